Context: an optimization exercise on an open-source flow, tuned for small area and a short achievable clock period. The choices shown serve that exercise and are no tape-out recipe.
Only simulation tests tie the RTL to the original design; equivalence was not proved.
Runs are listed by start time; runs that overlapped did not see each other's results, and the first one shown may already differ from the original design.
Some runs may be left out. An edit can pass the tests and still lose a function that they never use.
Power figures rest on the tool's default switching activity, not on a simulated workload.

`design/flow/design.v`:
```
package alu_op_pkg;
    localparam logic [6:0] cmd_add    = 7'd1;
    localparam logic [6:0] cmd_slt    = 7'd2;
    localparam logic [6:0] cmd_sltu   = 7'd3;
    localparam logic [6:0] cmd_xor    = 7'd4;
    localparam logic [6:0] cmd_or     = 7'd5;
    localparam logic [6:0] cmd_and    = 7'd6;
    localparam logic [6:0] cmd_sll    = 7'd7;
    localparam logic [6:0] cmd_srl    = 7'd8;
    localparam logic [6:0] cmd_sra    = 7'd9;
    localparam logic [6:0] cmd_sub    = 7'd10;
    localparam logic [6:0] cmd_andn   = 7'd64;
    localparam logic [6:0] cmd_clmul  = 7'd65;
    localparam logic [6:0] cmd_clmulh = 7'd66;
    localparam logic [6:0] cmd_clmulr = 7'd67;
    localparam logic [6:0] cmd_clz    = 7'd68;
    localparam logic [6:0] cmd_cpop   = 7'd69;
    localparam logic [6:0] cmd_ctz    = 7'd70;
    localparam logic [6:0] cmd_max    = 7'd71;
    localparam logic [6:0] cmd_maxu   = 7'd72;
    localparam logic [6:0] cmd_min    = 7'd73;
    localparam logic [6:0] cmd_minu   = 7'd74;
    localparam logic [6:0] cmd_orcb   = 7'd75;
    localparam logic [6:0] cmd_orn    = 7'd76;
    localparam logic [6:0] cmd_rev8   = 7'd77;
    localparam logic [6:0] cmd_rol    = 7'd78;
    localparam logic [6:0] cmd_ror    = 7'd79;
    localparam logic [6:0] cmd_bclr   = 7'd80;
    localparam logic [6:0] cmd_bext   = 7'd81;
    localparam logic [6:0] cmd_binv   = 7'd82;
    localparam logic [6:0] cmd_bset   = 7'd83;
    localparam logic [6:0] cmd_sextb  = 7'd84;
    localparam logic [6:0] cmd_sexth  = 7'd85;
    localparam logic [6:0] cmd_sh1add = 7'd86;
    localparam logic [6:0] cmd_sh2add = 7'd87;
    localparam logic [6:0] cmd_sh3add = 7'd88;
    localparam logic [6:0] cmd_xnor   = 7'd89;
    localparam logic [6:0] cmd_zexth  = 7'd90;
    typedef union packed {
        logic [6:0] raw;               
        struct packed {
            logic       b_ext;         
            logic [5:0] index;         
        } fields;
    } alu_cmd_u;
endpackage
package branch_pkg;
    localparam logic [2:0] br_none = 3'd0;    
    localparam logic [2:0] br_eq   = 3'd1;
    localparam logic [2:0] br_ne   = 3'd2;
    localparam logic [2:0] br_lt   = 3'd3;
    localparam logic [2:0] br_ge   = 3'd4;
endpackage
`timescale 1ns/1ps
import alu_op_pkg::*;
import branch_pkg::*;
module compare_unit #(
    parameter int XLEN = 32
) (
    input  alu_op_pkg::alu_cmd_u alu_cmd_i,
    input  logic [2:0]        zero_cmd_i,
    input  logic [XLEN-1:0]   rs1_i,
    input  logic [XLEN-1:0]   rs2_i,
    output logic              less_o,
    output logic              equal_o,
    output logic              branch_flag_o
);
    logic            is_unsigned;
    logic            rs1_ext;
    logic            rs2_ext;
    logic [XLEN:0]   diff;
    assign is_unsigned = (alu_cmd_i.raw == cmd_sltu) || (alu_cmd_i.raw == cmd_maxu) ||
                         (alu_cmd_i.raw == cmd_minu);
    assign rs1_ext     = is_unsigned ? 1'b0 : rs1_i[XLEN-1];
    assign rs2_ext     = is_unsigned ? 1'b0 : rs2_i[XLEN-1];
    assign diff    = {rs1_ext, rs1_i} - {rs2_ext, rs2_i};
    assign less_o  = diff[XLEN];
    assign equal_o = (rs1_i == rs2_i);
    always_comb begin
        case (zero_cmd_i)
            br_eq:   branch_flag_o = equal_o;
            br_ne:   branch_flag_o = ~equal_o;
            br_lt:   branch_flag_o = less_o;
            br_ge:   branch_flag_o = ~less_o;    
            default: branch_flag_o = 1'b0;
        endcase
    end
endmodule
`timescale 1ns/1ps
import alu_op_pkg::*;
module base_int_unit #(
    parameter int XLEN = 32
) (
    input  alu_op_pkg::alu_cmd_u alu_cmd_i,
    input  logic [XLEN-1:0]   rs1_i,
    input  logic [XLEN-1:0]   rs2_i,
    input  logic              less_i,
    output logic [XLEN-1:0]   int_result_o
);
    localparam int SHAMT_W = $clog2(XLEN);
    logic [SHAMT_W-1:0] shamt;
    assign shamt = rs2_i[SHAMT_W-1:0];    
    always_comb begin
        int_result_o = '0;    
        case (alu_cmd_i.raw)
            cmd_add:  int_result_o = rs1_i + rs2_i;
            cmd_sub:  int_result_o = rs1_i - rs2_i;
            cmd_slt,
            cmd_sltu: int_result_o = XLEN'(less_i);    
            cmd_xor:  int_result_o = rs1_i ^ rs2_i;
            cmd_or:   int_result_o = rs1_i | rs2_i;
            cmd_and:  int_result_o = rs1_i & rs2_i;
            cmd_sll:  int_result_o = rs1_i << shamt;
            cmd_srl:  int_result_o = rs1_i >> shamt;
            cmd_sra:  int_result_o = $signed(rs1_i) >>> shamt;
            default: begin
                int_result_o = '0;
            end
        endcase
    end
endmodule
`timescale 1ns/1ps
import alu_op_pkg::*;
module bit_count_unit #(
    parameter int XLEN = 32
) (
    input  alu_op_pkg::alu_cmd_u alu_cmd_i,
    input  logic [XLEN-1:0]   rs1_i,
    output logic [XLEN-1:0]   count_o
);
    logic [XLEN-1:0] lead_cnt;
    logic [XLEN-1:0] trail_cnt;
    logic [XLEN-1:0] pop_cnt;
    always_comb begin
        lead_cnt  = XLEN'(XLEN);    
        trail_cnt = XLEN'(XLEN);
        pop_cnt   = '0;
        for (int i = 0; i < XLEN; i++) begin
            if (rs1_i[i]) lead_cnt = XLEN'(XLEN - 1 - i);    
            pop_cnt = pop_cnt + XLEN'(rs1_i[i]);
        end
        for (int i = XLEN - 1; i >= 0; i--) begin
            if (rs1_i[i]) trail_cnt = XLEN'(i);    
        end
    end
    always_comb begin
        case (alu_cmd_i.raw)
            cmd_clz:  count_o = lead_cnt;
            cmd_ctz:  count_o = trail_cnt;
            cmd_cpop: count_o = pop_cnt;
            default:  count_o = '0;
        endcase
    end
endmodule
`timescale 1ns/1ps
import alu_op_pkg::*;
module clmul_unit #(
    parameter int XLEN = 32
) (
    input  alu_op_pkg::alu_cmd_u alu_cmd_i,
    input  logic [XLEN-1:0]   rs1_i,
    input  logic [XLEN-1:0]   rs2_i,
    output logic [XLEN-1:0]   product_o
);
    logic [2*XLEN-1:0] prod;
    always_comb begin
        prod = '0;
        for (int i = 0; i < XLEN; i++) begin
            if (rs2_i[i]) prod = prod ^ ({{XLEN{1'b0}}, rs1_i} << i);
        end
    end
    always_comb begin
        case (alu_cmd_i.raw)
            cmd_clmul:  product_o = prod[XLEN-1:0];
            cmd_clmulh: product_o = prod[2*XLEN-1:XLEN];
            cmd_clmulr: product_o = prod[2*XLEN-2:XLEN-1];    
            default:    product_o = '0;
        endcase
    end
endmodule
`timescale 1ns/1ps
import alu_op_pkg::*;
module bitmanip_unit #(
    parameter int XLEN = 32
) (
    input  alu_op_pkg::alu_cmd_u alu_cmd_i,
    input  logic [XLEN-1:0]   rs1_i,
    input  logic [XLEN-1:0]   rs2_i,
    input  logic              less_i,
    output logic [XLEN-1:0]   b_result_o
);
    localparam int SHAMT_W = $clog2(XLEN);
    logic [SHAMT_W-1:0]  shamt;
    logic [XLEN-1:0]     bit_mask;
    logic [2*XLEN-1:0]   rot_left;
    logic [2*XLEN-1:0]   rot_right;
    logic [XLEN-1:0]     count;
    logic [XLEN-1:0]     product;
    assign shamt     = rs2_i[SHAMT_W-1:0];           
    assign bit_mask  = XLEN'(1) << shamt;            
    assign rot_left  = {rs1_i, rs1_i} << shamt;
    assign rot_right = {rs1_i, rs1_i} >> shamt;
    bit_count_unit #(.XLEN(XLEN)) u_bit_count (
        .alu_cmd_i (alu_cmd_i),
        .rs1_i     (rs1_i),
        .count_o   (count)
    );
    clmul_unit #(.XLEN(XLEN)) u_clmul (
        .alu_cmd_i (alu_cmd_i),
        .rs1_i     (rs1_i),
        .rs2_i     (rs2_i),
        .product_o (product)
    );
    always_comb begin
        b_result_o = '0;
        case (alu_cmd_i.raw)
            cmd_andn:   b_result_o = rs1_i & ~rs2_i;
            cmd_orn:    b_result_o = rs1_i | ~rs2_i;
            cmd_xnor:   b_result_o = ~(rs1_i ^ rs2_i);
            cmd_orcb: begin
                for (int i = 0; i < XLEN; i += 8) begin
                    b_result_o[i +: 8] = {8{|rs1_i[i +: 8]}};    
                end
            end
            cmd_rev8: begin
                for (int i = 0; i < XLEN; i += 8) begin
                    b_result_o[i +: 8] = rs1_i[XLEN-8-i +: 8];
                end
            end
            cmd_rol:    b_result_o = rot_left[2*XLEN-1:XLEN];
            cmd_ror:    b_result_o = rot_right[XLEN-1:0];
            cmd_bclr:   b_result_o = rs1_i & ~bit_mask;
            cmd_bext:   b_result_o = XLEN'(rs1_i[shamt]);
            cmd_binv:   b_result_o = rs1_i ^ bit_mask;
            cmd_bset:   b_result_o = rs1_i | bit_mask;
            cmd_sextb:  b_result_o = {{(XLEN-8){rs1_i[7]}}, rs1_i[7:0]};
            cmd_sexth:  b_result_o = {{(XLEN-16){rs1_i[15]}}, rs1_i[15:0]};
            cmd_zexth:  b_result_o = {{(XLEN-16){1'b0}}, rs1_i[15:0]};
            cmd_sh1add: b_result_o = (rs1_i << 1) + rs2_i;
            cmd_sh2add: b_result_o = (rs1_i << 2) + rs2_i;
            cmd_sh3add: b_result_o = (rs1_i << 3) + rs2_i;
            cmd_max,
            cmd_maxu:   b_result_o = less_i ? rs2_i : rs1_i;
            cmd_min,
            cmd_minu:   b_result_o = less_i ? rs1_i : rs2_i;
            cmd_clz,
            cmd_ctz,
            cmd_cpop:   b_result_o = count;
            cmd_clmul,
            cmd_clmulh,
            cmd_clmulr: b_result_o = product;
            default: begin
                b_result_o = '0;
            end
        endcase
    end
endmodule
`timescale 1ns/1ps
import alu_op_pkg::*;
import branch_pkg::*;
module result_reg #(
    parameter int XLEN = 32
) (
    input  logic              clk_i,
    input  logic              reset_i,
    input  alu_op_pkg::alu_cmd_u alu_cmd_i,
    input  logic [2:0]        zero_cmd_i,
    input  logic [XLEN-1:0]   int_result_i,
    input  logic [XLEN-1:0]   b_result_i,
    input  logic              branch_flag_i,
    output logic [XLEN-1:0]   rd_data_o,
    output logic              zero_o
);
    logic [XLEN-1:0] sel_result;
    assign sel_result = alu_cmd_i.fields.b_ext ? b_result_i : int_result_i;
    always_ff @(posedge clk_i) begin
        if (reset_i) begin
            rd_data_o <= '0;
            zero_o    <= 1'b0;
        end else begin
            rd_data_o <= sel_result;
            zero_o    <= branch_flag_i;    
        end
    end
endmodule
`timescale 1ns/1ps
import alu_op_pkg::*;
module alu_top #(
    parameter int XLEN = 32
) (
    input  logic              clk_i,
    input  logic              reset_i,
    input  logic [6:0]        alu_cmd_i,
    input  logic [2:0]        zero_cmd_i,
    input  logic [XLEN-1:0]   rs1_data_i,
    input  logic [XLEN-1:0]   rs2_data_i,
    output logic [XLEN-1:0]   rd_data_o,
    output logic              zero_o
);
    logic              less;
    logic              branch_flag;
    logic [XLEN-1:0]   int_result;
    logic [XLEN-1:0]   b_result;
    compare_unit #(.XLEN(XLEN)) u_compare (
        .alu_cmd_i     (alu_cmd_i),
        .zero_cmd_i    (zero_cmd_i),
        .rs1_i         (rs1_data_i),
        .rs2_i         (rs2_data_i),
        .less_o        (less),
        .equal_o       (),
        .branch_flag_o (branch_flag)
    );
    base_int_unit #(.XLEN(XLEN)) u_base_int (
        .alu_cmd_i    (alu_cmd_i),
        .rs1_i        (rs1_data_i),
        .rs2_i        (rs2_data_i),
        .less_i       (less),
        .int_result_o (int_result)
    );
    bitmanip_unit #(.XLEN(XLEN)) u_bitmanip (
        .alu_cmd_i  (alu_cmd_i),
        .rs1_i      (rs1_data_i),
        .rs2_i      (rs2_data_i),
        .less_i     (less),
        .b_result_o (b_result)
    );
    result_reg #(.XLEN(XLEN)) u_result_reg (
        .clk_i         (clk_i),
        .reset_i       (reset_i),
        .alu_cmd_i     (alu_cmd_i),
        .zero_cmd_i    (zero_cmd_i),
        .int_result_i  (int_result),
        .b_result_i    (b_result),
        .branch_flag_i (branch_flag),
        .rd_data_o     (rd_data_o),
        .zero_o        (zero_o)
    );
endmodule
```
`design/flow/constraint.sdc`:
```
create_clock -name core_clock -period 7.5 [get_ports {clk_i}]
set_input_delay 1.5000 -clock core_clock [delete_from_list [all_inputs] [get_ports {clk_i}]]
set_output_delay 1.5000 -clock core_clock [all_outputs]
set_load 0.01 [all_outputs]
```
`design/flow/config.mk`:
```
export PLATFORM = sky130hd
export DESIGN_NAME = alu_top
export DESIGN_NICKNAME = alu_top
export VERILOG_FILES = /design/flow/design.v
export SDC_FILE = /design/flow/constraint.sdc
export NUM_CORES = 4
export LEC_CHECK = 0
export CAP_MARGIN = 20
export CORE_MARGIN = 2
export CORE_UTILIZATION = 40
export SLEW_MARGIN = 20
```
`design/flow/run.sh`:
```
#!/bin/bash
# synth_recipe.tcl (not shown) runs the flow's synth.tcl, then flattens the netlist and writes it again
# the make line also repeats each setting of config.mk as NAME=value (left out here)
make -C /OpenROAD-flow-scripts/flow DESIGN_CONFIG=/design/flow/config.mk WORK_HOME=/design/flow/orfs CLKGATE_MAP_FILE= SYNTH_SCRIPT=/design/flow/synth_recipe.tcl finish
```
==> impl_metrics.env, run 1 <==
export IMPL_critPathRequiredTime_ns=7.69
export IMPL_synth_seq_area_share=0.01924
export IMPL_tightest_slew_ns=1.242
export IMPL_cap_violations=0
export IMPL_initial_utilization=0.4032
export IMPL_layout_drive_gt1_share=0.08793
export IMPL_rsz0062_at_grt="false"
export IMPL_endpoint_kind="flip-flop"
export IMPL_ys_flop_type="dfxtp_1"
export IMPL_status="timing/DRC/antenna clean"
export IMPL_dp_hpwl_um=155700
export IMPL_drtIter0Drc=6678
export IMPL_netlist_area_mm2=0.03433
export IMPL_ant_nets=0
export IMPL_hold_path_class="in -> reg"
export IMPL_cp_startpoint="rs1_data_i[27]"
export IMPL_globalplace_congestion=1.148
export IMPL_syn_area_per_cell_um2=6.530
export IMPL_ys_ff_latch=33
export IMPL_design_area_mm2=0.03691
export IMPL_cts_buffers=5
export IMPL_dieWidth_um=297.0
export IMPL_post_cts_repair_setup_buffers=0
export IMPL_grt_start_max_net_pins=117
export IMPL_dieHeight_um=297.0
export IMPL_worst_ep_arrival_time_ns=7.36
export IMPL_cts_tree="built"
export IMPL_finalNetCount=5521
export IMPL_antenna_found_initial=30
export IMPL_p_int_mw=1.964
export IMPL_placed_area_mm2=0.03671
export IMPL_area_growth_pct=7.523
export IMPL_hold_depth=3
export IMPL_pre_cts_slack_ns=-0.08846
export IMPL_yosys_warnings=6
export IMPL_pwr_share_clk=0.052
export IMPL_start_kind="primary input"
export IMPL_overflow=0
export IMPL_core_mm2=0.08515
export IMPL_switching_share=0.6042
export IMPL_final_hold_viol_count=0
export IMPL_wire_per_inst_um=34.34
export IMPL_synthCells=5257
export IMPL_synth_edff_count=0
export IMPL_vias=41870
export IMPL_clock_sink_count=33
export IMPL_htreeDepth=2
export IMPL_rows=107
export IMPL_drcViolationCount=0
export IMPL_hold_path_endpoint="u_result_reg.rd_data_o[9]$_SDFF_PP0_"
export IMPL_clk_pin_slew_ns=0.08
export IMPL_synth_net_count=5650
export IMPL_vias_per_cell=6.664
export IMPL_power_density_mw_per_mm2=134.4
export IMPL_cts_root_buf="clkbuf_16"
export IMPL_power_frac_seq=0.041
export IMPL_grt_pass1_wl_um=301800
export IMPL_max_freq_ghz=0.1395
export IMPL_ctsLongestPathBuffers=2
export IMPL_io_buffers=108
export IMPL_period_minus_slack_ns=7.168
export IMPL_fin_setup_tns_ns=0
export IMPL_period_share=0.9557
export IMPL_p_comb_frac=0.907
export IMPL_dieArea_mm2=0.08818
export IMPL_critPathMaxFanout=2
export IMPL_grt_total_usage=0.4683
export IMPL_switchingPower_mw=2.998
export IMPL_async_reset_ff_frac=0
export IMPL_wl_um=215800
export IMPL_finalMaxSlewViolations=0
export IMPL_hold_path_startpoint="rs2_data_i[9]"
export IMPL_setup_violations=0
export IMPL_grt_pass1_vias=38190
export IMPL_critPathKind="in -> reg"
export IMPL_irDropWorstVdd_mv=0.1795
export IMPL_dr_pass1_iters=6
export IMPL_ys_types=88
export IMPL_io_pins=109
export IMPL_power_leakage_nw=14.42
export IMPL_fin_ws_ns=0.3324
export IMPL_slew_headroom=0.1722
## cells in the mapped netlist, types with 17 or more instances
| library cell | count | area share |
|---|---|---|
| a2111oi_0 | 26 | 0.0066 |
| a211oi_1 | 43 | 0.0094 |
| a21o_1 | 46 | 0.010 |
| a21oi_1 | 228 | 0.033 |
| a221o_1 | 20 | 0.0058 |
| a221oi_1 | 53 | 0.014 |
| a22oi_1 | 56 | 0.012 |
| a31oi_1 | 46 | 0.0084 |
| buf_1 | 81 | 0.0089 |
| buf_2 | 18 | 0.0026 |
| clkbuf_1 | 382 | 0.042 |
| dfxtp_1 | 33 | 0.019 |
| fa_1 | 29 | 0.017 |
| ha_1 | 288 | 0.10 |
| inv_1 | 118 | 0.013 |
| mux2_2 | 41 | 0.013 |
| mux2i_1 | 81 | 0.024 |
| mux4_2 | 43 | 0.028 |
| nand2_1 | 1333 | 0.15 |
| nand2b_1 | 25 | 0.0046 |
| nand3_1 | 74 | 0.011 |
| nand4_1 | 17 | 0.0031 |
| nor2_1 | 327 | 0.036 |
| nor2b_1 | 19 | 0.0035 |
| nor3_1 | 78 | 0.011 |
| nor4_1 | 30 | 0.0055 |
| o2111ai_1 | 38 | 0.0097 |
| o211ai_1 | 45 | 0.0098 |
| o21ai_0 | 217 | 0.032 |
| o21bai_1 | 26 | 0.0057 |
| o221ai_1 | 28 | 0.0071 |
| o22ai_1 | 50 | 0.0091 |
| or3_1 | 21 | 0.0038 |
| xnor2_1 | 834 | 0.21 |
| xor2_1 | 229 | 0.058 |
## cells by family after synthesis
| logic type | after synthesis | share of synthesized area |
|---|---|---|
| AND/OR/NAND/NOR | 1995 | 0.2401 |
| buffers and inverters | 605 | 0.06725 |
| XOR/XNOR | 1066 | 0.2730 |
| adder cells (fa/ha/maj) | 317 | 0.1219 |
| flip-flops | 33 | 0.01924 |
| AO/OA/AOI/OAI | 1076 | 0.2132 |
| multiplexers | 165 | 0.06528 |
## worst max path at each step
stage	endpoint	cells after the start
CTS	u_result_reg.rd_data_o[2]$_SDFF_PP0_	23
finish	u_result_reg.rd_data_o[2]$_SDFF_PP0_	23
floorplan	u_result_reg.rd_data_o[2]$_SDFF_PP0_	24
global route	u_result_reg.rd_data_o[2]$_SDFF_PP0_	23
global placement	u_result_reg.rd_data_o[2]$_SDFF_PP0_	23
detailed placement	u_result_reg.rd_data_o[2]$_SDFF_PP0_	23
## power by group through the flow
stage | registers, mW | clock network [mW] | logic, mW
after floorplan | 0.207 | 0 | 2.79
after global placement | 0.205 | 0 | 4.28
after detailed placement | 0.205 | 0 | 4.29
after CTS | 0.201 | 0.257 | 4.31
after global routing | 0.202 | 0.259 | 4.67
final | 0.202 | 0.257 | 4.50
## critical path, cell delays in order
cell       delay (ns)
buf_2            0.11
inv_1            0.22
fa_1             0.48
fa_1             0.53
inv_1            0.06
fa_1             0.48
inv_1            0.07
fa_1             0.49
fa_1             0.51
fa_1             0.50
inv_1            0.04
ha_1             0.20
fa_1             0.41
xnor2_1          0.17
nor3_1           0.07
a221oi_2         0.28
o21ai_0          0.14
a2111oi_1        0.35
nand4_1          0.12
a311oi_1         0.26
o21ai_0          0.14
a21oi_1          0.14
a31oi_1          0.09
## final cells by class
| cell class | count | area, µm² |
|---|---|---|
| flip-flops and latches | 33 | 660.6 |
| clock inverters | 1 | 5.005 |
| multi-input cells | 4619 | 31490 |
| clock buffers | 7 | 152.6 |
| well taps | 1144 | 1431 |
| fillers | 9129 | 48240 |
| diodes | 10 | 25.02 |
| repair buffers | 349 | 2699 |
| inverters | 120 | 450.4 |
## per-stage QoR
step / util / power [mW] / hold WS, ns / std cells
CTS: 0.4330 / 4.769 / 1.642 / 6273
detailed placement: 0.4311 / 4.493 / 1.978 / 6265
finish: 0.4335 / 4.962 / 1.656 / 6283
global placement: 0.4311 / 4.484 / 1.980 / 6265
global route: 0.4332 / 5.132 / 1.712 / 6274
floorplan: - / 3.000 / 1.657 / 5257
## flip-flops by register name, indices dropped and copies added, names as in the netlist
name                    flops
u_result_reg.rd_data_o     32
u_result_reg.zero_o         1
## per-layer routing
layer,GRT usage,part of all wire
met5,0,0.00062
met4,0.3010,0.078
met3,0.1154,0.13
met2,0.6725,0.40
met1,0.6204,0.39
## cells in the final DEF, fill, tap and decap left out, types with 46 or more instances in the layout
master	synthesis	routed
a21o_1	46	46
o22ai_1	50	50
nor2_1	327	323
nor3_1	78	69
nand2_1	1333	1333
buf_4	4	236
o21ai_0	217	216
nand3_1	74	73
a31oi_1	46	46
a21oi_1	228	228
inv_1	118	117
a22oi_1	56	56
xnor2_1	834	833
buf_2	18	59
ha_1	288	288
xor2_1	229	229
a221oi_1	53	52
mux2i_1	81	79
## repair_timing
action | in CTS | in global routing
hold buffers | 0 | 0
resized for setup | 0 | 2
endpoints found under the setup margin | 0 | 1
==> run 2, diff against run 1 <==
==> design/flow/design.v (replaced) <==
package alu_op_pkg;
    localparam logic [6:0] cmd_add    = 7'd1;
    localparam logic [6:0] cmd_slt    = 7'd2;
    localparam logic [6:0] cmd_sltu   = 7'd3;
    localparam logic [6:0] cmd_xor    = 7'd4;
    localparam logic [6:0] cmd_or     = 7'd5;
    localparam logic [6:0] cmd_and    = 7'd6;
    localparam logic [6:0] cmd_sll    = 7'd7;
    localparam logic [6:0] cmd_srl    = 7'd8;
    localparam logic [6:0] cmd_sra    = 7'd9;
    localparam logic [6:0] cmd_sub    = 7'd10;
    localparam logic [6:0] cmd_andn   = 7'd64;
    localparam logic [6:0] cmd_clmul  = 7'd65;
    localparam logic [6:0] cmd_clmulh = 7'd66;
    localparam logic [6:0] cmd_clmulr = 7'd67;
    localparam logic [6:0] cmd_clz    = 7'd68;
    localparam logic [6:0] cmd_cpop   = 7'd69;
    localparam logic [6:0] cmd_ctz    = 7'd70;
    localparam logic [6:0] cmd_max    = 7'd71;
    localparam logic [6:0] cmd_maxu   = 7'd72;
    localparam logic [6:0] cmd_min    = 7'd73;
    localparam logic [6:0] cmd_minu   = 7'd74;
    localparam logic [6:0] cmd_orcb   = 7'd75;
    localparam logic [6:0] cmd_orn    = 7'd76;
    localparam logic [6:0] cmd_rev8   = 7'd77;
    localparam logic [6:0] cmd_rol    = 7'd78;
    localparam logic [6:0] cmd_ror    = 7'd79;
    localparam logic [6:0] cmd_bclr   = 7'd80;
    localparam logic [6:0] cmd_bext   = 7'd81;
    localparam logic [6:0] cmd_binv   = 7'd82;
    localparam logic [6:0] cmd_bset   = 7'd83;
    localparam logic [6:0] cmd_sextb  = 7'd84;
    localparam logic [6:0] cmd_sexth  = 7'd85;
    localparam logic [6:0] cmd_sh1add = 7'd86;
    localparam logic [6:0] cmd_sh2add = 7'd87;
    localparam logic [6:0] cmd_sh3add = 7'd88;
    localparam logic [6:0] cmd_xnor   = 7'd89;
    localparam logic [6:0] cmd_zexth  = 7'd90;
    typedef union packed {
        logic [6:0] raw;               
        struct packed {
            logic       b_ext;         
            logic [5:0] index;         
        } fields;
    } alu_cmd_u;
endpackage
package branch_pkg;
    localparam logic [2:0] br_none = 3'd0;    
    localparam logic [2:0] br_eq   = 3'd1;
    localparam logic [2:0] br_ne   = 3'd2;
    localparam logic [2:0] br_lt   = 3'd3;
    localparam logic [2:0] br_ge   = 3'd4;
endpackage
`timescale 1ns/1ps
import branch_pkg::*;
module compare_unit (
    input  logic [31:0] a,
    input  logic [31:0] b,
    input  logic        is_unsigned,
    input  logic [2:0]  zero_cmd_i,
    output logic        less,
    output logic        flag
);
    logic equal;
    assign less  = {a[31] ^ ~is_unsigned, a[30:0]} < {b[31] ^ ~is_unsigned, b[30:0]};
    assign equal = (a == b);
    always_comb begin
        case (zero_cmd_i)
            br_eq:   flag = equal;
            br_ne:   flag = ~equal;
            br_lt:   flag = less;
            br_ge:   flag = ~less;
            default: flag = 1'b0;
        endcase
    end
endmodule
`timescale 1ns/1ps
module base_int_unit (
    input  logic [31:0] a,
    input  logic [31:0] b,
    input  logic        sub,
    input  logic [3:0]  shn,       
    output logic [31:0] sum
);
    logic [31:0] ax, by;
    assign ax  = ({32{shn[0]}} & a) | ({32{shn[1]}} & {a[30:0], 1'b0}) |
                 ({32{shn[2]}} & {a[29:0], 2'b0}) | ({32{shn[3]}} & {a[28:0], 3'b0});
    assign by  = b ^ {32{sub}};
    assign sum = ax + by + {31'b0, sub};
endmodule
module popcount32 (
    input  logic [31:0] x,
    output logic [5:0]  y
);
    logic s1, c2, s3, c4, s5, c6, s7, c8, s9, c10, s11, c12, s13, c14, s15, c16, s17, c18, s19, c20, s21, c22, s23, c24, s25, c26, s27, c28, s29, c30, s31, c32, s33, c34, s35, c36, s37, c38, s39, c40, s41, c42, s43, c44, s45, c46, s47, c48, s49, c50, s51, c52, s53, c54, s55, c56, s57, c58, s59, c60, s61, c62;
    assign s1 = x[0] ^ x[1] ^ x[2];
    assign c2 = (x[0] & x[1]) | (x[0] & x[2]) | (x[1] & x[2]);
    assign s3 = x[3] ^ x[4] ^ x[5];
    assign c4 = (x[3] & x[4]) | (x[3] & x[5]) | (x[4] & x[5]);
    assign s5 = x[6] ^ x[7] ^ x[8];
    assign c6 = (x[6] & x[7]) | (x[6] & x[8]) | (x[7] & x[8]);
    assign s7 = x[9] ^ x[10] ^ x[11];
    assign c8 = (x[9] & x[10]) | (x[9] & x[11]) | (x[10] & x[11]);
    assign s9 = x[12] ^ x[13] ^ x[14];
    assign c10 = (x[12] & x[13]) | (x[12] & x[14]) | (x[13] & x[14]);
    assign s11 = x[15] ^ x[16] ^ x[17];
    assign c12 = (x[15] & x[16]) | (x[15] & x[17]) | (x[16] & x[17]);
    assign s13 = x[18] ^ x[19] ^ x[20];
    assign c14 = (x[18] & x[19]) | (x[18] & x[20]) | (x[19] & x[20]);
    assign s15 = x[21] ^ x[22] ^ x[23];
    assign c16 = (x[21] & x[22]) | (x[21] & x[23]) | (x[22] & x[23]);
    assign s17 = x[24] ^ x[25] ^ x[26];
    assign c18 = (x[24] & x[25]) | (x[24] & x[26]) | (x[25] & x[26]);
    assign s19 = x[27] ^ x[28] ^ x[29];
    assign c20 = (x[27] & x[28]) | (x[27] & x[29]) | (x[28] & x[29]);
    assign s21 = s1 ^ s3 ^ s5;
    assign c22 = (s1 & s3) | (s1 & s5) | (s3 & s5);
    assign s23 = s7 ^ s9 ^ s11;
    assign c24 = (s7 & s9) | (s7 & s11) | (s9 & s11);
    assign s25 = s13 ^ s15 ^ s17;
    assign c26 = (s13 & s15) | (s13 & s17) | (s15 & s17);
    assign s27 = s19 ^ x[30] ^ x[31];
    assign c28 = (s19 & x[30]) | (s19 & x[31]) | (x[30] & x[31]);
    assign s29 = c2 ^ c4 ^ c6;
    assign c30 = (c2 & c4) | (c2 & c6) | (c4 & c6);
    assign s31 = c8 ^ c10 ^ c12;
    assign c32 = (c8 & c10) | (c8 & c12) | (c10 & c12);
    assign s33 = c14 ^ c16 ^ c18;
    assign c34 = (c14 & c16) | (c14 & c18) | (c16 & c18);
    assign s35 = s21 ^ s23 ^ s25;
    assign c36 = (s21 & s23) | (s21 & s25) | (s23 & s25);
    assign s37 = c22 ^ c24 ^ c26;
    assign c38 = (c22 & c24) | (c22 & c26) | (c24 & c26);
    assign s39 = c28 ^ s29 ^ s31;
    assign c40 = (c28 & s29) | (c28 & s31) | (s29 & s31);
    assign s41 = c30 ^ c32 ^ c34;
    assign c42 = (c30 & c32) | (c30 & c34) | (c32 & c34);
    assign s43 = c36 ^ s37 ^ s39;
    assign c44 = (c36 & s37) | (c36 & s39) | (s37 & s39);
    assign s45 = c38 ^ c40 ^ s41;
    assign c46 = (c38 & c40) | (c38 & s41) | (c40 & s41);
    assign s47 = s43 ^ s33 ^ c20;
    assign c48 = (s43 & s33) | (s43 & c20) | (s33 & c20);
    assign s49 = c48 ^ c44 ^ s45;
    assign c50 = (c48 & c44) | (c48 & s45) | (c44 & s45);
    assign s51 = c50 ^ c46 ^ c42;
    assign c52 = (c50 & c46) | (c50 & c42) | (c46 & c42);
    assign s53 = s35 ^ s27;
    assign c54 = s35 & s27;
    assign s55 = s47 ^ c54;
    assign c56 = s47 & c54;
    assign s57 = s49 ^ c56;
    assign c58 = s49 & c56;
    assign s59 = s51 ^ c58;
    assign c60 = s51 & c58;
    assign s61 = c52 ^ c60;
    assign c62 = c52 & c60;
    assign y = {c62, s61, s59, s57, s55, s53};
endmodule
module lzc32 (
    input  logic [31:0] x,
    output logic [5:0]  y
);
    always_comb begin
        logic [15:0] v1; logic [15:0] p1;
        logic [7:0]  v2; logic [1:0] p2 [8];
        logic [3:0]  v3; logic [2:0] p3 [4];
        logic [1:0]  v4; logic [3:0] p4 [2];
        logic        v5; logic [4:0] p5;
        for (int i = 0; i < 16; i++) begin
            v1[i] = x[2*i+1] | x[2*i];
            p1[i] = ~x[2*i+1];
        end
        for (int i = 0; i < 8; i++) begin
            v2[i] = v1[2*i+1] | v1[2*i];
            p2[i] = v1[2*i+1] ? {1'b0, p1[2*i+1]} : {1'b1, p1[2*i]};
        end
        for (int i = 0; i < 4; i++) begin
            v3[i] = v2[2*i+1] | v2[2*i];
            p3[i] = v2[2*i+1] ? {1'b0, p2[2*i+1]} : {1'b1, p2[2*i]};
        end
        for (int i = 0; i < 2; i++) begin
            v4[i] = v3[2*i+1] | v3[2*i];
            p4[i] = v3[2*i+1] ? {1'b0, p3[2*i+1]} : {1'b1, p3[2*i]};
        end
        v5 = v4[1] | v4[0];
        p5 = v4[1] ? {1'b0, p4[1]} : {1'b1, p4[0]};
        y  = v5 ? {1'b0, p5} : 6'd32;
    end
endmodule
`timescale 1ns/1ps
module clmul_unit (
    input  logic [31:0] x,
    input  logic [31:0] y,
    output logic [31:0] p
);
    always_comb begin
        for (int k = 0; k < 32; k++) begin
            logic [31:0] t;
            t = '0;
            for (int i = 0; i <= k; i++) t[i] = x[i] & y[k-i];
            p[k] = ^t;
        end
    end
endmodule
`timescale 1ns/1ps
module bitmanip_unit (
    input  logic [31:0] x,
    input  logic [4:0]  sh,
    input  logic        is_rot,
    input  logic        fill,
    output logic [31:0] rot,
    output logic [31:0] shifted
);
    logic [31:0] tmask;
    always_comb begin
        rot = x;
        for (int k = 0; k < 5; k++)
            if (sh[k]) rot = (rot >> (1 << k)) | (rot << (32 - (1 << k)));
    end
    assign tmask   = 32'hffff_ffff >> sh;    
    assign shifted = (rot & (tmask | {32{is_rot}})) | ({32{fill}} & ~tmask);
endmodule
`timescale 1ns/1ps
module result_reg (
    input  logic        clk_i,
    input  logic [31:0] res,
    input  logic        flag,
    output logic [31:0] rd_data_o,
    output logic        zero_o
);
    always_ff @(posedge clk_i) begin
        rd_data_o <= res;
        zero_o    <= flag;
    end
endmodule
`timescale 1ns/1ps
import alu_op_pkg::*;
import branch_pkg::*;
module alu_top (
    input  logic        clk_i,
    input  logic        reset_i,
    input  logic [6:0]  alu_cmd_i,
    input  logic [2:0]  zero_cmd_i,
    input  logic [31:0] rs1_data_i,
    input  logic [31:0] rs2_data_i,
    output logic [31:0] rd_data_o,
    output logic        zero_o
);
    logic [31:0] a, b;
    logic [6:0]  c;
    logic [4:0]  sh;
    assign a  = rs1_data_i;
    assign b  = rs2_data_i;
    assign c  = alu_cmd_i;
    assign sh = b[4:0];
    logic op_add, op_slt, op_sltu, op_xor, op_or, op_and, op_sll, op_srl, op_sra, op_sub;
    logic op_andn, op_clmul, op_clmulh, op_clmulr, op_clz, op_cpop, op_ctz;
    logic op_max, op_maxu, op_min, op_minu, op_orcb, op_orn, op_rev8, op_rol, op_ror;
    logic op_bclr, op_bext, op_binv, op_bset, op_sextb, op_sexth;
    logic op_sh1, op_sh2, op_sh3, op_xnor, op_zexth;
    assign op_add    = c == cmd_add;
    assign op_slt    = c == cmd_slt;
    assign op_sltu   = c == cmd_sltu;
    assign op_xor    = c == cmd_xor;
    assign op_or     = c == cmd_or;
    assign op_and    = c == cmd_and;
    assign op_sll    = c == cmd_sll;
    assign op_srl    = c == cmd_srl;
    assign op_sra    = c == cmd_sra;
    assign op_sub    = c == cmd_sub;
    assign op_andn   = c == cmd_andn;
    assign op_clmul  = c == cmd_clmul;
    assign op_clmulh = c == cmd_clmulh;
    assign op_clmulr = c == cmd_clmulr;
    assign op_clz    = c == cmd_clz;
    assign op_cpop   = c == cmd_cpop;
    assign op_ctz    = c == cmd_ctz;
    assign op_max    = c == cmd_max;
    assign op_maxu   = c == cmd_maxu;
    assign op_min    = c == cmd_min;
    assign op_minu   = c == cmd_minu;
    assign op_orcb   = c == cmd_orcb;
    assign op_orn    = c == cmd_orn;
    assign op_rev8   = c == cmd_rev8;
    assign op_rol    = c == cmd_rol;
    assign op_ror    = c == cmd_ror;
    assign op_bclr   = c == cmd_bclr;
    assign op_bext   = c == cmd_bext;
    assign op_binv   = c == cmd_binv;
    assign op_bset   = c == cmd_bset;
    assign op_sextb  = c == cmd_sextb;
    assign op_sexth  = c == cmd_sexth;
    assign op_sh1    = c == cmd_sh1add;
    assign op_sh2    = c == cmd_sh2add;
    assign op_sh3    = c == cmd_sh3add;
    assign op_xnor   = c == cmd_xnor;
    assign op_zexth  = c == cmd_zexth;
    function automatic logic [31:0] rev32_(input logic [31:0] x);
        for (int i = 0; i < 32; i++) rev32_[i] = x[31-i];
    endfunction
    logic less, flag;
    compare_unit u_cmp (
        .a (a), .b (b),
        .is_unsigned (op_sltu | op_maxu | op_minu),
        .zero_cmd_i (zero_cmd_i),
        .less (less), .flag (flag)
    );
    logic [31:0] sum;
    base_int_unit u_add (
        .a (a), .b (b),
        .sub (~c[6] & c[3]),
        .shn ({c[6] & c[3], c[6] & c[0], c[6] & c[1] & ~c[0], ~c[6]}),
        .sum (sum)
    );
    logic        rev_sel;
    logic [31:0] ra, rb, rev_b;
    assign rev_sel = c[1] & ~(c[0] & c[3]);
    assign rev_b   = rev32_(b);
    assign ra      = rev_sel ? rev32_(a) : a;
    assign rb      = ~c[1] ? b : (c[0] ? rev_b : {rev_b[30:0], 1'b0});
    logic [31:0] rot, shifted;
    bitmanip_unit u_shift (
        .x (ra), .sh (sh),
        .is_rot (c[6]),
        .fill (~c[6] & c[3] & c[0] & a[31]),
        .rot (rot), .shifted (shifted)
    );
    logic [31:0] cl;
    clmul_unit u_clmul (.x (ra), .y (rb), .p (cl));
    logic [31:0] sx, sx_out;
    assign sx     = (~c[6] | c[3]) ? shifted : cl;    
    assign sx_out = rev_sel ? rev32_(sx) : sx;
    logic [5:0] lz, pc, cnt;
    lzc32      u_lzc (.x (ra), .y (lz));
    popcount32 u_pop (.x (a), .y (pc));
    assign cnt = c[0] ? pc : lz;    
    logic [31:0] bmask, y;
    assign bmask = 32'd1 << sh;
    assign y     = ((c[4] & ~c[3]) ? bmask : b) ^ {32{c[6] & ~c[1]}};
    logic r_sum, r_and, r_or, r_xor, r_sx, r_cnt, r_a, r_b, r_orcb, r_rev8;
    logic r_sextb, r_sexth, r_zexth, bit0, nr;
    assign nr      = ~reset_i;
    assign r_sum   = nr & (op_add | op_sub | op_sh1 | op_sh2 | op_sh3);
    assign r_and   = nr & (op_and | op_andn | op_bclr);
    assign r_or    = nr & (op_or | op_orn | op_bset);
    assign r_xor   = nr & (op_xor | op_xnor | op_binv);
    assign r_sx    = nr & (op_sll | op_srl | op_sra | op_rol | op_ror |
                           op_clmul | op_clmulh | op_clmulr);
    assign r_cnt   = nr & (op_clz | op_ctz | op_cpop);
    assign r_a     = nr & (((op_max | op_maxu) & ~less) | ((op_min | op_minu) & less));
    assign r_b     = nr & (((op_max | op_maxu) & less) | ((op_min | op_minu) & ~less));
    assign r_orcb  = nr & op_orcb;
    assign r_rev8  = nr & op_rev8;
    assign r_sextb = nr & op_sextb;
    assign r_sexth = nr & op_sexth;
    assign r_zexth = nr & op_zexth;
    assign bit0    = nr & (((op_slt | op_sltu) & less) | (op_bext & rot[0]));
    logic [31:0] orcb, rev8, ext, res;
    always_comb begin
        for (int i = 0; i < 4; i++) begin
            orcb[8*i +: 8] = {8{|a[8*i +: 8]}};
            rev8[8*i +: 8] = a[24-8*i +: 8];
        end
        ext[7:0]   = {8{r_sextb | r_sexth | r_zexth}} & a[7:0];
        ext[15:8]  = ({8{r_sexth | r_zexth}} & a[15:8]) | {8{r_sextb & a[7]}};
        ext[31:16] = {16{(r_sextb & a[7]) | (r_sexth & a[15])}};
    end
    assign res = ({32{r_sum}}  & sum)
               | ({32{r_and}}  & (a & y))
               | ({32{r_or}}   & (a | y))
               | ({32{r_xor}}  & (a ^ y))
               | ({32{r_sx}}   & sx_out)
               | ({32{r_cnt}}  & {26'b0, cnt})
               | ({32{r_a}}    & a)
               | ({32{r_b}}    & b)
               | ({32{r_orcb}} & orcb)
               | ({32{r_rev8}} & rev8)
               | ext
               | {31'b0, bit0};
    result_reg u_reg (
        .clk_i (clk_i), .res (res), .flag (nr & flag),
        .rd_data_o (rd_data_o), .zero_o (zero_o)
    );
endmodule
==> impl_metrics.env, run 2 <==
export IMPL_cts_resized=0
export IMPL_layout_drive_gt1_share=0.1122
export IMPL_highest_layer="met5"
export IMPL_power_density_mw_per_mm2=181.5
export IMPL_final_common_cell="nor2_1"
export IMPL_pre_cts_slack_ns=0.4045
export IMPL_wl_met3_um=14370
export IMPL_dr_pass1_iters=6
export IMPL_cap_violations=0
export IMPL_period_minus_slack_ns=6.819
export IMPL_period_share=0.9092
export IMPL_hold_path_class="in -> reg"
export IMPL_cts_root_buf="clkbuf_16"
export IMPL_wl_um=112300
export IMPL_dieWidth_um=231.5
export IMPL_ys_types=85
export IMPL_crit_slowest_cell="clkdlybuf4s50_1"
export IMPL_reg_largest_list="u_reg.rd_data_o: 32 flops, u_reg.zero_o: 1 flops"
export IMPL_synth_net_count=3192
export IMPL_place_inst=3649
export IMPL_met2_length_um=46760
export IMPL_hold_depth=2
export IMPL_worst_path_most_repeated_cell="fa_1"
export IMPL_grt_total_usage=0.4079
export IMPL_max_freq_ghz=0.1467
export IMPL_synth_most_common_cell="nor2_1"
export IMPL_clk_pin_slew_ns=0.07
export IMPL_rsz0062_at_grt="false"
export IMPL_instances_no_fill=3660
export IMPL_largest_reg_flops=32
export IMPL_placed_area_mm2=0.02308
export IMPL_post_cts_repair_setup_buffers=0
export IMPL_grt_start_max_net_pins=53
export IMPL_finalMaxSlewViolations=0
export IMPL_pwr_share_clk=0.050
export IMPL_yosys_top_cells_count="653 x nor2_1, 438 x xnor2_1, 163 x nand2_1"
export IMPL_clock_sink_count=33
export IMPL_ant_nets=0
export IMPL_vias_per_cell=6.599
export IMPL_multiInputGateArea_mm2=0.01870
export IMPL_wire_per_inst_um=30.67
export IMPL_dieArea_mm2=0.05357
export IMPL_worst_ep_arrival_time_ns=7.00
export IMPL_vias=24150
export IMPL_drcViolationCount=0
export IMPL_grt_pass1_wl_um=161300
export IMPL_ys_ff_latch=33
export IMPL_fin_util=0.4538
export IMPL_synthCells=2954
export IMPL_final_cell_mix="650 x nor2_1, 438 x xnor2_1, 171 x buf_4, 163 x nand2_1, 140 x inv_1"
export IMPL_async_reset_ff_frac=0
export IMPL_power_leakage_nw=9.392
export IMPL_overflow=0
export IMPL_io_buffers=108
export IMPL_dieHeight_um=231.5
export IMPL_core_mm2=0.05120
export IMPL_syn_area_per_cell_um2=7.005
export IMPL_synth_seq_area_share=0.03192
export IMPL_ys_flop_type="dfxtp_1"
export IMPL_initial_utilization=0.4042
export IMPL_area_growth_pct=12.26
export IMPL_io_pins=109
export IMPL_irDropWorstVdd_mv=0.2732
export IMPL_crit_chain="clkdlybuf4s50_1 -> fa_1 -> fa_1 -> inv_1 -> fa_1 -> fa_1 -> fa_1 -> fa_1 -> inv_1 -> fa_1 -> ha_1 -> ha_1 -> nand2_1 -> o21ai_0 -> a221o_1 -> a221oi_1 -> o21ai_0 -> a21o_1"
export IMPL_synth_edff_count=0
export IMPL_rows=83
export IMPL_p_comb_frac=0.904
export IMPL_drtIter0Drc=3597
export IMPL_ctsLongestPathBuffers=2
export IMPL_switching_share=0.5871
export IMPL_antenna_found_initial=8
export IMPL_finalNetCount=3214
export IMPL_final_hold_viol_count=0
export IMPL_endpoint_kind="flip-flop"
export IMPL_cts_buffers=5
export IMPL_wl_met1_um=43100
export IMPL_fin_setup_tns_ns=0
export IMPL_synth_top_cell_by_area="xnor2_1"
export IMPL_max_stage_delay_ns=0.61
export IMPL_cts_hold_buffers=0
export IMPL_status="timing/DRC/antenna clean"
export IMPL_regMostFlops="u_reg.rd_data_o"
export IMPL_critPathRequiredTime_ns=7.68
export IMPL_globalplace_congestion=1.077
export IMPL_slew_headroom=0.2161
export IMPL_dp_hpwl_um=82060
export IMPL_synthTopCellsByArea="xnor2_1 19%, nor2_1 12%, ha_1 8.2%"
export IMPL_fin_ws_ns=0.6813
export IMPL_critPathKind="in -> reg"
export IMPL_synth_top_area_frac=0.1854
export IMPL_critPathMaxFanout=2
export IMPL_p_int_mw=1.741
export IMPL_design_area_mm2=0.02323
export IMPL_start_kind="primary input"
export IMPL_n_fill_cell=5225
export IMPL_yosys_warnings=9
export IMPL_grt_pass1_vias=22600
export IMPL_setup_violations=0
export IMPL_netlist_area_mm2=0.02069
export IMPL_power_frac_seq=0.046
export IMPL_htreeDepth=2
export IMPL_switchingPower_mw=2.476
export IMPL_regArea_um2=660.6
export IMPL_tightest_slew_ns=1.167
export IMPL_cts_tree="built"
## run 2: cell types whose count changed after synthesis, moves of 42 or more
cell      delta
nand2_1   -1170
clkbuf_1   -230
nor3_1      -47
o22ai_1     -42
buf_2       +44
xor2_1     -116
ha_1       -153
o21ai_0    -119
a21oi_1     -97
nor2_1     +326
buf_1       -47
xnor2_1    -396
## run 2: area by class of cell
cell class / count / share of cell area
Multi-Input combinational cell: 2515 / 0.8049
Timing Repair Buffer: 278 / 0.1005
Tap cell: 680 / 0.03662
Sequential cell: 33 / 0.02844
Inverter: 143 / 0.02311
Clock buffer: 5 / 0.005386
Clock inverter: 3 / 0.0007540
Antenna cell: 3 / 0.0003232
## run 2: power by group through the flow
stage / Clock [mW] / Combinational [mW] / Sequential [mW]
detailed placement: 0 / 3.62 / 0.199
floorplan: 0 / 2.25 / 0.202
CTS: 0.213 / 3.64 / 0.195
global route: 0.218 / 3.93 / 0.196
global placement: 0 / 3.60 / 0.199
finish: 0.212 / 3.81 / 0.195
## run 2: critical path: cells and delay by family
family	cells	cell delay, ns
compound gates	5	0.94
fa+ha+maj	9	3.72
buf+inv	3	0.73
simple gates	1	0.09
## run 2: per-layer routing
layer  track usage  up-vias
li1              -    10260
met1        0.5309    11640
met2        0.6078     1809
met3       0.09916      429
met4        0.2431       10
met5             0        -
## run 2: worst paths after layout
path | slack (ns) | end | from
worst min-delay path | 1.82 | u_reg.zero_o$_DFF_P_ | reset_i
worst max-delay path | 0.68 | u_reg.rd_data_o[4]$_DFF_P_ | rs1_data_i[1]
## run 2: stage by stage
stage	power (mW)	hold WS, ns
after floorplan	2.450	1.572
after global placement	3.799	2.109
after detailed placement	3.815	2.113
after CTS	4.043	1.816
after global routing	4.348	1.880
final	4.217	1.817
## run 2: kinds of logic after synthesis
logic type | after synthesis | synth area share
buf+inv | 406 | 0.08084
fa+ha+maj | 162 | 0.1077
xor+xnor | 570 | 0.2539
flops | 33 | 0.03192
simple gates | 985 | 0.1975
compound gates | 613 | 0.2078
mux | 185 | 0.1203
==> run 3, diff against run 2 <==
--- a/design/flow/design.v
+++ b/design/flow/design.v
@@ -83,9 +83,22 @@
     output logic [31:0] sum
 );
-    logic [31:0] ax, by;
+    logic [31:0] ax, by, g, p, G, P;
     assign ax  = ({32{shn[0]}} & a) | ({32{shn[1]}} & {a[30:0], 1'b0}) |
                  ({32{shn[2]}} & {a[29:0], 2'b0}) | ({32{shn[3]}} & {a[28:0], 3'b0});
     assign by  = b ^ {32{sub}};
-    assign sum = ax + by + {31'b0, sub};
+    always_comb begin
+        g = ax & by;
+        p = ax ^ by;
+        G = g;
+        P = p;
+        G[0] = g[0] | (p[0] & sub);
+        for (int k = 0; k < 5; k++)
+            for (int i = 0; i < 32; i++)
+                if (i[k]) begin
+                    G[i] = G[i] | (P[i] & G[((i >> k) << k) - 1]);
+                    P[i] = P[i] & P[((i >> k) << k) - 1];
+                end
+        sum = p ^ {G[30:0], sub};
+    end
 endmodule
 module popcount32 (
@@ -93,68 +106,68 @@
     output logic [5:0]  y
 );
-    logic s1, c2, s3, c4, s5, c6, s7, c8, s9, c10, s11, c12, s13, c14, s15, c16, s17, c18, s19, c20, s21, c22, s23, c24, s25, c26, s27, c28, s29, c30, s31, c32, s33, c34, s35, c36, s37, c38, s39, c40, s41, c42, s43, c44, s45, c46, s47, c48, s49, c50, s51, c52, s53, c54, s55, c56, s57, c58, s59, c60, s61, c62;
-    assign s1 = x[0] ^ x[1] ^ x[2];
-    assign c2 = (x[0] & x[1]) | (x[0] & x[2]) | (x[1] & x[2]);
-    assign s3 = x[3] ^ x[4] ^ x[5];
-    assign c4 = (x[3] & x[4]) | (x[3] & x[5]) | (x[4] & x[5]);
-    assign s5 = x[6] ^ x[7] ^ x[8];
-    assign c6 = (x[6] & x[7]) | (x[6] & x[8]) | (x[7] & x[8]);
-    assign s7 = x[9] ^ x[10] ^ x[11];
-    assign c8 = (x[9] & x[10]) | (x[9] & x[11]) | (x[10] & x[11]);
-    assign s9 = x[12] ^ x[13] ^ x[14];
-    assign c10 = (x[12] & x[13]) | (x[12] & x[14]) | (x[13] & x[14]);
-    assign s11 = x[15] ^ x[16] ^ x[17];
-    assign c12 = (x[15] & x[16]) | (x[15] & x[17]) | (x[16] & x[17]);
-    assign s13 = x[18] ^ x[19] ^ x[20];
-    assign c14 = (x[18] & x[19]) | (x[18] & x[20]) | (x[19] & x[20]);
-    assign s15 = x[21] ^ x[22] ^ x[23];
-    assign c16 = (x[21] & x[22]) | (x[21] & x[23]) | (x[22] & x[23]);
-    assign s17 = x[24] ^ x[25] ^ x[26];
-    assign c18 = (x[24] & x[25]) | (x[24] & x[26]) | (x[25] & x[26]);
-    assign s19 = x[27] ^ x[28] ^ x[29];
-    assign c20 = (x[27] & x[28]) | (x[27] & x[29]) | (x[28] & x[29]);
-    assign s21 = s1 ^ s3 ^ s5;
-    assign c22 = (s1 & s3) | (s1 & s5) | (s3 & s5);
-    assign s23 = s7 ^ s9 ^ s11;
-    assign c24 = (s7 & s9) | (s7 & s11) | (s9 & s11);
-    assign s25 = s13 ^ s15 ^ s17;
-    assign c26 = (s13 & s15) | (s13 & s17) | (s15 & s17);
-    assign s27 = s19 ^ x[30] ^ x[31];
-    assign c28 = (s19 & x[30]) | (s19 & x[31]) | (x[30] & x[31]);
-    assign s29 = c2 ^ c4 ^ c6;
-    assign c30 = (c2 & c4) | (c2 & c6) | (c4 & c6);
-    assign s31 = c8 ^ c10 ^ c12;
-    assign c32 = (c8 & c10) | (c8 & c12) | (c10 & c12);
-    assign s33 = c14 ^ c16 ^ c18;
-    assign c34 = (c14 & c16) | (c14 & c18) | (c16 & c18);
-    assign s35 = s21 ^ s23 ^ s25;
-    assign c36 = (s21 & s23) | (s21 & s25) | (s23 & s25);
-    assign s37 = c22 ^ c24 ^ c26;
-    assign c38 = (c22 & c24) | (c22 & c26) | (c24 & c26);
-    assign s39 = c28 ^ s29 ^ s31;
-    assign c40 = (c28 & s29) | (c28 & s31) | (s29 & s31);
-    assign s41 = c30 ^ c32 ^ c34;
-    assign c42 = (c30 & c32) | (c30 & c34) | (c32 & c34);
-    assign s43 = c36 ^ s37 ^ s39;
-    assign c44 = (c36 & s37) | (c36 & s39) | (s37 & s39);
-    assign s45 = c38 ^ c40 ^ s41;
-    assign c46 = (c38 & c40) | (c38 & s41) | (c40 & s41);
-    assign s47 = s43 ^ s33 ^ c20;
-    assign c48 = (s43 & s33) | (s43 & c20) | (s33 & c20);
-    assign s49 = c48 ^ c44 ^ s45;
-    assign c50 = (c48 & c44) | (c48 & s45) | (c44 & s45);
-    assign s51 = c50 ^ c46 ^ c42;
-    assign c52 = (c50 & c46) | (c50 & c42) | (c46 & c42);
-    assign s53 = s35 ^ s27;
-    assign c54 = s35 & s27;
-    assign s55 = s47 ^ c54;
-    assign c56 = s47 & c54;
-    assign s57 = s49 ^ c56;
-    assign c58 = s49 & c56;
-    assign s59 = s51 ^ c58;
-    assign c60 = s51 & c58;
-    assign s61 = c52 ^ c60;
-    assign c62 = c52 & c60;
-    assign y = {c62, s61, s59, s57, s55, s53};
+    logic s32, c33, s36, c37, s40, c41, s44, c45, s48, c49, s52, c53, s56, c57, s60, c61, s64, c65, s68, c69, s72, c73, s76, c77, s80, c81, s84, c85, s88, c89, s92, c93, s96, c97, s100, c101, s104, c105, s108, c109, s112, c113, s116, c117, s120, c121, s124, c125, s128, c129, s132, c133, s136, c137, s140, c141, s144, c145, s148, c149, s152, c153;
+    assign s32 = x[0] ^ x[1] ^ x[2];
+    assign c33 = ((x[0] ^ x[1]) & x[2]) | (~(x[0] ^ x[1]) & x[0]);
+    assign s36 = x[3] ^ x[4] ^ x[5];
+    assign c37 = ((x[3] ^ x[4]) & x[5]) | (~(x[3] ^ x[4]) & x[3]);
+    assign s40 = x[6] ^ x[7] ^ x[8];
+    assign c41 = ((x[6] ^ x[7]) & x[8]) | (~(x[6] ^ x[7]) & x[6]);
+    assign s44 = x[9] ^ x[10] ^ x[11];
+    assign c45 = ((x[9] ^ x[10]) & x[11]) | (~(x[9] ^ x[10]) & x[9]);
+    assign s48 = x[12] ^ x[13] ^ x[14];
+    assign c49 = ((x[12] ^ x[13]) & x[14]) | (~(x[12] ^ x[13]) & x[12]);
+    assign s52 = x[15] ^ x[16] ^ x[17];
+    assign c53 = ((x[15] ^ x[16]) & x[17]) | (~(x[15] ^ x[16]) & x[15]);
+    assign s56 = x[18] ^ x[19] ^ x[20];
+    assign c57 = ((x[18] ^ x[19]) & x[20]) | (~(x[18] ^ x[19]) & x[18]);
+    assign s60 = x[21] ^ x[22] ^ x[23];
+    assign c61 = ((x[21] ^ x[22]) & x[23]) | (~(x[21] ^ x[22]) & x[21]);
+    assign s64 = x[24] ^ x[25] ^ x[26];
+    assign c65 = ((x[24] ^ x[25]) & x[26]) | (~(x[24] ^ x[25]) & x[24]);
+    assign s68 = x[27] ^ x[28] ^ x[29];
+    assign c69 = ((x[27] ^ x[28]) & x[29]) | (~(x[27] ^ x[28]) & x[27]);
+    assign s72 = x[30] ^ x[31] ^ s32;
+    assign c73 = ((x[30] ^ x[31]) & s32) | (~(x[30] ^ x[31]) & x[30]);
+    assign s76 = s36 ^ s40 ^ s44;
+    assign c77 = ((s36 ^ s40) & s44) | (~(s36 ^ s40) & s36);
+    assign s80 = s48 ^ s52 ^ s56;
+    assign c81 = ((s48 ^ s52) & s56) | (~(s48 ^ s52) & s48);
+    assign s84 = s60 ^ s64 ^ s68;
+    assign c85 = ((s60 ^ s64) & s68) | (~(s60 ^ s64) & s60);
+    assign s88 = s72 ^ s76 ^ s80;
+    assign c89 = ((s72 ^ s76) & s80) | (~(s72 ^ s76) & s72);
+    assign s92 = s84 ^ s88;
+    assign c93 = s84 & s88;
+    assign s96 = c33 ^ c37 ^ c41;
+    assign c97 = ((c33 ^ c37) & c41) | (~(c33 ^ c37) & c33);
+    assign s100 = c45 ^ c49 ^ c53;
+    assign c101 = ((c45 ^ c49) & c53) | (~(c45 ^ c49) & c45);
+    assign s104 = c57 ^ c61 ^ c65;
+    assign c105 = ((c57 ^ c61) & c65) | (~(c57 ^ c61) & c57);
+    assign s108 = c69 ^ c73 ^ c77;
+    assign c109 = ((c69 ^ c73) & c77) | (~(c69 ^ c73) & c69);
+    assign s112 = c81 ^ c85 ^ s96;
+    assign c113 = ((c81 ^ c85) & s96) | (~(c81 ^ c85) & c81);
+    assign s116 = s100 ^ s104 ^ c89;
+    assign c117 = ((s100 ^ s104) & c89) | (~(s100 ^ s104) & s100);
+    assign s120 = s108 ^ s112 ^ c93;
+    assign c121 = ((s108 ^ s112) & c93) | (~(s108 ^ s112) & s108);
+    assign s124 = s116 ^ s120;
+    assign c125 = s116 & s120;
+    assign s128 = c97 ^ c101 ^ c105;
+    assign c129 = ((c97 ^ c101) & c105) | (~(c97 ^ c101) & c97);
+    assign s132 = c109 ^ c113 ^ s128;
+    assign c133 = ((c109 ^ c113) & s128) | (~(c109 ^ c113) & c109);
+    assign s136 = c117 ^ s132 ^ c121;
+    assign c137 = ((c117 ^ s132) & c121) | (~(c117 ^ s132) & c117);
+    assign s140 = c125 ^ s136;
+    assign c141 = c125 & s136;
+    assign s144 = c129 ^ c133 ^ c137;
+    assign c145 = ((c129 ^ c133) & c137) | (~(c129 ^ c133) & c129);
+    assign s148 = c141 ^ s144;
+    assign c149 = c141 & s144;
+    assign s152 = c145 ^ c149;
+    assign c153 = c145 & c149;
+    assign y = {c153, s152, s148, s140, s124, s92};
 endmodule
 module lzc32 (
--- a/design/flow/config.mk
+++ b/design/flow/config.mk
@@ -9,3 +9,4 @@
 export CORE_MARGIN = 2
 export CORE_UTILIZATION = 40
+export SETUP_SLACK_MARGIN = 2.5
 export SLEW_MARGIN = 20
==> impl_metrics.env, run 3 <==
export IMPL_status="timing/DRC/antenna clean"
export IMPL_hold_path_class="in -> reg"
export IMPL_synthSimpleGateAreaFrac=0.1822
export IMPL_synth_top_cell_by_area="xnor2_1"
export IMPL_synth_compound_area_share=0.2301
export IMPL_area_growth_pct=24.05
export IMPL_globalplace_congestion=1.090
export IMPL_drtIter0Drc=4170
export IMPL_critPathKind="in -> reg"
export IMPL_n_fill_cell=5037
export IMPL_critPathMaxFanout=6
export IMPL_cts_buffers=5
export IMPL_fin_util=0.5011
export IMPL_tightest_slew_ns=1.142
export IMPL_fin_setup_tns_ns=0
export IMPL_async_reset_ff_frac=0
export IMPL_power_density_mw_per_mm2=180.0
export IMPL_clock_sink_count=33
export IMPL_synth_xor_area_frac=0.2615
export IMPL_dieArea_mm2=0.05354
export IMPL_synth_comb_area_leader="XOR/XNOR gates"
export IMPL_grt_total_usage=0.4446
export IMPL_layout_drive_gt1_share=0.1991
export IMPL_grt_pass1_wl_um=173400
export IMPL_grt_start_max_net_pins=66
export IMPL_pre_cts_slack_ns=0.7655
export IMPL_drcViolationCount=0
export IMPL_critPathRequiredTime_ns=7.66
export IMPL_cts_hold_buffers=0
export IMPL_regMostFlops="u_reg.rd_data_o"
export IMPL_slew_headroom=0.2172
export IMPL_power_leakage_nw=10.48
export IMPL_initial_utilization=0.4040
export IMPL_overflow=0
export IMPL_period_share=0.6963
export IMPL_largest_reg_flops=32
export IMPL_synthTopCellsByArea="xnor2_1 21%, nor2_1 11%, ha_1 8.2%"
export IMPL_worst_ep_arrival_time_ns=5.38
export IMPL_synth_most_common_cell="nor2_1"
export IMPL_finalMaxSlewViolations=0
export IMPL_ys_flop_type="dfxtp_1"
export IMPL_wl_um=123500
export IMPL_synthMuxAreaShare=0.1232
export IMPL_period_minus_slack_ns=5.223
export IMPL_synth_net_count=3132
export IMPL_clk_pin_slew_ns=0.06
export IMPL_max_freq_ghz=0.1915
export IMPL_synth_top_area_frac=0.2058
export IMPL_synth_seq_area_share=0.03194
export IMPL_core_mm2=0.05120
export IMPL_cap_violations=0
export IMPL_dieWidth_um=231.4
export IMPL_irDropWorstVdd_mv=0.3394
export IMPL_vias_per_cell=6.822
export IMPL_htreeDepth=2
export IMPL_io_buffers=108
export IMPL_grt_pass1_vias=23440
export IMPL_final_hold_viol_count=0
export IMPL_place_inst=3624
export IMPL_synth_edff_count=0
export IMPL_yosys_warnings=10
export IMPL_ys_ff_latch=33
export IMPL_rows=83
export IMPL_reg_largest_list="u_reg.rd_data_o: 32 flops, u_reg.zero_o: 1 flops"
export IMPL_cts_root_buf="clkbuf_16"
export IMPL_design_area_mm2=0.02566
export IMPL_endpoint_kind="flip-flop"
export IMPL_synthCells=2916
export IMPL_yosys_top_cells_count="584 x nor2_1, 486 x xnor2_1, 182 x nand2_1"
export IMPL_setup_violations=0
export IMPL_instances_no_fill=3758
export IMPL_fin_ws_ns=2.277
export IMPL_cts_tree="built"
export IMPL_synthAdderAreaFrac=0.09135
export IMPL_rsz0062_at_grt="true"
export IMPL_dp_hpwl_um=88270
export IMPL_dieHeight_um=231.4
export IMPL_io_pins=109
export IMPL_syn_area_per_cell_um2=7.093
export IMPL_ctsLongestPathBuffers=2
export IMPL_ant_nets=0
export IMPL_start_kind="primary input"
export IMPL_final_cell_mix="578 x nor2_1, 460 x xnor2_1, 247 x buf_4, 179 x nand2_1, 132 x a21oi_1"
export IMPL_wire_per_inst_um=32.87
export IMPL_dr_pass1_iters=7
export IMPL_antenna_found_initial=11
export IMPL_vias=25640
export IMPL_final_common_cell="nor2_1"
export IMPL_ys_types=92
export IMPL_netlist_area_mm2=0.02068
export IMPL_placed_area_mm2=0.02311
export IMPL_finalNetCount=3289
[run 3: cell count changes in the layout (fill, tap and decap cells not counted), sizes merged, moves of 18 or more]
cell | previous run | this run
xor2 | 113 | 68
clkdlybuf4s50 | 100 | 41
buf | 178 | 316
xnor2 | 438 | 487
o21ai | 105 | 86
nor2 | 653 | 585
fa | 27 | 5
inv | 142 | 106
clkdlybuf4s15 | 0 | 18
nand2 | 163 | 182
a21oi | 131 | 152
mux2i | 109 | 154
nand3 | 42 | 22
[run 3: worst max-delay path: stages]
cell           delay [ns]
dlygate4sd2_1        0.61
inv_1                0.18
ha_1                 0.34
nand4_1              0.30
or3_1                0.47
nand3b_1             0.23
o2111ai_4            0.28
buf_6                0.15
mux2i_4              0.09
nor2b_4              0.19
buf_12               0.19
buf_6                0.13
buf_4                0.14
a221oi_4             0.44
o21ai_1              0.14
[run 3: final timing paths]
kind,start,end,slack (ns),cells after the start
worst max-delay path,rs2_data_i[19],u_reg.rd_data_o[3]$_DFF_P_,2.28,15
worst min-delay path,rs1_data_i[31],u_reg.rd_data_o[31]$_DFF_P_,1.68,3
[run 3: repair_timing]
action | CTS | global route
setup endpoints to repair | 33 | 32
resized for setup | 321 | 121
cloned | 3 | 3
setup buffers | 87 | 29
pin swaps | 37 | 28
[run 3: logic make-up (layout without fill, tap and decap cells)]
logic type	count (synthesis)	in the layout
adders and majority gates	150	150
AOI/OAI and AO/OA	663	664
DFF	33	33
and+or+nand+nor	912	914
other	0	4
xor gates and xnor gates	579	579
muxes	205	205
buffers and inverters	374	529
[run 3: final cells by class]
| cell class | count | area, µm² | area share |
|---|---|---|---|
| diodes | 4 | 10.01 | 0.0003901 |
| clock buffers | 5 | 125.1 | 0.004877 |
| clock inverters | 3 | 17.52 | 0.0006828 |
| inverters | 117 | 493.0 | 0.01921 |
| multi-input cells | 2512 | 19740 | 0.7693 |
| flip-flops and latches | 33 | 660.6 | 0.02575 |
| well taps | 680 | 850.8 | 0.03316 |
| repair buffers | 404 | 3761 | 0.1466 |
[run 3: report_power, final]
group / switching [mW] / internal [mW]
Combinational: 2.45 / 1.75
Clock: 0.101 / 0.122
Sequential: 0.0126 / 0.190
Total: 2.56 / 2.06
[run 3: layer usage]
layer / vias up / track usage / wire length (µm) / share of wire
li1: 10540 / - / - / -
met1: 12230 / 0.5702 / 45530 / 0.37
met2: 2293 / 0.6423 / 49550 / 0.40
met3: 558 / 0.1576 / 19210 / 0.16
met4: 18 / 0.2490 / 9090 / 0.074
met5: - / 0 / 127 / 0.0010
[run 3: metrics by stage]
step | hold slack [ns] | power [mW]
floorplan | 1.624 | 2.529
global placement | 2.088 | 3.791
detailed placement | 2.101 | 3.795
CTS | 1.722 | 4.278
global route | 1.663 | 4.766
finish | 1.683 | 4.619
==> run 4, diff against run 3 <==
--- a/design/flow/design.v
+++ b/design/flow/design.v
@@ -102,72 +102,40 @@
     end
 endmodule
-module popcount32 (
-    input  logic [31:0] x,
-    output logic [5:0]  y
+module popcount16 (
+    input  logic [15:0] x,
+    output logic [4:0]  y
 );
-    logic s32, c33, s36, c37, s40, c41, s44, c45, s48, c49, s52, c53, s56, c57, s60, c61, s64, c65, s68, c69, s72, c73, s76, c77, s80, c81, s84, c85, s88, c89, s92, c93, s96, c97, s100, c101, s104, c105, s108, c109, s112, c113, s116, c117, s120, c121, s124, c125, s128, c129, s132, c133, s136, c137, s140, c141, s144, c145, s148, c149, s152, c153;
-    assign s32 = x[0] ^ x[1] ^ x[2];
-    assign c33 = ((x[0] ^ x[1]) & x[2]) | (~(x[0] ^ x[1]) & x[0]);
-    assign s36 = x[3] ^ x[4] ^ x[5];
-    assign c37 = ((x[3] ^ x[4]) & x[5]) | (~(x[3] ^ x[4]) & x[3]);
-    assign s40 = x[6] ^ x[7] ^ x[8];
-    assign c41 = ((x[6] ^ x[7]) & x[8]) | (~(x[6] ^ x[7]) & x[6]);
-    assign s44 = x[9] ^ x[10] ^ x[11];
-    assign c45 = ((x[9] ^ x[10]) & x[11]) | (~(x[9] ^ x[10]) & x[9]);
-    assign s48 = x[12] ^ x[13] ^ x[14];
-    assign c49 = ((x[12] ^ x[13]) & x[14]) | (~(x[12] ^ x[13]) & x[12]);
-    assign s52 = x[15] ^ x[16] ^ x[17];
-    assign c53 = ((x[15] ^ x[16]) & x[17]) | (~(x[15] ^ x[16]) & x[15]);
-    assign s56 = x[18] ^ x[19] ^ x[20];
-    assign c57 = ((x[18] ^ x[19]) & x[20]) | (~(x[18] ^ x[19]) & x[18]);
-    assign s60 = x[21] ^ x[22] ^ x[23];
-    assign c61 = ((x[21] ^ x[22]) & x[23]) | (~(x[21] ^ x[22]) & x[21]);
-    assign s64 = x[24] ^ x[25] ^ x[26];
-    assign c65 = ((x[24] ^ x[25]) & x[26]) | (~(x[24] ^ x[25]) & x[24]);
-    assign s68 = x[27] ^ x[28] ^ x[29];
-    assign c69 = ((x[27] ^ x[28]) & x[29]) | (~(x[27] ^ x[28]) & x[27]);
-    assign s72 = x[30] ^ x[31] ^ s32;
-    assign c73 = ((x[30] ^ x[31]) & s32) | (~(x[30] ^ x[31]) & x[30]);
-    assign s76 = s36 ^ s40 ^ s44;
-    assign c77 = ((s36 ^ s40) & s44) | (~(s36 ^ s40) & s36);
-    assign s80 = s48 ^ s52 ^ s56;
-    assign c81 = ((s48 ^ s52) & s56) | (~(s48 ^ s52) & s48);
-    assign s84 = s60 ^ s64 ^ s68;
-    assign c85 = ((s60 ^ s64) & s68) | (~(s60 ^ s64) & s60);
-    assign s88 = s72 ^ s76 ^ s80;
-    assign c89 = ((s72 ^ s76) & s80) | (~(s72 ^ s76) & s72);
-    assign s92 = s84 ^ s88;
-    assign c93 = s84 & s88;
-    assign s96 = c33 ^ c37 ^ c41;
-    assign c97 = ((c33 ^ c37) & c41) | (~(c33 ^ c37) & c33);
-    assign s100 = c45 ^ c49 ^ c53;
-    assign c101 = ((c45 ^ c49) & c53) | (~(c45 ^ c49) & c45);
-    assign s104 = c57 ^ c61 ^ c65;
-    assign c105 = ((c57 ^ c61) & c65) | (~(c57 ^ c61) & c57);
-    assign s108 = c69 ^ c73 ^ c77;
-    assign c109 = ((c69 ^ c73) & c77) | (~(c69 ^ c73) & c69);
-    assign s112 = c81 ^ c85 ^ s96;
-    assign c113 = ((c81 ^ c85) & s96) | (~(c81 ^ c85) & c81);
-    assign s116 = s100 ^ s104 ^ c89;
-    assign c117 = ((s100 ^ s104) & c89) | (~(s100 ^ s104) & s100);
-    assign s120 = s108 ^ s112 ^ c93;
-    assign c121 = ((s108 ^ s112) & c93) | (~(s108 ^ s112) & s108);
-    assign s124 = s116 ^ s120;
-    assign c125 = s116 & s120;
-    assign s128 = c97 ^ c101 ^ c105;
-    assign c129 = ((c97 ^ c101) & c105) | (~(c97 ^ c101) & c97);
-    assign s132 = c109 ^ c113 ^ s128;
-    assign c133 = ((c109 ^ c113) & s128) | (~(c109 ^ c113) & c109);
-    assign s136 = c117 ^ s132 ^ c121;
-    assign c137 = ((c117 ^ s132) & c121) | (~(c117 ^ s132) & c117);
-    assign s140 = c125 ^ s136;
-    assign c141 = c125 & s136;
-    assign s144 = c129 ^ c133 ^ c137;
-    assign c145 = ((c129 ^ c133) & c137) | (~(c129 ^ c133) & c129);
-    assign s148 = c141 ^ s144;
-    assign c149 = c141 & s144;
-    assign s152 = c145 ^ c149;
-    assign c153 = c145 & c149;
-    assign y = {c153, s152, s148, s140, s124, s92};
+    logic s16, c17, s20, c21, s24, c25, s28, c29, s32, c33, s36, c37, s40, c41, s44, c45, s48, c49, s52, c53, s56, c57, s60, c61, s64, c65, s68, c69, s72, c73;
+    assign s16 = x[0] ^ x[1] ^ x[2];
+    assign c17 = ((x[0] ^ x[1]) & x[2]) | (~(x[0] ^ x[1]) & x[0]);
+    assign s20 = x[3] ^ x[4] ^ x[5];
+    assign c21 = ((x[3] ^ x[4]) & x[5]) | (~(x[3] ^ x[4]) & x[3]);
+    assign s24 = x[6] ^ x[7] ^ x[8];
+    assign c25 = ((x[6] ^ x[7]) & x[8]) | (~(x[6] ^ x[7]) & x[6]);
+    assign s28 = x[9] ^ x[10] ^ x[11];
+    assign c29 = ((x[9] ^ x[10]) & x[11]) | (~(x[9] ^ x[10]) & x[9]);
+    assign s32 = x[12] ^ x[13] ^ x[14];
+    assign c33 = ((x[12] ^ x[13]) & x[14]) | (~(x[12] ^ x[13]) & x[12]);
+    assign s36 = x[15] ^ s16 ^ s20;
+    assign c37 = ((x[15] ^ s16) & s20) | (~(x[15] ^ s16) & x[15]);
+    assign s40 = s24 ^ s28 ^ s32;
+    assign c41 = ((s24 ^ s28) & s32) | (~(s24 ^ s28) & s24);
+    assign s44 = s36 ^ s40;
+    assign c45 = s36 & s40;
+    assign s48 = c17 ^ c21 ^ c25;
+    assign c49 = ((c17 ^ c21) & c25) | (~(c17 ^ c21) & c17);
+    assign s52 = c29 ^ c33 ^ c37;
+    assign c53 = ((c29 ^ c33) & c37) | (~(c29 ^ c33) & c29);
+    assign s56 = c41 ^ s48 ^ c45;
+    assign c57 = ((c41 ^ s48) & c45) | (~(c41 ^ s48) & c41);
+    assign s60 = s52 ^ s56;
+    assign c61 = s52 & s56;
+    assign s64 = c49 ^ c53 ^ c57;
+    assign c65 = ((c49 ^ c53) & c57) | (~(c49 ^ c53) & c49);
+    assign s68 = c61 ^ s64;
+    assign c69 = c61 & s64;
+    assign s72 = c65 ^ c69;
+    assign c73 = c65 & c69;
+    assign y = {c73, s72, s68, s60, s44};
 endmodule
 module lzc32 (
@@ -238,13 +206,30 @@
 module result_reg (
     input  logic        clk_i,
-    input  logic [31:0] res,
-    input  logic        flag,
+    input  logic [31:0] main_i,
+    input  logic [31:0] sx_i,
+    input  logic        rev_i,
+    input  logic [5:0]  cnt_x_i,
+    input  logic [4:0]  cnt_y_i,
+    input  logic        flag_i,
     output logic [31:0] rd_data_o,
     output logic        zero_o
 );
+    logic [31:0] main_q, sx_q, sx_out;
+    logic        rev_q;
+    logic [5:0]  cnt_x_q, cnt;
+    logic [4:0]  cnt_y_q;
     always_ff @(posedge clk_i) begin
-        rd_data_o <= res;
-        zero_o    <= flag;
+        main_q  <= main_i;
+        sx_q    <= sx_i;
+        rev_q   <= rev_i;
+        cnt_x_q <= cnt_x_i;
+        cnt_y_q <= cnt_y_i;
+        zero_o  <= flag_i;
+    end
+    always_comb begin
+        for (int i = 0; i < 32; i++) sx_out[i] = rev_q ? sx_q[31-i] : sx_q[i];
     end
+    assign cnt       = cnt_x_q + {1'b0, cnt_y_q};
+    assign rd_data_o = main_q | sx_out | {26'b0, cnt};
 endmodule
 `timescale 1ns/1ps
@@ -342,11 +327,9 @@
     logic [31:0] cl;
     clmul_unit u_clmul (.x (ra), .y (rb), .p (cl));
-    logic [31:0] sx, sx_out;
-    assign sx     = (~c[6] | c[3]) ? shifted : cl;    
-    assign sx_out = rev_sel ? rev32_(sx) : sx;
-    logic [5:0] lz, pc, cnt;
+    logic [5:0] lz, cnt_x;
+    logic [4:0] pc_lo, pc_hi, cnt_y;
     lzc32      u_lzc (.x (ra), .y (lz));
-    popcount32 u_pop (.x (a), .y (pc));
-    assign cnt = c[0] ? pc : lz;    
+    popcount16 u_pop_lo (.x (a[15:0]),  .y (pc_lo));
+    popcount16 u_pop_hi (.x (a[31:16]), .y (pc_hi));
     logic [31:0] bmask, y;
     assign bmask = 32'd1 << sh;
@@ -370,5 +353,5 @@
     assign r_zexth = nr & op_zexth;
     assign bit0    = nr & (((op_slt | op_sltu) & less) | (op_bext & rot[0]));
-    logic [31:0] orcb, rev8, ext, res;
+    logic [31:0] orcb, rev8, ext, main_res, sx;
     always_comb begin
         for (int i = 0; i < 4; i++) begin
@@ -380,18 +363,22 @@
         ext[31:16] = {16{(r_sextb & a[7]) | (r_sexth & a[15])}};
     end
-    assign res = ({32{r_sum}}  & sum)
-               | ({32{r_and}}  & (a & y))
-               | ({32{r_or}}   & (a | y))
-               | ({32{r_xor}}  & (a ^ y))
-               | ({32{r_sx}}   & sx_out)
-               | ({32{r_cnt}}  & {26'b0, cnt})
-               | ({32{r_a}}    & a)
-               | ({32{r_b}}    & b)
-               | ({32{r_orcb}} & orcb)
-               | ({32{r_rev8}} & rev8)
-               | ext
-               | {31'b0, bit0};
+    assign main_res = ({32{r_sum}}  & sum)
+                    | ({32{r_and}}  & (a & y))
+                    | ({32{r_or}}   & (a | y))
+                    | ({32{r_xor}}  & (a ^ y))
+                    | ({32{r_a}}    & a)
+                    | ({32{r_b}}    & b)
+                    | ({32{r_orcb}} & orcb)
+                    | ({32{r_rev8}} & rev8)
+                    | ext
+                    | {31'b0, bit0};
+    assign sx    = ({32{r_sx & (~c[6] | c[3])}} & shifted) | ({32{r_sx & ~(~c[6] | c[3])}} & cl);
+    assign cnt_x = {6{r_cnt}} & (c[0] ? {1'b0, pc_lo} : lz);    
+    assign cnt_y = {5{r_cnt & c[0]}} & pc_hi;
     result_reg u_reg (
-        .clk_i (clk_i), .res (res), .flag (nr & flag),
+        .clk_i (clk_i),
+        .main_i (main_res), .sx_i (sx), .rev_i (rev_sel),
+        .cnt_x_i (cnt_x), .cnt_y_i (cnt_y),
+        .flag_i (nr & flag),
         .rd_data_o (rd_data_o), .zero_o (zero_o)
     );
--- a/design/flow/config.mk
+++ b/design/flow/config.mk
@@ -9,4 +9,4 @@
 export CORE_MARGIN = 2
 export CORE_UTILIZATION = 40
-export SETUP_SLACK_MARGIN = 2.5
+export SETUP_SLACK_MARGIN = 3.0
 export SLEW_MARGIN = 20
==> impl_metrics.env, run 4 <==
export IMPL_status="timing/DRC/antenna clean"
export IMPL_drtIter0Drc=3346
export IMPL_dp_hpwl_um=67400
export IMPL_yosys_top_cells_count="651 x nor2_1, 486 x xnor2_1, 148 x mux2i_1"
export IMPL_synth_edff_count=0
export IMPL_worst_ep_arrival_time_ns=4.83
export IMPL_grt_total_usage=0.3608
export IMPL_n_fill_cell=4994
export IMPL_switchingPower_mw=2.253
export IMPL_final_cell_mix="644 x nor2_1, 473 x xnor2_1, 148 x buf_4, 129 x ha_1, 127 x xor2_1"
export IMPL_globalplace_congestion=0.9550
export IMPL_ant_nets=0
export IMPL_power_density_mw_per_mm2=171.3
export IMPL_synth_seq_area_share=0.07331
export IMPL_synth_most_common_cell="nor2_1"
export IMPL_critPathRequiredTime_ns=7.72
export IMPL_vias_per_cell=6.309
export IMPL_ctsLongestPathBuffers=2
export IMPL_finalMaxSlewViolations=0
export IMPL_dieWidth_um=233.3
export IMPL_synthCells=2923
export IMPL_io_buffers=108
export IMPL_io_pins=109
export IMPL_power_frac_seq=0.100
export IMPL_irDropWorstVdd_mv=0.09200
export IMPL_cts_hold_buffers=0
export IMPL_synth_net_count=3148
export IMPL_p_int_mw=2.133
export IMPL_overflow=0
export IMPL_critPathMaxFanout=10
export IMPL_grt_pass1_wl_um=146500
export IMPL_cts_buffers=9
export IMPL_critPathKind="in -> reg"
export IMPL_dr_pass1_iters=6
export IMPL_hold_depth=3
export IMPL_multiInputGateArea_mm2=0.01909
export IMPL_setup_violations=0
export IMPL_period_minus_slack_ns=4.612
export IMPL_ys_flop_type="dfxtp_1"
export IMPL_pwr_share_clk=0.107
export IMPL_clk_pin_slew_ns=0.07
export IMPL_initial_utilization=0.4025
export IMPL_grt_pass1_vias=21990
export IMPL_clock_sink_count=77
export IMPL_rows=84
export IMPL_final_hold_viol_count=0
export IMPL_fin_util=0.4902
export IMPL_grt_start_max_net_pins=62
export IMPL_period_share=0.6150
export IMPL_antenna_found_initial=2
export IMPL_hold_path_class="in -> reg"
export IMPL_drcViolationCount=0
export IMPL_layout_drive_gt1_share=0.1632
export IMPL_cts_tree="built"
export IMPL_slew_headroom=0.2075
export IMPL_synth_top_cell_by_area="xnor2_1"
export IMPL_synth_top_area_frac=0.2024
export IMPL_vias=23410
export IMPL_dieHeight_um=233.3
export IMPL_yosys_warnings=10
export IMPL_async_reset_ff_frac=0
export IMPL_rsz0062_at_grt="true"
export IMPL_htreeDepth=3
export IMPL_endpoint_kind="flip-flop"
export IMPL_cap_violations=0
export IMPL_area_growth_pct=21.77
export IMPL_switching_share=0.5138
export IMPL_core_mm2=0.05224
export IMPL_start_kind="primary input"
export IMPL_ys_ff_latch=77
export IMPL_cts_root_buf="clkbuf_16"
export IMPL_fin_setup_tns_ns=0
export IMPL_synthTopCellsByArea="xnor2_1 20%, nor2_1 12%, ha_1 8.5%"
export IMPL_p_comb_frac=0.792
export IMPL_ys_types=81
export IMPL_netlist_area_mm2=0.02103
export IMPL_reg_largest_list="u_reg.main_q: 32 flops, u_reg.sx_q: 32 flops, u_reg.cnt_x_q: 6 flops"
export IMPL_tightest_slew_ns=1.166
export IMPL_wl_um=102100
export IMPL_max_freq_ghz=0.2168
export IMPL_syn_area_per_cell_um2=7.193
export IMPL_wire_per_inst_um=27.51
export IMPL_regArea_mm2=0.001545
export IMPL_dieArea_mm2=0.05441
export IMPL_final_common_cell="nor2_1"
export IMPL_finalNetCount=3240
export IMPL_power_leakage_nw=10.69
## run 4: cell count changes in the layout (fill, tap and decap cells not counted), sizes merged, moves of 25 or more
cell / delta
a21oi: -51
buf: -95
dfxtp: +44
nand2: -66
nor2: +67
nor2b: +28
o211ai: -25
o22ai: +28
xor2: +61
## run 4: path summary, 6_finish.rpt
kind	start	end	slack (ns)
setup / recovery	rs2_data_i[20]	u_reg.sx_q[31]$_DFF_P_	2.89
hold / removal	rs2_data_i[28]	u_reg.main_q[28]$_DFF_P_	1.63
## run 4: layer usage
metal  wire (µm)  global-route usage  vias to the layer above
li1            -                   -                    10190
met1       38850              0.4608                    11170
met2       42960              0.5480                     1665
met3       12180             0.07800                      384
met4        8068              0.2297                        0
met5           0                   0                        -
## run 4: worst max-delay path: stages
cell and delay, ns:
clkdlybuf4s15_1 0.47, mux2_2 0.53, mux2i_2 0.93, nor2_1 0.11, xor2_1 0.22, xnor2_1 0.21, xnor2_1 0.17, xnor2_1 0.15
xnor2_1 0.36, o22ai_1 0.16
## run 4: logic make-up after synthesis
| kind of cell | share of synthesized area |
|---|---|
| buffers and inverters | 0.07777 |
| and+or+nand+nor | 0.1865 |
| adders and majority gates | 0.09176 |
| muxes | 0.1270 |
| xor gates and xnor gates | 0.2583 |
| AOI/OAI and AO/OA | 0.1854 |
| DFF | 0.07331 |
## run 4: area by class of cell
type | count | area share
multi-input cells | 2480 | 0.7457
repair buffers | 319 | 0.1277
repair inverters | 1 | 0.0003421
flip-flops and latches | 77 | 0.06035
clock buffers | 10 | 0.009333
well taps | 688 | 0.03362
inverters | 127 | 0.01994
clock inverters | 6 | 0.002785
diodes | 2 | 0.0001955
## run 4: power groups by stage
stage / Sequential (mW) / Clock, mW / Combinational (mW)
6_report: 0.440 / 0.471 / 3.47
4_1_cts: 0.440 / 0.478 / 3.23
2_1_floorplan: 0.437 / 0 / 2.09
3_5_place_dp: 0.450 / 0 / 3.04
3_3_place_gp: 0.449 / 0 / 3.00
5_1_grt: 0.442 / 0.490 / 3.61
## run 4: what timing repair did
item                                    in CTS  in global routing
setup buffers                               68                 40
resized for setup                          233                122
pin swaps                                   26                 38
endpoints found under the setup margin      75                 59
cloned                                      12                  5
hold endpoints to repair                     0                  0
## run 4: stage by stage
step | hold WS, ns | power (mW) | setup WS (ns) | cells | cell area (µm²)
final | 1.628 | 4.386 | 2.888 | 3710 | 25600
after global routing | 1.634 | 4.538 | 2.927 | 3708 | 25600
after CTS | 1.725 | 4.149 | 3.001 | 3663 | 24790
after detailed placement | 2.140 | 3.494 | 1.494 | 3567 | 23010
after global placement | 2.137 | 3.447 | 1.588 | 3564 | 22930
after floorplan | 1.572 | 2.530 | 2.821 | 2923 | 21280
==> run 5, diff against run 4 <==
--- a/design/flow/design.v
+++ b/design/flow/design.v
@@ -334,42 +334,49 @@
     logic [31:0] bmask, y;
     assign bmask = 32'd1 << sh;
-    assign y     = ((c[4] & ~c[3]) ? bmask : b) ^ {32{c[6] & ~c[1]}};
-    logic r_sum, r_and, r_or, r_xor, r_sx, r_cnt, r_a, r_b, r_orcb, r_rev8;
-    logic r_sextb, r_sexth, r_zexth, bit0, nr;
-    assign nr      = ~reset_i;
+    assign y     = (c[4] & ~c[3]) ? bmask : b;
+    logic nr, take_a, take_b, r_sx, r_cnt, r_sum;
+    logic [3:0] t_op, t_lo, t_mid, t_hi;
+    assign nr     = ~reset_i;
+    assign take_a = ((op_max | op_maxu) & ~less) | ((op_min | op_minu) & less);
+    assign take_b = ((op_max | op_maxu) & less) | ((op_min | op_minu) & ~less);
+    always_comb begin
+        t_op = 4'b0000;
+        if (op_and)           t_op = 4'b1000;
+        if (op_or | op_bset)  t_op = 4'b1110;
+        if (op_xor | op_binv) t_op = 4'b0110;
+        if (op_andn | op_bclr) t_op = 4'b0100;
+        if (op_orn)           t_op = 4'b1101;
+        if (op_xnor)          t_op = 4'b1001;
+        if (take_a)           t_op = 4'b1100;
+        if (take_b)           t_op = 4'b1010;
+        t_op = t_op & {4{nr}};
+        t_lo  = t_op | ({4{nr & (op_sextb | op_sexth | op_zexth)}} & 4'b1100);
+        t_mid = t_op | ({4{nr & (op_sexth | op_zexth)}} & 4'b1100);
+        t_hi  = t_op;
+    end
+    logic r_orcb, r_rev8, fill8, fill16, bit0;
     assign r_sum   = nr & (op_add | op_sub | op_sh1 | op_sh2 | op_sh3);
-    assign r_and   = nr & (op_and | op_andn | op_bclr);
-    assign r_or    = nr & (op_or | op_orn | op_bset);
-    assign r_xor   = nr & (op_xor | op_xnor | op_binv);
     assign r_sx    = nr & (op_sll | op_srl | op_sra | op_rol | op_ror |
                            op_clmul | op_clmulh | op_clmulr);
     assign r_cnt   = nr & (op_clz | op_ctz | op_cpop);
-    assign r_a     = nr & (((op_max | op_maxu) & ~less) | ((op_min | op_minu) & less));
-    assign r_b     = nr & (((op_max | op_maxu) & less) | ((op_min | op_minu) & ~less));
     assign r_orcb  = nr & op_orcb;
     assign r_rev8  = nr & op_rev8;
-    assign r_sextb = nr & op_sextb;
-    assign r_sexth = nr & op_sexth;
-    assign r_zexth = nr & op_zexth;
+    assign fill8   = nr & op_sextb & a[7];                                 
+    assign fill16  = nr & ((op_sextb & a[7]) | (op_sexth & a[15]));        
     assign bit0    = nr & (((op_slt | op_sltu) & less) | (op_bext & rot[0]));
-    logic [31:0] orcb, rev8, ext, main_res, sx;
+    logic [31:0] lut, orcb, rev8, main_res, sx;
     always_comb begin
+        for (int i = 0; i < 32; i++)
+            lut[i] = (i < 8) ? t_lo[{a[i], y[i]}] : (i < 16) ? t_mid[{a[i], y[i]}] : t_hi[{a[i], y[i]}];
         for (int i = 0; i < 4; i++) begin
             orcb[8*i +: 8] = {8{|a[8*i +: 8]}};
             rev8[8*i +: 8] = a[24-8*i +: 8];
         end
-        ext[7:0]   = {8{r_sextb | r_sexth | r_zexth}} & a[7:0];
-        ext[15:8]  = ({8{r_sexth | r_zexth}} & a[15:8]) | {8{r_sextb & a[7]}};
-        ext[31:16] = {16{(r_sextb & a[7]) | (r_sexth & a[15])}};
     end
     assign main_res = ({32{r_sum}}  & sum)
-                    | ({32{r_and}}  & (a & y))
-                    | ({32{r_or}}   & (a | y))
-                    | ({32{r_xor}}  & (a ^ y))
-                    | ({32{r_a}}    & a)
-                    | ({32{r_b}}    & b)
+                    | lut
                     | ({32{r_orcb}} & orcb)
                     | ({32{r_rev8}} & rev8)
-                    | ext
+                    | {{16{fill16}}, {8{fill8}}, 8'b0}
                     | {31'b0, bit0};
     assign sx    = ({32{r_sx & (~c[6] | c[3])}} & shifted) | ({32{r_sx & ~(~c[6] | c[3])}} & cl);
==> impl_metrics.env, run 5 <==
export IMPL_finalNetCount=3080
export IMPL_core_mm2=0.04885
export IMPL_tightest_slew_ns=1.178
export IMPL_use_met3=0.09265
export IMPL_synth_top_area_frac=0.2043
export IMPL_dieHeight_um=226.3
export IMPL_clock_sink_count=77
export IMPL_critPathKind="in -> reg"
export IMPL_worst_path_most_repeated_cell="nor2_1"
export IMPL_cts_buffers=9
export IMPL_power_density_mw_per_mm2=176.1
export IMPL_p_comb_frac=0.780
export IMPL_netlist_area_mm2=0.01977
export IMPL_synth_seq_area_share=0.07798
export IMPL_synthTopCellsByArea="xnor2_1 20%, nor2_1 13%, dfxtp_1 7.8%"
export IMPL_max_stage_delay_ns=1.00
export IMPL_start_kind="primary input"
export IMPL_vias_per_cell=6.520
export IMPL_synth_top_cell_by_area="xnor2_1"
export IMPL_grt_total_usage=0.3770
export IMPL_yosys_warnings=10
export IMPL_endpoint_kind="flip-flop"
export IMPL_cts_hold_buffers=0
export IMPL_hold_depth=2
export IMPL_wl_um=102700
export IMPL_synthCells=2839
export IMPL_irDropWorstVdd_mv=0.1917
export IMPL_period_share=0.6051
export IMPL_use_met2=0.5592
export IMPL_grt_pass1_wl_um=143300
export IMPL_pre_cts_slack_ns=1.501
export IMPL_globalplace_congestion=1.040
export IMPL_crit_chain="buf_16 -> a21boi_4 -> buf_4 -> mux2i_2 -> nand4_1 -> nor2_1 -> nor2_1 -> a311oi_1 -> nor3_2 -> a31oi_2 -> nor2_1"
export IMPL_finalMaxSlewViolations=0
export IMPL_ys_types=82
export IMPL_synth_edff_count=0
export IMPL_clk_pin_slew_ns=0.08
export IMPL_grt_start_max_net_pins=62
export IMPL_final_cell_mix="665 x nor2_1, 454 x xnor2_1, 145 x buf_4, 127 x xor2_1, 120 x nand2_1"
export IMPL_syn_area_per_cell_um2=6.963
export IMPL_ys_ff_latch=77
export IMPL_synth_net_count=3000
export IMPL_final_hold_viol_count=0
export IMPL_synth_most_common_cell="nor2_1"
export IMPL_antenna_found_initial=4
export IMPL_met1_usage=0.4949
export IMPL_power_frac_seq=0.106
export IMPL_grt_pass1_vias=21190
export IMPL_cts_root_buf="clkbuf_16"
export IMPL_wire_per_inst_um=28.61
export IMPL_switching_share=0.5167
export IMPL_yosys_top_cells_count="667 x nor2_1, 461 x xnor2_1, 169 x clkbuf_1"
export IMPL_switchingPower_mw=2.202
export IMPL_io_buffers=108
export IMPL_final_common_cell="nor2_1"
export IMPL_initial_utilization=0.4047
export IMPL_critPathMaxFanout=12
export IMPL_dieWidth_um=226.3
export IMPL_setup_violations=0
export IMPL_dp_hpwl_um=66320
export IMPL_hold_path_endpoint="u_reg.main_q[1]$_DFF_P_"
export IMPL_vias=23410
export IMPL_drcViolationCount=0
export IMPL_hold_path_class="in -> reg"
export IMPL_max_freq_ghz=0.2203
export IMPL_period_minus_slack_ns=4.538
export IMPL_grt_busiest_layer="met2"
export IMPL_reg_largest_list="u_reg.main_q: 32 flops, u_reg.sx_q: 32 flops, u_reg.cnt_x_q: 6 flops"
export IMPL_fin_ws_ns=2.962
export IMPL_critPathRequiredTime_ns=7.73
export IMPL_status="timing/DRC/antenna clean"
export IMPL_slew_headroom=0.1993
export IMPL_rows=81
export IMPL_p_int_mw=2.060
export IMPL_async_reset_ff_frac=0
export IMPL_htreeDepth=3
export IMPL_cts_tree="built"
export IMPL_hold_path_startpoint="rs1_data_i[1]"
export IMPL_dieArea_mm2=0.05121
export IMPL_crit_slowest_cell="mux2i_2"
export IMPL_fin_util=0.4955
export IMPL_power_leakage_nw=9.716
export IMPL_layout_drive_gt1_share=0.1724
export IMPL_fin_setup_tns_ns=0
export IMPL_overflow=0
export IMPL_worst_ep_arrival_time_ns=4.77
export IMPL_io_pins=109
export IMPL_ys_flop_type="dfxtp_1"
export IMPL_rsz0062_at_grt="true"
export IMPL_ant_nets=0
export IMPL_ctsLongestPathBuffers=2
export IMPL_cap_violations=0
export IMPL_dr_pass1_iters=6
export IMPL_area_growth_pct=22.45
export IMPL_drtIter0Drc=3492
export IMPL_pwr_share_clk=0.114
## run 5: power by group through the flow
stage	Sequential (mW)	Combinational [mW]	Clock [mW]
floorplan	0.440	2.03	0
global placement	0.460	2.90	0
detailed placement	0.460	2.94	0
CTS	0.451	3.07	0.486
global route	0.452	3.47	0.500
finish	0.452	3.33	0.484
## run 5: worst max path at each step
stage	from	slack (ns)	to	depth (start not counted)
2_1_floorplan	alu_cmd_i[0]	2.72	u_reg.main_q[26]$_DFF_P_	19
3_3_place_gp	rs1_data_i[14]	1.55	u_reg.main_q[3]$_DFF_P_	12
3_5_place_dp	rs1_data_i[14]	1.50	u_reg.main_q[3]$_DFF_P_	12
4_1_cts	rs1_data_i[13]	3.00	u_reg.cnt_x_q[3]$_DFF_P_	15
5_1_grt	rs2_data_i[3]	2.93	u_reg.main_q[21]$_DFF_P_	15
6_report	alu_cmd_i[1]	2.96	u_reg.cnt_x_q[2]$_DFF_P_	11
## run 5: what timing repair did
action | CTS | global route
pin swaps | 34 | 43
cloned | 12 | 11
setup buffers | 51 | 40
setup endpoints to repair | 75 | 59
gates resized for setup | 230 | 125
## run 5: layout make-up
class | count | area (µm²)
clock buffers | 9 | 225.2
diodes | 2 | 5.005
flip-flops and latches | 77 | 1543
repair buffers | 302 | 3015
clock inverters | 7 | 83.83
well taps | 664 | 830.8
multi-input cells | 2454 | 18200
inverters | 75 | 300.3
fillers | 4879 | 24640
## run 5: kinds of logic (layout without fill, tap and decap cells)
| family | after synthesis | in the layout | share of synthesized area |
|---|---|---|---|
| AND/OR/NAND/NOR | 1000 | 1002 | 0.2136 |
| buffers and inverters | 321 | 393 | 0.06450 |
| AO/OA/AOI/OAI | 544 | 547 | 0.1894 |
| flip-flops | 77 | 77 | 0.07798 |
| XOR/XNOR | 591 | 591 | 0.2625 |
| other | 0 | 2 | 0 |
| adder cells (fa/ha/maj) | 92 | 92 | 0.05962 |
| multiplexers | 214 | 222 | 0.1323 |
## run 5: critical path, delay by kind of cell
kind	cells	cell delay, ns
muxes	1	1.00
AOI/OAI and AO/OA	3	0.96
and+or+nand+nor	5	0.84
buffers and inverters	2	0.45
## run 5: per-layer routing
metal	up-vias	part of all wire
met3	469	0.14
met4	2	0.079
met1	11150	0.37
met2	1861	0.41
met5	-	0.000039
li1	9928	-
## run 5: stage by stage
step	cell area, µm²	hold WS [ns]	std cells	total power, mW
after global routing	24200	1.518	3588	4.424
after detailed placement	21810	2.245	3458	3.400
after global placement	21810	2.236	3458	3.359
after CTS	23280	1.567	3537	4.012
final	24210	1.522	3590	4.263
after floorplan	19980	1.663	2839	2.471
==> run 6, diff against run 5 <==
--- a/design/flow/design.v
+++ b/design/flow/design.v
@@ -176,11 +176,32 @@
     output logic [31:0] p
 );
+    function automatic logic [14:0] cmul8(input logic [7:0] u, input logic [7:0] v);
+        cmul8 = '0;
+        for (int k = 0; k < 15; k++) begin
+            logic [7:0] t;
+            t = '0;
+            for (int i = 0; i < 8; i++)
+                if (k - i >= 0 && k - i < 8) t[i] = u[i] & v[k-i];
+            cmul8[k] = ^t;
+        end
+    endfunction
+    logic [14:0] l0, l1, lm;
+    logic [30:0] low;        
+    logic [15:0] hl_sum;      
     always_comb begin
-        for (int k = 0; k < 32; k++) begin
+        l0 = cmul8(x[7:0], y[7:0]);
+        l1 = cmul8(x[15:8], y[15:8]);
+        lm = cmul8(x[7:0] ^ x[15:8], y[7:0] ^ y[15:8]) ^ l0 ^ l1;
+        low = {l1, 16'b0} ^ {8'b0, lm, 8'b0} ^ {16'b0, l0};
+        for (int k = 0; k < 16; k++) begin
             logic [31:0] t;
             t = '0;
-            for (int i = 0; i <= k; i++) t[i] = x[i] & y[k-i];
-            p[k] = ^t;
+            for (int i = 0; i <= k; i++) begin
+                t[2*i]   = x[16+i] & y[k-i];
+                t[2*i+1] = x[i] & y[16+k-i];
+            end
+            hl_sum[k] = ^t;
         end
+        p = {1'b0, low} ^ {hl_sum, 16'b0};
     end
 endmodule
--- a/design/flow/config.mk
+++ b/design/flow/config.mk
@@ -9,4 +9,4 @@
 export CORE_MARGIN = 2
 export CORE_UTILIZATION = 40
-export SETUP_SLACK_MARGIN = 3.0
+export SETUP_SLACK_MARGIN = 2.75
 export SLEW_MARGIN = 20
==> impl_metrics.env, run 6 <==
export IMPL_grt_pass1_vias=20090
export IMPL_period_minus_slack_ns=4.830
export IMPL_htreeDepth=3
export IMPL_vias=21490
export IMPL_multiInputGateArea_mm2=0.01687
export IMPL_synth_net_count=2910
export IMPL_regArea_mm2=0.001545
export IMPL_dp_hpwl_um=67700
export IMPL_setup_violations=0
export IMPL_critPathMaxFanout=20
export IMPL_rsz0062_at_grt="true"
export IMPL_p_int_mw=2.053
export IMPL_status="timing/DRC/antenna clean"
export IMPL_synthCells=2749
export IMPL_hold_path_class="in -> reg"
export IMPL_async_reset_ff_frac=0
export IMPL_critPathRequiredTime_ns=7.66
export IMPL_synthTopCellsByArea="xnor2_1 21%, nor2_1 12%, dfxtp_1 8.1%"
export IMPL_worst_path_most_repeated_cell="xnor2_1"
export IMPL_clock_sink_count=77
export IMPL_ys_ff_latch=77
export IMPL_ys_flop_type="dfxtp_1"
export IMPL_yosys_warnings=10
export IMPL_endpoint_kind="flip-flop"
export IMPL_dieArea_mm2=0.04963
export IMPL_syn_area_per_cell_um2=6.965
export IMPL_fin_ws_ns=2.670
export IMPL_finalNetCount=2926
export IMPL_dr_pass1_iters=6
export IMPL_p_comb_frac=0.784
export IMPL_pwr_share_clk=0.107
export IMPL_rows=80
export IMPL_netlist_area_mm2=0.01915
export IMPL_fin_setup_tns_ns=0
export IMPL_globalplace_congestion=0.9945
export IMPL_drcViolationCount=0
export IMPL_worst_ep_arrival_time_ns=4.99
export IMPL_synth_top_cell_by_area="xnor2_1"
export IMPL_cap_violations=0
export IMPL_max_freq_ghz=0.2070
export IMPL_clk_pin_slew_ns=0.07
export IMPL_core_mm2=0.04745
export IMPL_power_density_mw_per_mm2=190.7
export IMPL_irDropWorstVdd_mv=0.09594
export IMPL_cts_root_buf="clkbuf_16"
export IMPL_antenna_found_initial=2
export IMPL_io_buffers=108
export IMPL_power_leakage_nw=8.839
export IMPL_initial_utilization=0.4036
export IMPL_critPathKind="in -> reg"
export IMPL_wire_per_inst_um=27.77
export IMPL_ys_types=74
export IMPL_dieHeight_um=222.8
export IMPL_power_frac_seq=0.109
export IMPL_cts_hold_buffers=0
export IMPL_final_cell_mix="619 x nor2_1, 457 x xnor2_1, 140 x nand2_1, 106 x xor2_1, 104 x a21oi_1"
export IMPL_final_hold_viol_count=0
export IMPL_wl_um=94040
export IMPL_period_share=0.6440
export IMPL_synth_top_area_frac=0.2104
export IMPL_synth_most_common_cell="nor2_1"
export IMPL_area_growth_pct=15.44
export IMPL_slew_headroom=0.2326
export IMPL_grt_total_usage=0.3644
export IMPL_start_kind="primary input"
export IMPL_dieWidth_um=222.8
export IMPL_max_stage_delay_ns=0.62
export IMPL_cts_buffers=9
export IMPL_pre_cts_slack_ns=1.542
export IMPL_switchingPower_mw=2.163
export IMPL_yosys_top_cells_count="623 x nor2_1, 460 x xnor2_1, 174 x clkbuf_1"
export IMPL_synth_edff_count=0
export IMPL_drtIter0Drc=2868
export IMPL_crit_slowest_cell="xnor2_1"
export IMPL_final_common_cell="nor2_1"
export IMPL_vias_per_cell=6.346
export IMPL_crit_chain="buf_6 -> a21boi_4 -> buf_8 -> mux2i_1 -> buf_4 -> nor2_1 -> xnor2_1 -> xnor2_1 -> xnor2_1 -> xnor2_1 -> o22ai_1"
export IMPL_grt_start_max_net_pins=69
export IMPL_tightest_slew_ns=1.143
export IMPL_finalMaxSlewViolations=0
export IMPL_ctsLongestPathBuffers=2
export IMPL_ant_nets=0
export IMPL_layout_drive_gt1_share=0.1166
export IMPL_io_pins=109
export IMPL_reg_largest_list="u_reg.main_q: 32 flops, u_reg.sx_q: 32 flops, u_reg.cnt_x_q: 6 flops"
export IMPL_cts_tree="built"
export IMPL_overflow=0
export IMPL_switching_share=0.5130
export IMPL_n_fill_cell=4820
export IMPL_synth_seq_area_share=0.08051
export IMPL_grt_pass1_wl_um=135800
-- run 6: cell count changes after synthesis, sizes merged, moves of 21 or more --
cell | before | now
o211ai | 18 | 42
buf | 77 | 53
nand2 | 121 | 143
mux2 | 39 | 17
nor2 | 667 | 623
xor2 | 129 | 108
mux2i | 142 | 107
o21ai | 89 | 66
-- run 6: cells by family (layout without fill, tap and decap cells) --
| kind of cell | after synthesis | count (layout) | synth area share |
|---|---|---|---|
| other cells | 0 | 1 | 0 |
| flops | 77 | 77 | 0.08051 |
| xor+xnor | 568 | 568 | 0.2598 |
| simple gates | 991 | 991 | 0.2212 |
| buf+inv | 311 | 332 | 0.06456 |
| mux | 162 | 162 | 0.1119 |
| compound gates | 548 | 548 | 0.2004 |
| fa+ha+maj | 92 | 92 | 0.06156 |
-- run 6: layer usage --
metal  vias to the layer above  routed length, µm  track usage
met4                         4               5034       0.1609
met2                      1434              40320       0.5579
met3                       309              11700      0.08768
met5                         -                 27            0
li1                       9493                  -            -
met1                     10250              36970       0.4849
-- run 6: worst paths after layout --
kind  slack (ns)  depth (start not counted)                       end          from
max         2.67                         11    u_reg.sx_q[29]$_DFF_P_  alu_cmd_i[1]
min         1.62                          3  u_reg.cnt_x_q[1]$_DFF_P_  alu_cmd_i[1]
-- run 6: metrics by stage --
stage	hold WS, ns	cells	utilization	area, µm²	total power [mW]
after floorplan	1.657	2749	-	19370	2.650
after global placement	2.118	3340	0.4422	20980	3.556
after detailed placement	2.145	3341	0.4436	21050	3.592
after CTS	1.686	3369	0.4570	21680	4.070
after global routing	1.626	3385	0.4658	22100	4.412
final	1.619	3386	0.4659	22100	4.215
-- run 6: final cells by class --
cell class | instances | area share
flip-flops and latches | 77 | 0.06991
well taps | 615 | 0.03481
diodes | 1 | 0.0001132
inverters | 84 | 0.01506
multi-input cells | 2361 | 0.7631
repair buffers | 231 | 0.1032
repair inverters | 1 | 0.0002264
clock buffers | 10 | 0.01036
clock inverters | 6 | 0.003170
-- run 6: critical path, delay by kind of cell --
family / cells / cell delay, ns
xor gates and xnor gates: 4 / 1.57
buffers and inverters: 3 / 0.82
and+or+nand+nor: 1 / 0.10
AOI/OAI and AO/OA: 2 / 0.54
muxes: 1 / 0.44
-- run 6: repair_timing --
item / CTS / global route
setup buffers: 9 / 14
resized for setup: 87 / 86
pin swaps: 2 / 3
gates cloned: 3 / 2
endpoints found under the hold margin: 0 / 0
setup endpoints to repair: 69 / 57
-- run 6: power by group through the flow --
stage | registers (mW) | logic [mW] | clock network [mW]
2_1_floorplan | 0.444 | 2.21 | 0
5_1_grt | 0.460 | 3.48 | 0.473
3_3_place_gp | 0.469 | 3.09 | 0
4_1_cts | 0.460 | 3.16 | 0.453
6_report | 0.459 | 3.30 | 0.453
3_5_place_dp | 0.469 | 3.12 | 0
==> run 7, diff against run 6 <==
==> design/flow/flow/run.sh (new file) <==
#!/bin/bash
# The standard layout (standard.sh, ORFS from synthesis to finish),
# except that the port buffers that global placement inserts are buf_4
# cells: by default buffer_ports picks a delay cell (clkdlybuf4s50_1),
# which puts about half a nanosecond on every input and output path.
# ORFS writes each tool's log under orfs/logs/; make's own output goes to
# standard.log.
set -euo pipefail
bash standard.sh "BUFFER_PORTS_ARGS=-buffer_cell sky130_fd_sc_hd__buf_4" finish > standard.log 2>&1
==> design/flow/standard.sh (new file) <==
#!/bin/bash
# synth_recipe.tcl (not shown) runs the flow's synth.tcl, then flattens the netlist and writes it again
# the make line also repeats each setting of config.mk as NAME=value (left out here)
make -C /OpenROAD-flow-scripts/flow DESIGN_CONFIG=/design/flow/config.mk WORK_HOME=/design/flow/orfs CLKGATE_MAP_FILE= SYNTH_SCRIPT=/design/flow/synth_recipe.tcl "${@:-finish}"
removed: design/flow/run.sh
==> impl_metrics.env, run 7 <==
export IMPL_synth_edff_count=0
export IMPL_synth_seq_area_share=0.08051
export IMPL_final_hold_viol_count=0
export IMPL_fin_setup_tns_ns=0
export IMPL_ctsLongestPathBuffers=2
export IMPL_overflow=0
export IMPL_hold_path_class="in -> reg"
export IMPL_vias_per_cell=6.375
export IMPL_grt_pass1_vias=19610
export IMPL_synthTopCellsByArea="xnor2_1 21%, nor2_1 12%, dfxtp_1 8.1%"
export IMPL_finalNetCount=2896
export IMPL_io_buffers=108
export IMPL_vias=21390
export IMPL_ys_types=74
export IMPL_cts_buffers=9
export IMPL_synth_net_count=2910
export IMPL_synth_top_cell_by_area="xnor2_1"
export IMPL_drcViolationCount=0
export IMPL_cts_root_buf="clkbuf_16"
export IMPL_synth_most_common_cell="nor2_1"
export IMPL_grt_total_usage=0.3604
export IMPL_status="timing/DRC/antenna clean"
export IMPL_htreeDepth=3
export IMPL_finalMaxSlewViolations=0
export IMPL_start_kind="primary input"
export IMPL_cp_num_buf_inv=4
export IMPL_use_met2=0.5482
export IMPL_layout_drive_gt1_share=0.1266
export IMPL_power_leakage_nw=8.708
export IMPL_power_density_mw_per_mm2=193.1
export IMPL_wl_um=92900
export IMPL_synthCells=2749
export IMPL_grt_busiest_layer="met2"
export IMPL_critPathKind="in -> reg"
export IMPL_crit_family="multiplexers"
export IMPL_use_met3=0.08516
export IMPL_rsz0062_at_grt="false"
export IMPL_dieHeight_um=222.8
export IMPL_globalplace_congestion=1.080
export IMPL_dp_hpwl_um=65960
export IMPL_ant_nets=0
export IMPL_max_stage_delay_ns=0.63
export IMPL_clk_pin_slew_ns=0.07
export IMPL_grt_pass1_wl_um=133800
export IMPL_fin_ws_ns=2.769
export IMPL_initial_utilization=0.4036
export IMPL_max_freq_ghz=0.2114
export IMPL_reg_largest_list="u_reg.main_q: 32 flops, u_reg.sx_q: 32 flops, u_reg.cnt_x_q: 6 flops"
export IMPL_final_common_cell="nor2_1"
export IMPL_instances_no_fill=3355
export IMPL_hold_depth=2
export IMPL_rows=80
export IMPL_antenna_diode_count=0
export IMPL_period_share=0.6308
export IMPL_pre_cts_slack_ns=1.447
export IMPL_io_pins=109
export IMPL_cts_tree="built"
export IMPL_wire_per_inst_um=27.69
export IMPL_hold_path_startpoint="alu_cmd_i[0]"
export IMPL_slew_headroom=0.1990
export IMPL_endpoint_kind="flip-flop"
export IMPL_synth_top_area_frac=0.2104
export IMPL_cts_hold_buffers=0
export IMPL_ys_ff_latch=77
export IMPL_core_mm2=0.04745
export IMPL_yosys_warnings=10
export IMPL_crit_slowest_cell="or4_1"
export IMPL_async_reset_ff_frac=0
export IMPL_tightest_slew_ns=1.189
export IMPL_setup_violations=0
export IMPL_worst_path_most_repeated_cell="buf_4"
export IMPL_critPathMaxFanout=21
export IMPL_ys_flop_type="dfxtp_1"
export IMPL_dieArea_mm2=0.04963
export IMPL_antenna_found_initial=5
export IMPL_irDropWorstVdd_mv=0.1097
export IMPL_drtIter0Drc=2989
export IMPL_place_inst=3314
export IMPL_hold_path_endpoint="u_reg.cnt_x_q[0]$_DFF_P_"
export IMPL_worst_ep_arrival_time_ns=5.03
export IMPL_grt_start_max_net_pins=69
export IMPL_area_growth_pct=12.23
export IMPL_netlist_area_mm2=0.01915
export IMPL_yosys_top_cells_count="623 x nor2_1, 460 x xnor2_1, 174 x clkbuf_1"
export IMPL_clock_sink_count=77
export IMPL_cap_violations=0
export IMPL_dieWidth_um=222.8
export IMPL_crit_chain="buf_8 -> a21boi_4 -> buf_4 -> buf_4 -> mux2i_2 -> buf_4 -> mux4_2 -> mux4_2 -> nand2_1 -> nand2_1 -> or4_1 -> o311ai_2 -> a211o_1"
export IMPL_hold_ws_ns=1.508
export IMPL_final_cell_mix="622 x nor2_1, 459 x xnor2_1, 178 x buf_4, 143 x nand2_1, 108 x xor2_1"
export IMPL_p_total_mw=4.150
export IMPL_syn_area_per_cell_um2=6.965
export IMPL_met1_usage=0.4855
export IMPL_dr_pass1_iters=6
export IMPL_critPathRequiredTime_ns=7.80
export IMPL_period_minus_slack_ns=4.731
-- run 7: through the flow --
stage,util,cell area [µm²]
4_1_cts,0.4468,21200
3_5_place_dp,0.4344,20610
6_report,0.4529,21490
3_3_place_gp,0.4330,20540
5_1_grt,0.4529,21490
2_1_floorplan,-,19370
-- run 7: worst max-delay path by stage --
stage,startpoint,endpoint,slack (ns),depth (start not counted)
final,alu_cmd_i[1],u_reg.main_q[0]$_DFF_P_,2.77,13
after floorplan,alu_cmd_i[0],u_reg.main_q[8]$_DFF_P_,2.50,21
after detailed placement,alu_cmd_i[0],u_reg.main_q[0]$_DFF_P_,1.45,12
after global routing,alu_cmd_i[1],u_reg.cnt_x_q[2]$_DFF_P_,2.75,11
after global placement,alu_cmd_i[0],u_reg.main_q[0]$_DFF_P_,1.44,12
after CTS,alu_cmd_i[1],u_reg.main_q[0]$_DFF_P_,2.64,12
-- run 7: what timing repair did --
action                     4_1_cts  5_1_grt
pin swaps                        2        2
setup endpoints to repair       70       52
resized for setup               17       33
setup buffers                   14        5
gates cloned                     3        2
-- run 7: where the power goes --
| part | internal (mW) | switching [mW] | leakage, nW | total, mW |
|---|---|---|---|---|
| clock network | 0.295 | 0.189 | 0.154 | 0.484 |
| registers | 0.430 | 0.0253 | 0.627 | 0.456 |
| logic | 1.32 | 1.89 | 7.93 | 3.21 |
| total | 2.04 | 2.10 | 8.71 | 4.15 |
-- run 7: final cells by class --
class                           instances  area [µm²]
Clock inverter                          6       93.84
Sequential cell                        77        1545
Inverter                               84       336.6
Timing Repair inverter                  1       5.005
Timing Repair Buffer                  199        1755
Tap cell                              615       769.5
Fill cell                            4878       25960
Clock buffer                           10       229.0
Multi-Input combinational cell       2363       16750
-- run 7: cells by family after synthesis --
kind of cell | count (synthesis) | synth area share
and+or+nand+nor | 991 | 0.2212
muxes | 162 | 0.1119
buffers and inverters | 311 | 0.06456
AOI/OAI and AO/OA | 548 | 0.2004
DFF | 77 | 0.08051
xor gates and xnor gates | 568 | 0.2598
adders and majority gates | 92 | 0.06156
-- run 7: routing by layer --
layer	share of wire	wire [µm]
met1	0.40	36960
met2	0.42	38950
met4	0.057	5258
met3	0.13	11690
met5	0.00044	41
==> run 8, diff against run 7 <==
--- a/design/flow/design.v
+++ b/design/flow/design.v
@@ -236,21 +236,14 @@
     output logic        zero_o
 );
-    logic [31:0] main_q, sx_q, sx_out;
-    logic        rev_q;
-    logic [5:0]  cnt_x_q, cnt;
-    logic [4:0]  cnt_y_q;
-    always_ff @(posedge clk_i) begin
-        main_q  <= main_i;
-        sx_q    <= sx_i;
-        rev_q   <= rev_i;
-        cnt_x_q <= cnt_x_i;
-        cnt_y_q <= cnt_y_i;
-        zero_o  <= flag_i;
-    end
+    logic [31:0] sx_out;
+    logic [5:0]  cnt;
     always_comb begin
-        for (int i = 0; i < 32; i++) sx_out[i] = rev_q ? sx_q[31-i] : sx_q[i];
+        for (int i = 0; i < 32; i++) sx_out[i] = rev_i ? sx_i[31-i] : sx_i[i];
+    end
+    assign cnt = cnt_x_i + {1'b0, cnt_y_i};
+    always_ff @(posedge clk_i) begin
+        rd_data_o <= main_i | sx_out | {26'b0, cnt};
+        zero_o    <= flag_i;
     end
-    assign cnt       = cnt_x_q + {1'b0, cnt_y_q};
-    assign rd_data_o = main_q | sx_out | {26'b0, cnt};
 endmodule
 `timescale 1ns/1ps
--- a/design/flow/config.mk
+++ b/design/flow/config.mk
@@ -9,4 +9,4 @@
 export CORE_MARGIN = 2
 export CORE_UTILIZATION = 40
-export SETUP_SLACK_MARGIN = 2.75
+export SETUP_SLACK_MARGIN = 2.0
 export SLEW_MARGIN = 20
==> impl_metrics.env, run 8 <==
export IMPL_max_freq_ghz=0.1771
export IMPL_clock_sink_count=33
export IMPL_ant_nets=0
export IMPL_pwr_share_clk=0.051
export IMPL_endpoint_kind="flip-flop"
export IMPL_io_buffers=108
export IMPL_crit_slowest_cell="maj3_1"
export IMPL_clk_pin_slew_ns=0.07
export IMPL_irDropWorstVdd_mv=0.1004
export IMPL_hold_path_class="in -> reg"
export IMPL_switching_share=0.5386
export IMPL_ctsLongestPathBuffers=2
export IMPL_hold_depth=3
export IMPL_largest_reg_flops=32
export IMPL_period_minus_slack_ns=5.647
export IMPL_dieHeight_um=223.9
export IMPL_cts_root_buf="clkbuf_16"
export IMPL_critPathMaxFanout=5
export IMPL_tightest_slew_ns=1.147
export IMPL_grt_total_usage=0.3871
export IMPL_synth_net_count=2837
export IMPL_ys_ff_latch=33
export IMPL_cts_buffers=5
export IMPL_overflow=0
export IMPL_placed_area_mm2=0.02083
export IMPL_final_cell_mix="636 x nor2_1, 359 x xnor2_1, 225 x buf_4, 133 x nand2_1, 125 x a21oi_1"
export IMPL_final_hold_viol_count=0
export IMPL_synth_top_area_frac=0.1667
export IMPL_synth_seq_area_share=0.03416
export IMPL_hold_ws_ns=1.616
export IMPL_dieArea_mm2=0.05012
export IMPL_regMostFlops="u_reg.rd_data_o"
export IMPL_finalMaxSlewViolations=0
export IMPL_fin_util=0.4637
export IMPL_p_total_mw=4.088
export IMPL_synth_edff_count=0
export IMPL_p_int_mw=1.886
export IMPL_reg_largest_list="u_reg.rd_data_o: 32 flops, u_reg.zero_o: 1 flops"
export IMPL_drtIter0Drc=3411
export IMPL_dieWidth_um=223.9
export IMPL_place_inst=3263
export IMPL_htreeDepth=2
export IMPL_cts_tree="built"
export IMPL_pre_cts_slack_ns=1.084
export IMPL_layout_drive_gt1_share=0.1809
export IMPL_wire_per_inst_um=30.12
export IMPL_critPathKind="in -> reg"
export IMPL_n_fill_cell=4748
export IMPL_area_growth_pct=14.48
export IMPL_grt_pass1_vias=20460
export IMPL_synth_top_cell_by_area="xnor2_1"
export IMPL_start_kind="primary input"
export IMPL_synth_most_common_cell="nor2_1"
export IMPL_p_comb_frac=0.898
export IMPL_rows=80
export IMPL_core_mm2=0.04775
export IMPL_grt_start_max_net_pins=56
export IMPL_dp_hpwl_um=73400
export IMPL_initial_utilization=0.4051
export IMPL_slew_headroom=0.2317
export IMPL_netlist_area_mm2=0.01934
export IMPL_globalplace_congestion=1.076
export IMPL_critPathRequiredTime_ns=7.68
export IMPL_vias=22170
export IMPL_rsz0062_at_grt="true"
export IMPL_multiInputGateArea_mm2=0.01804
export IMPL_hold_path_endpoint="u_reg.rd_data_o[4]$_DFF_P_"
export IMPL_yosys_top_cells_count="642 x nor2_1, 368 x xnor2_1, 137 x clkbuf_1"
export IMPL_status="timing/DRC/antenna clean"
export IMPL_dr_pass1_iters=8
export IMPL_ys_flop_type="dfxtp_1"
export IMPL_syn_area_per_cell_um2=7.227
export IMPL_design_area_mm2=0.02214
export IMPL_io_pins=109
export IMPL_power_density_mw_per_mm2=184.7
export IMPL_setup_violations=0
export IMPL_yosys_warnings=10
export IMPL_antenna_found_initial=4
export IMPL_crit_chain="buf_16 -> clkinvlp_4 -> ha_4 -> xnor2_4 -> xnor2_2 -> xnor2_1 -> ha_2 -> buf_4 -> o21ai_0 -> maj3_1 -> a21oi_2 -> ha_4 -> a31oi_1 -> nor2_1 -> ha_1 -> inv_2 -> o21bai_1 -> a21oi_1 -> xor2_1 -> o311ai_2 -> a221o_1 -> a221o_1"
export IMPL_synthTopCellsByArea="xnor2_1 17%, nor2_1 12%, mux4_2 6.6%"
export IMPL_final_common_cell="nor2_1"
export IMPL_fin_setup_tns_ns=0
export IMPL_cap_violations=0
export IMPL_fin_ws_ns=1.853
export IMPL_period_share=0.7529
export IMPL_power_frac_seq=0.051
export IMPL_hold_path_startpoint="rs1_data_i[28]"
export IMPL_wl_um=100600
export IMPL_finalNetCount=2880
export IMPL_power_leakage_nw=9.011
export IMPL_worst_ep_arrival_time_ns=5.83
export IMPL_synthCells=2676
export IMPL_ys_types=84
export IMPL_async_reset_ff_frac=0
export IMPL_switchingPower_mw=2.202
export IMPL_max_stage_delay_ns=0.38
export IMPL_drcViolationCount=0
export IMPL_grt_pass1_wl_um=143200
export IMPL_vias_per_cell=6.640
export IMPL_instances_no_fill=3339
export IMPL_regArea_um2=660.6
## run 8: cell count changes in the layout (fill, tap and decap cells not counted), sizes merged, moves of 32 or more
cell	change
xnor2	-92
o21ai	+37
o22ai	-32
xnor3	+47
nor2b	-35
buf	+56
dfxtp	-44
## run 8: per-layer routing
metal	global-route usage	up-vias	wire, µm
met3	0.09155	349	12640
met2	0.5566	1655	40810
met4	0.2542	2	8035
met5	0	-	9
li1	-	9485	-
met1	0.5148	10680	39080
## run 8: kinds of logic after synthesis
group	synth area share
AOI/OAI and AO/OA	0.1964
muxes	0.1646
and+or+nand+nor	0.2102
xor gates and xnor gates	0.2696
DFF	0.03416
adders and majority gates	0.05939
buffers and inverters	0.06567
## run 8: how the worst max path moves through the flow
| stage | to | slack (ns) | cells after the start | start |
|---|---|---|---|---|
| finish | u_reg.rd_data_o[5]$_DFF_P_ | 1.85 | 22 | rs1_data_i[12] |
| detailed placement | u_reg.rd_data_o[5]$_DFF_P_ | 1.08 | 19 | alu_cmd_i[1] |
| global route | u_reg.rd_data_o[5]$_DFF_P_ | 1.67 | 25 | rs1_data_i[28] |
| global placement | u_reg.rd_data_o[5]$_DFF_P_ | 1.14 | 19 | alu_cmd_i[1] |
| floorplan | u_reg.rd_data_o[31]$_DFF_P_ | 2.00 | 22 | alu_cmd_i[0] |
| CTS | u_reg.rd_data_o[5]$_DFF_P_ | 1.91 | 19 | alu_cmd_i[1] |
## run 8: worst max-delay path, delay by kind of cell
| family | cells | cell delay (ns) |
|---|---|---|
| buf+inv | 4 | 0.52 |
| fa+ha+maj | 5 | 1.58 |
| simple gates | 1 | 0.08 |
| xor+xnor | 4 | 0.73 |
| compound gates | 8 | 1.40 |
## run 8: timing repair
action / 4_1_cts / 5_1_grt
setup buffers: 24 / 36
pin swaps: 9 / 40
gates cloned: 2 / 2
setup endpoints to repair: 28 / 21
gates resized for setup: 51 / 78
hold buffers: 0 / 0
## run 8: power by group through the flow
stage / Sequential [mW] / Combinational [mW] / Clock [mW]
floorplan: 0.217 / 2.29 / 0
global placement: 0.213 / 3.40 / 0
detailed placement: 0.213 / 3.43 / 0
CTS: 0.209 / 3.49 / 0.208
global route: 0.210 / 3.79 / 0.218
finish: 0.209 / 3.67 / 0.209
## run 8: final cells by class
type                            count  share of cell area
Clock buffer                        5            0.005651
Tap cell                          615             0.03476
Inverter                           68             0.01345
Antenna cell                        4           0.0004521
Multi-Input combinational cell   2355              0.8146
Clock inverter                      3           0.0007912
Sequential cell                    33             0.02984
Timing Repair Buffer              256              0.1004

afterwards: timing with drivers on the ports:
No port has a modelled driver above. Below, the same layouts with a new extraction and two added sets of constraints. Step 1 assumes that a clkbuf_16 drives the clock port and a buf_2 every other input. Step 2, shift: input delay + t, output delay - t, t = (earliest + latest rising clock arrival at the registers) / 2. This alone moves slack from input paths to output paths. Three values: no drivers, after step 1, after step 2; two values: the first two.
run | shift t [ns] | setup slack, ns | worst setup path at the end | slew at the worst register clock pin (ns) | pins driven straight from the clock port
run 1 | 0.371 | 0.332 / 0.307 / -0.064 | input to register | 0.08 / 0.08 | 1
run 2 | 0.333 | 0.681 / 0.701 / 0.368 | input to register | 0.07 / 0.07 | 1
run 3 | 0.342 | 2.277 / 2.296 / 1.955 | input to register | 0.07 / 0.07 | 1
run 4 | 0.387 | 2.888 / 2.849 / 2.462 | input to register | 0.08 / 0.08 | 1
run 5 | 0.400 | 2.962 / 2.794 / 2.394 | input to register | 0.09 / 0.09 | 1
run 6 | 0.382 | 2.670 / 2.665 / 2.283 | input to register | 0.08 / 0.08 | 1
run 7 | 0.380 | 2.769 / 2.729 / 2.350 | input to register | 0.07 / 0.07 | 1
run 8 | 0.327 | 1.853 / 1.666 / 1.339 | input to register | 0.07 / 0.07 | 1
Met with ideal ports but missed after step 2: setup timing in run 1. The setup slack of run 5, which loses most, moves by -0.168 ns with the drivers and by -0.568 ns with both steps.
